This design comes from an exercise in tuning for a short achievable clock period and few clock cycles per item on the open sky130 flow, not from production work. At most, simulation tests tie the RTL to the original design; equivalence was not proved. The runs stand in the order in which they began. Some may have run side by side, so a run need not build on the results above it, and the first need not be the original design. Some runs may be left out. An edit can pass the tests and still lose a function that they never use. The RTL of runs 2 and 3 was laid out without a check of its function.

$ cat design/flow/design.v
package vft_pkg;
  localparam logic OP_COUNT = 1'b0;
  localparam logic OP_READ  = 1'b1;
  localparam logic [2:0] ST_NEW         = 3'd0;
  localparam logic [2:0] ST_INCREMENTED = 3'd1;
  localparam logic [2:0] ST_FULL        = 3'd2;
  localparam logic [2:0] ST_READ_OK     = 3'd3;
  localparam logic [2:0] ST_UNUSED      = 3'd4;
  localparam logic [31:0] COUNT_MAX = 32'hFFFF_FFFF;
  typedef struct packed {
    logic               operation;
    logic signed [31:0] value;
    logic        [3:0]  index;
  } vft_in_t;
  typedef struct packed {
    logic signed [31:0] entry_value;
    logic        [31:0] entry_count;
    logic        [2:0]  status;
    logic        [4:0]  used_entries;
  } vft_out_t;
  typedef struct packed {
    logic [31:0] value;
    logic [31:0] count;
  } vft_entry_t;
  typedef enum logic [2:0] {
    S_IDLE,
    S_SCAN,
    S_APPEND,
    S_RDWAIT,
    S_DONE
  } vft_state_e;
endpackage
module vft_mem #(
  parameter int ENTRIES = 16,
  parameter int AW      = 4
) (
  input  logic          clk_i,
  input  logic          we_i,
  input  logic [AW-1:0] waddr_i,
  input  vft_pkg::vft_entry_t    wdata_i,
  input  logic [AW-1:0] raddr_i,
  output vft_pkg::vft_entry_t    rdata_o
);
  logic [63:0] mem_q [0:ENTRIES-1];
  vft_pkg::vft_entry_t rdata_q;
  always_ff @(posedge clk_i) begin
    if (we_i) begin
      mem_q[waddr_i] <= wdata_i;
    end
  end
  always_ff @(posedge clk_i) begin
    rdata_q <= mem_q[raddr_i];
  end
  assign rdata_o = rdata_q;
endmodule
module vft_ctrl #(
  parameter int ENTRIES = 16,
  parameter int AW      = 4,
  parameter int FW      = 5
) (
  input  logic          clk_i,
  input  logic          rst_ni,
  input  logic          in_valid_i,
  output logic          in_ready_o,
  input  vft_pkg::vft_in_t       in_data_i,
  output logic          res_valid_o,
  input  logic          res_ready_i,
  output vft_pkg::vft_out_t      res_o,
  output logic          mem_we_o,
  output logic [AW-1:0] mem_waddr_o,
  output vft_pkg::vft_entry_t    mem_wdata_o,
  output logic [AW-1:0] mem_raddr_o,
  input  vft_pkg::vft_entry_t    mem_rdata_i
);
  vft_pkg::vft_state_e state_q, state_d;
  logic [FW-1:0] fill_q, fill_d;
  logic [AW-1:0] ptr_q, ptr_d;
  vft_pkg::vft_in_t item_q;
  vft_pkg::vft_out_t res_q, res_d;
  logic res_ld, item_ld;
  logic        hit_w;
  logic [31:0] cnt_inc_w;
  logic [FW-1:0] ptr_next_w;
  logic        last_w;
  logic        idx_ok_w;
  logic        full_w;
  assign hit_w      = (mem_rdata_i.value == item_q.value);
  assign cnt_inc_w  = (mem_rdata_i.count == vft_pkg::COUNT_MAX) ? mem_rdata_i.count
                                                       : mem_rdata_i.count + 32'd1;
  assign ptr_next_w = FW'(ptr_q) + FW'(1);
  assign last_w     = (ptr_next_w == fill_q);
  assign idx_ok_w   = (32'(in_data_i.index) < 32'(fill_q)) &&
                      (32'(in_data_i.index) < ENTRIES);
  assign full_w     = (32'(fill_q) >= ENTRIES);
  always_comb begin
    state_d = state_q;
    unique case (state_q)
      vft_pkg::S_IDLE: begin
        if (in_valid_i) begin
          if (in_data_i.operation == vft_pkg::OP_READ) begin
            state_d = idx_ok_w ? vft_pkg::S_RDWAIT : vft_pkg::S_DONE;
          end else begin
            state_d = (fill_q == '0) ? vft_pkg::S_APPEND : vft_pkg::S_SCAN;
          end
        end
      end
      vft_pkg::S_SCAN: begin
        if (hit_w) begin
          state_d = vft_pkg::S_DONE;
        end else if (last_w) begin
          state_d = vft_pkg::S_APPEND;
        end
      end
      vft_pkg::S_APPEND: state_d = vft_pkg::S_DONE;
      vft_pkg::S_RDWAIT: state_d = vft_pkg::S_DONE;
      vft_pkg::S_DONE: begin
        if (res_ready_i) begin
          state_d = vft_pkg::S_IDLE;
        end
      end
      default: state_d = vft_pkg::S_IDLE;
    endcase
  end
  always_comb begin
    in_ready_o  = 1'b0;
    res_valid_o = 1'b0;
    mem_we_o    = 1'b0;
    mem_waddr_o = ptr_q;
    mem_wdata_o = {item_q.value, cnt_inc_w};
    mem_raddr_o = '0;
    item_ld     = 1'b0;
    res_ld      = 1'b0;
    res_d       = res_q;
    fill_d      = fill_q;
    ptr_d       = ptr_q;
    unique case (state_q)
      vft_pkg::S_IDLE: begin
        in_ready_o  = 1'b1;
        item_ld     = in_valid_i;
        ptr_d       = '0;
        mem_raddr_o = (in_data_i.operation == vft_pkg::OP_READ) ? AW'(in_data_i.index) : '0;
        if (in_valid_i && in_data_i.operation == vft_pkg::OP_READ && !idx_ok_w) begin
          res_ld = 1'b1;
          res_d  = {32'd0, 32'd0, vft_pkg::ST_UNUSED, 5'(fill_q)};
        end
      end
      vft_pkg::S_SCAN: begin
        mem_raddr_o = AW'(ptr_next_w);
        if (hit_w) begin
          mem_we_o = 1'b1;
          res_ld   = 1'b1;
          res_d    = {mem_rdata_i.value, cnt_inc_w, vft_pkg::ST_INCREMENTED, 5'(fill_q)};
        end else begin
          ptr_d = AW'(ptr_next_w);
        end
      end
      vft_pkg::S_APPEND: begin
        res_ld = 1'b1;
        if (full_w) begin
          res_d = {item_q.value, 32'd0, vft_pkg::ST_FULL, 5'(fill_q)};
        end else begin
          mem_we_o    = 1'b1;
          mem_waddr_o = AW'(fill_q);
          mem_wdata_o = {item_q.value, 32'd1};
          fill_d      = fill_q + FW'(1);
          res_d       = {item_q.value, 32'd1, vft_pkg::ST_NEW, 5'(fill_q + FW'(1))};
        end
      end
      vft_pkg::S_RDWAIT: begin
        res_ld = 1'b1;
        res_d  = {mem_rdata_i.value, mem_rdata_i.count, vft_pkg::ST_READ_OK, 5'(fill_q)};
      end
      vft_pkg::S_DONE: begin
        res_valid_o = 1'b1;
      end
      default: ;
    endcase
  end
  assign res_o = res_q;
  always_ff @(posedge clk_i or negedge rst_ni) begin
    if (!rst_ni) begin
      state_q <= vft_pkg::S_IDLE;
      fill_q  <= '0;
    end else begin
      state_q <= state_d;
      fill_q  <= fill_d;
    end
  end
  always_ff @(posedge clk_i) begin
    ptr_q <= ptr_d;
    if (item_ld) begin
      item_q <= in_data_i;
    end
    if (res_ld) begin
      res_q <= res_d;
    end
  end
endmodule
module value_frequency_table_core #(
  parameter int ENTRIES = 16
) (
  input  logic     clk_i,
  input  logic     rst_ni,
  input  logic     in_valid_i,
  output logic     in_ready_o,
  input  vft_pkg::vft_in_t  in_data_i,
  output logic     out_valid_o,
  input  logic     out_ready_i,
  output vft_pkg::vft_out_t out_data_o
);
  localparam int AW = (ENTRIES > 1) ? $clog2(ENTRIES) : 1;
  localparam int FW = $clog2(ENTRIES + 1);
  logic          mem_we;
  logic [AW-1:0] mem_waddr;
  logic [AW-1:0] mem_raddr;
  vft_pkg::vft_entry_t    mem_wdata;
  vft_pkg::vft_entry_t    mem_rdata;
  logic          res_valid;
  logic          res_ready;
  vft_pkg::vft_out_t      res;
  logic          out_valid_q, out_valid_d;
  vft_pkg::vft_out_t      out_data_q;
  vft_mem #(
    .ENTRIES (ENTRIES),
    .AW      (AW)
  ) u_mem (
    .clk_i   (clk_i),
    .we_i    (mem_we),
    .waddr_i (mem_waddr),
    .wdata_i (mem_wdata),
    .raddr_i (mem_raddr),
    .rdata_o (mem_rdata)
  );
  vft_ctrl #(
    .ENTRIES (ENTRIES),
    .AW      (AW),
    .FW      (FW)
  ) u_ctrl (
    .clk_i       (clk_i),
    .rst_ni      (rst_ni),
    .in_valid_i  (in_valid_i),
    .in_ready_o  (in_ready_o),
    .in_data_i   (in_data_i),
    .res_valid_o (res_valid),
    .res_ready_i (res_ready),
    .res_o       (res),
    .mem_we_o    (mem_we),
    .mem_waddr_o (mem_waddr),
    .mem_wdata_o (mem_wdata),
    .mem_raddr_o (mem_raddr),
    .mem_rdata_i (mem_rdata)
  );
  assign res_ready = !out_valid_q || out_ready_i;
  always_comb begin
    out_valid_d = out_valid_q;
    if (res_valid && res_ready) begin
      out_valid_d = 1'b1;
    end else if (out_ready_i) begin
      out_valid_d = 1'b0;
    end
  end
  always_ff @(posedge clk_i or negedge rst_ni) begin
    if (!rst_ni) begin
      out_valid_q <= 1'b0;
    end else begin
      out_valid_q <= out_valid_d;
    end
  end
  always_ff @(posedge clk_i) begin
    if (res_valid && res_ready) begin
      out_data_q <= res;
    end
  end
  assign out_valid_o = out_valid_q;
  assign out_data_o  = out_data_q;
endmodule
module vft_top (
  input  logic        clk_i,
  input  logic        rst_ni,
  input  logic        in_valid_i,
  output logic        in_ready_o,
  input  logic [36:0] in_data_i,
  output logic        out_valid_o,
  input  logic        out_ready_i,
  output logic [71:0] out_data_o
);
  vft_pkg::vft_in_t  in_word;
  vft_pkg::vft_out_t out_word;
  assign in_word    = in_data_i;
  assign out_data_o = out_word;
  value_frequency_table_core #(
    .ENTRIES (16)
  ) u_core (
    .clk_i       (clk_i),
    .rst_ni      (rst_ni),
    .in_valid_i  (in_valid_i),
    .in_ready_o  (in_ready_o),
    .in_data_i   (in_word),
    .out_valid_o (out_valid_o),
    .out_ready_i (out_ready_i),
    .out_data_o  (out_word)
  );
endmodule
$ cat design/flow/config.mk
export PLATFORM = sky130hd
export DESIGN_NAME = vft_top
export DESIGN_NICKNAME = vft_top
export VERILOG_FILES = /design/flow/design.v
export SDC_FILE = /design/flow/constraint.sdc
export NUM_CORES = 4
export LEC_CHECK = 0
export CAP_MARGIN = 20
export CORE_MARGIN = 2
export CORE_UTILIZATION = 40
export SLEW_MARGIN = 20
$ cat design/flow/run.sh
#!/bin/bash
# synth_recipe.tcl (not shown) runs the flow's synth.tcl, then flattens the netlist and writes it again
# the make line also repeats each setting of config.mk as NAME=value (left out here)
make -C /OpenROAD-flow-scripts/flow DESIGN_CONFIG=/design/flow/config.mk WORK_HOME=/design/flow/orfs CLKGATE_MAP_FILE= SYNTH_SCRIPT=/design/flow/synth_recipe.tcl finish
$ cat design/flow/constraint.sdc
create_clock -name core_clock -period 8.0 [get_ports {clk_i}]
set_input_delay 1.6000 -clock core_clock [delete_from_list [all_inputs] [get_ports {clk_i}]]
set_output_delay 1.6000 -clock core_clock [all_outputs]
set_load 0.01 [all_outputs]
==> metrics.cfg, run 1 <==
[run_status]
status = timing/DRC/antenna clean

[synthesis]
yosysWarnings = 3
ys_seq_area_frac = 0.758
synth_cell_types = 58
synth_seq_cells = 1277
synth_top_cell_by_area = edfxtp_1
async_flop_share = 0.00705
syn_area_um2 = 49700
avgSynthCellArea_um2 = 13.0
synth_edf_count = 1204
yosys-top-cells-area = edfxtp_1 73%, nand2_1 8.1%, nand3_1 7.9%, dfxtp_1 2.6%, nand4_1 1.1%
synth_nets = 3872
synth_ff_type = edfxtp_1
synth_top_area_share = 0.728
netlist_instances = 3824

[critical_path]
critPathMaxStageDelay_ns = 0.86
end_kind = flop
critPathBufInv = 1
critPathKind = reg -> reg
start_kind = flop
slowest_stage = nor2_4
cp.required_ns = 8.40
path_max_fanout = 40
crit_arrival_ns = 5.07
crit_chain = nand2b_2, nor2_1, nand4_1, o31a_1, nor2_4, buf_12
crit_family = simple AND/OR/NAND/NOR gates

[placed_design]
dp_hpwl_mm = 63.9
gp_congestion = 0.770
port-buffer-count = 114

[timing]
relSlewSlack = 0.268
fin_crit_sh = 0.584
holdWs_ns = 0.402
tightestPinTransition_ns = 1.10
slew_viol_final = 0
fin_tns_setup_ns = 0
finalHoldViolations = 0
rsz0062_at_grt = false
fin_crit_ns = 4.67
fmax_mhz = 214
setup_viol = 0
finClkSkew_ns = 0.0309

[die]
start_util = 0.402
die_area_um2 = 127000
core_um2 = 123000
fp.dieW_um = 356
rows = 129
io_pins = 115
die_y_um = 356

[detailed_routing]
drc_errors = 0
wire_per_inst_um = 22.7
dr.pass1.iters = 6
ant_nets = 0
wl_mm = 128
dr.first_iter.drc_count = 3851
vias_per_cell = 5.44
vias = 30700

[hold_path]
min_path_type = reg -> reg

[layout]
num_antenna_cells = 0
areaGrowthSynthToFinish_pct = 15.1
nets = 3956
drive_gt1_frac = 0.0735
fillers = 10800

[clocking]
worst_skew_pair.late_latency_ns = 0.75
cts_inserted_buffers = 133
cts-root-buf = clkbuf_16
htreeDepth = 4
cts.reportedPaths.clkPinSlew_ns = 0.06
cts_resized = 0
cts.sinks = 1277
post_cts_buffers = 0
hold_buffers = 0
cts_tree = built
cts_buffer_depth = 3

[global_routing]
grt_pass1_vias = 29100
grt_start_max_net_pins = 156
overflow = 0
antenna_found_initial = 3
grtUsageTotal = 0.200
grt_pass1_wl_mm = 190

[job]
drv_cap = 0

==> area by class of cell <==
class                           instances  area [um^2]  area share
Multi-Input combinational cell       2304        11200       0.197
Clock buffer                          188         3720      0.0651
Clock inverter                         51          517     0.00904
Inverter                                9         33.8    0.000591
Sequential cell                      1277        37700       0.659
Tap cell                             1637         2050      0.0358
Timing Repair Buffer                  183         1950      0.0341
==> sequential cells by signal, summed over array words and instances (netlist names) <==
signal	flops
u_core.u_mem.mem_q	1024
u_core.out_data_q	72
u_core.u_ctrl.res_q	72
u_core.u_mem.rdata_q	64
u_core.u_ctrl.item_q	32
u_core.u_ctrl.fill_q	5
u_core.u_ctrl.ptr_q	4
u_core.u_ctrl.state_q	3
u_core.out_valid_q	1
==> routing by layer <==
layer  vias up  part of all wire  global-route usage  routed length, um
li1      14000                 -                   -                  -
met1     15300              0.45               0.297              57700
met2      1210              0.45               0.305              58200
met3       195             0.072              0.0292               9240
met4         0             0.023              0.0595               3000
met5         -                 0                   0                  0
==> worst reg2reg max path: stages (launching register included) <==
cell	delay (ns)
dfrtp_1	0.68
nand2b_2	0.61
nor2_1	0.72
nand4_1	0.50
o31a_1	0.53
nor2_4	0.86
buf_12	0.40
==> cell usage in the layout (no fill, tap or decap), types with 24 or more instances in the layout <==
| master | count |
|---|---|
| dfxtp_1 | 64 |
| a22o_1 | 32 |
| nand4_1 | 91 |
| nor2_1 | 71 |
| clkbuf_16 | 137 |
| xor2_1 | 35 |
| nand3_1 | 784 |
| clkbuf_1 | 41 |
| edfxtp_1 | 1204 |
| clkinv_1 | 24 |
| xnor2_1 | 64 |
| clkdlybuf4s50_1 | 114 |
| nand2_1 | 1073 |
| buf_4 | 47 |
==> cells by family after synthesis <==
kind of cell	Yosys count	share of synthesized area
flops	1277	0.758
simple gates	2116	0.189
compound gates	82	0.0131
xor+xnor	99	0.0175
buf+inv	243	0.0207
fa+ha+maj	7	0.00176
==> synthesized netlist by cell type (all sizes together), types with 2 or more instances <==
| cell | count |
|---|---|
| or3 | 9 |
| edfxtp | 1204 |
| nand4 | 92 |
| nor3b | 3 |
| nand2b | 4 |
| o211a | 2 |
| a31oi | 7 |
| nor3 | 23 |
| dfxtp | 64 |
| a22o | 33 |
| xor2 | 35 |
| inv | 7 |
| nor2b | 4 |
| a41oi | 2 |
| or2 | 3 |
| dfrtp | 9 |
| nor4b | 2 |
| and2 | 4 |
| o21ai | 13 |
| and3 | 6 |
| clkbuf | 116 |
| nor2 | 91 |
| ha | 7 |
| nor4 | 11 |
| a21oi | 10 |
| nand3b | 2 |
| o31a | 2 |
| a41o | 2 |
| xnor2 | 64 |
| nand2 | 1074 |
| nand3 | 785 |
| clkinv | 2 |
| buf | 118 |
==> through the flow <==
| stage | utilization | setup WS [ns] | area [um^2] | instances |
|---|---|---|---|---|
| 3_5_place_dp | 0.428 | 3.15 | 52800 | 5406 |
| 2_1_floorplan | - | 2.83 | 49700 | 3824 |
| 6_report | 0.463 | 3.33 | 57200 | 5649 |
| 3_3_place_gp | 0.428 | 3.21 | 52800 | 5406 |
| 4_1_cts | 0.462 | 3.14 | 57100 | 5645 |
| 5_1_grt | 0.463 | 3.17 | 57200 | 5649 |
==> final timing paths <==
kind                                           from                          to  slack (ns)  depth (start not counted)
max                        u_core.u_ctrl.state_q[0]  u_core.u_mem.mem_q[10][40]        3.33                          6
min                         u_core.u_ctrl.res_q[63]       u_core.out_data_q[63]        0.40                          0
max reg2reg                u_core.u_ctrl.state_q[0]  u_core.u_mem.mem_q[10][40]        3.33                          6
min reg2reg                 u_core.u_ctrl.res_q[63]       u_core.out_data_q[63]        0.40                          0
max in group asynchronous                    rst_ni     u_core.u_ctrl.fill_q[0]        6.46                          1
min in group asynchronous                    rst_ni     u_core.u_ctrl.fill_q[4]        1.19                          1
Testbench counts, summed over its fixed seeds: cycles 113,253, items 12,800.
Power of run 1 is not shown: the default activity estimate is doubtful for this run.
==> inputs of run 2 (changes only) <==
==> design/flow/design.v (replaced) <==
package vft_pkg;
  localparam logic OP_COUNT = 1'b0;
  localparam logic OP_READ  = 1'b1;
  localparam logic [2:0] ST_NEW         = 3'd0;
  localparam logic [2:0] ST_INCREMENTED = 3'd1;
  localparam logic [2:0] ST_FULL        = 3'd2;
  localparam logic [2:0] ST_READ_OK     = 3'd3;
  localparam logic [2:0] ST_UNUSED      = 3'd4;
  localparam logic [31:0] COUNT_MAX = 32'hFFFF_FFFF;
  typedef struct packed {
    logic               operation;
    logic signed [31:0] value;
    logic        [3:0]  index;
  } vft_in_t;
  typedef struct packed {
    logic signed [31:0] entry_value;
    logic        [31:0] entry_count;
    logic        [2:0]  status;
    logic        [4:0]  used_entries;
  } vft_out_t;
  typedef struct packed {
    logic [31:0] value;
    logic [31:0] count;
  } vft_entry_t;
  typedef enum logic [2:0] {
    S_IDLE,
    S_SCAN,
    S_APPEND,
    S_RDWAIT,
    S_DONE
  } vft_state_e;
endpackage
module value_frequency_table_core #(
  parameter int ENTRIES = 16
) (
  input  logic        clk_i,
  input  logic        rst_ni,
  input  logic        in_valid_i,
  output logic        in_ready_o,
  input  logic [36:0] in_data_i,
  output logic        out_valid_o,
  input  logic        out_ready_i,
  output logic [71:0] out_data_o
);
  localparam int N    = ENTRIES;
  localparam int FW   = $clog2(N + 1);
  localparam int SKID = 4;            
  localparam int CAP  = SKID + 1;     
  localparam int SW   = $clog2(SKID);
  localparam int CW   = $clog2(CAP + 1);
  logic [N-1:0][31:0] tv_q;       
  logic [N-1:0][31:0] tc_q;       
  logic [N-1:0]       valid_q;    
  logic [N-1:0]       slot_q;     
  logic               full_q;     
  logic [FW-1:0]      fill_q;
  logic        in_ready_q;
  logic        i_vld_q;
  logic [36:0] i_data_q;
  always_ff @(posedge clk_i or negedge rst_ni) begin
    if (!rst_ni) begin
      i_vld_q <= 1'b0;
    end else begin
      i_vld_q <= in_valid_i & in_ready_q;
    end
  end
  always_ff @(posedge clk_i) begin
    i_data_q <= in_data_i;
  end
  logic        u_vld_q;
  logic        u_op_q;
  logic [31:0] u_val_q;
  logic [3:0]  u_idx_q;
  logic [N-1:0] hit_q;
  logic        u_new;
  logic         i_cnt;
  logic [31:0]  i_val;
  logic [N-1:0] eq_w;
  logic         byp_w;
  logic [N-1:0] hit_d;
  assign i_cnt = i_vld_q & (i_data_q[36] == vft_pkg::OP_COUNT);
  assign i_val = i_data_q[35:4];
  always_comb begin
    for (int k = 0; k < N; k++) begin
      eq_w[k] = valid_q[k] & (tv_q[k] == i_val);
    end
    byp_w = u_new & (u_val_q == i_val);
    for (int k = 0; k < N; k++) begin
      hit_d[k] = i_cnt & (eq_w[k] | (byp_w & slot_q[k]));
    end
  end
  always_ff @(posedge clk_i or negedge rst_ni) begin
    if (!rst_ni) begin
      u_vld_q <= 1'b0;
      hit_q   <= '0;
    end else begin
      u_vld_q <= i_vld_q;
      hit_q   <= hit_d;
    end
  end
  always_ff @(posedge clk_i) begin
    u_op_q  <= i_data_q[36];
    u_val_q <= i_val;
    u_idx_q <= i_data_q[3:0];
  end
  logic         u_anyhit;
  logic         u_cnt;
  logic         u_rd;
  logic         u_rdok;
  logic [N-1:0] u_idx_dec;
  logic [N-1:0] sel_d;
  logic [2:0]   status_d;
  assign u_anyhit = |hit_q;
  assign u_cnt    = u_vld_q & (u_op_q == vft_pkg::OP_COUNT);
  assign u_rd     = u_vld_q & (u_op_q == vft_pkg::OP_READ);
  assign u_new    = u_cnt & ~u_anyhit & ~full_q;
  assign u_rdok   = valid_q[u_idx_q];
  always_comb begin
    for (int k = 0; k < N; k++) begin
      u_idx_dec[k] = (u_idx_q == k[3:0]);
      sel_d[k] = hit_q[k] | (u_new & slot_q[k]) | (u_rd & valid_q[k] & u_idx_dec[k]);
    end
    if (u_op_q == vft_pkg::OP_READ) begin
      status_d = u_rdok ? vft_pkg::ST_READ_OK : vft_pkg::ST_UNUSED;
    end else if (u_anyhit) begin
      status_d = vft_pkg::ST_INCREMENTED;
    end else begin
      status_d = full_q ? vft_pkg::ST_FULL : vft_pkg::ST_NEW;
    end
  end
  for (genvar k = 0; k < N; k++) begin : g_entry
    always_ff @(posedge clk_i) begin
      if (slot_q[k]) begin
        tv_q[k] <= u_val_q;
        tc_q[k] <= 32'd1;
      end else if (hit_q[k] && (tc_q[k] != vft_pkg::COUNT_MAX)) begin
        tc_q[k] <= tc_q[k] + 32'd1;
      end
    end
  end
  always_ff @(posedge clk_i or negedge rst_ni) begin
    if (!rst_ni) begin
      valid_q <= '0;
      slot_q  <= N'(1);
      full_q  <= 1'b0;
      fill_q  <= '0;
    end else if (u_new) begin
      valid_q <= valid_q | slot_q;
      slot_q  <= {slot_q[N-2:0], 1'b0};
      full_q  <= slot_q[N-1];
      fill_q  <= fill_q + FW'(1);
    end
  end
  logic         r_vld_q;
  logic         r_rd_q;
  logic [N-1:0] r_sel_q;
  logic [2:0]   r_status_q;
  logic [31:0]  r_val_q;
  always_ff @(posedge clk_i or negedge rst_ni) begin
    if (!rst_ni) begin
      r_vld_q <= 1'b0;
    end else begin
      r_vld_q <= u_vld_q;
    end
  end
  always_ff @(posedge clk_i) begin
    r_rd_q     <= u_op_q;
    r_sel_q    <= sel_d;
    r_status_q <= status_d;
    r_val_q    <= u_val_q;
  end
  logic [31:0] r_vmux;
  logic [31:0] r_cmux;
  logic [71:0] res_w;
  always_comb begin
    r_vmux = '0;
    r_cmux = '0;
    for (int k = 0; k < N; k++) begin
      r_vmux = r_vmux | ({32{r_sel_q[k]}} & tv_q[k]);
      r_cmux = r_cmux | ({32{r_sel_q[k]}} & tc_q[k]);
    end
  end
  assign res_w = {(r_rd_q ? r_vmux : r_val_q), r_cmux, r_status_q, 5'(fill_q)};
  logic              ov_q;
  logic [71:0]       head_q;
  logic [SKID-1:0][71:0] skid_q;
  logic [SW-1:0]     rp_q, wp_q;
  logic [CW-1:0]     sc_q;
  logic              head_ld, skid_empty, push, pop;
  assign head_ld    = ~ov_q | out_ready_i;
  assign skid_empty = (sc_q == '0);
  assign push       = r_vld_q & ~(head_ld & skid_empty);
  assign pop        = head_ld & ~skid_empty;
  always_ff @(posedge clk_i or negedge rst_ni) begin
    if (!rst_ni) begin
      ov_q <= 1'b0;
      rp_q <= '0;
      wp_q <= '0;
      sc_q <= '0;
    end else begin
      if (head_ld) begin
        ov_q <= ~skid_empty | r_vld_q;
      end
      if (pop)  rp_q <= rp_q + SW'(1);
      if (push) wp_q <= wp_q + SW'(1);
      sc_q <= sc_q + CW'(push) - CW'(pop);
    end
  end
  always_ff @(posedge clk_i) begin
    if (head_ld) begin
      head_q <= skid_empty ? res_w : skid_q[rp_q];
    end
    for (int s = 0; s < SKID; s++) begin
      if (r_vld_q && (wp_q == SW'(s))) begin
        skid_q[s] <= res_w;
      end
    end
  end
  assign out_valid_o = ov_q;
  assign out_data_o  = head_q;
  logic [CW-1:0] cred_q;
  logic          acc, take;
  assign acc  = in_valid_i & in_ready_q;
  assign take = ov_q & out_ready_i;
  always_ff @(posedge clk_i or negedge rst_ni) begin
    if (!rst_ni) begin
      cred_q     <= '0;
      in_ready_q <= 1'b1;
    end else begin
      cred_q <= cred_q + CW'(acc) - CW'(take);
      if (acc && !take) begin
        in_ready_q <= (32'(cred_q) + 1 < CAP);
      end else if (!acc && take) begin
        in_ready_q <= 1'b1;
      end else begin
        in_ready_q <= (32'(cred_q) < CAP);
      end
    end
  end
  assign in_ready_o = in_ready_q;
endmodule
module vft_top (
  input  logic        clk_i,
  input  logic        rst_ni,
  input  logic        in_valid_i,
  output logic        in_ready_o,
  input  logic [36:0] in_data_i,
  output logic        out_valid_o,
  input  logic        out_ready_i,
  output logic [71:0] out_data_o
);
  value_frequency_table_core #(
    .ENTRIES (16)
  ) u_core (
    .clk_i       (clk_i),
    .rst_ni      (rst_ni),
    .in_valid_i  (in_valid_i),
    .in_ready_o  (in_ready_o),
    .in_data_i   (in_data_i),
    .out_valid_o (out_valid_o),
    .out_ready_i (out_ready_i),
    .out_data_o  (out_data_o)
  );
endmodule
==> run 2 against run 1 <==
  * Flip-flop and latch count grew 302
  * Die area rose by 44%
  * Global-route usage rose by 9.6 points
  * Highest routed layer is now met5
  * Synthesized cell count is 63% higher
  * Setup slack improved by 0.76 ns
  * Non-clock buffer count grew 39
  * Cell count rose by 56%
  * Routed wire length grew 120%
  * Critical path depth shrank 1
  * Synthesized area up 45%
==> metrics.cfg, run 2 <==
[synthesis]
synth_top_cell_by_area = edfxtp_1
synth_most_common_cell = edfxtp_1
async_flop_share = 0.0437
netlist_top_cells_count = 872 x edfxtp_1, 638 x dfxtp_1, 395 x xor2_1
syn_area_um2 = 72000
yosysWarnings = 1
avgSynthCellArea_um2 = 11.5
synth_edf_count = 872
ys_seq_area_frac = 0.565
synth_seq_cells = 1579
synth_ff_type = edfxtp_1
synth_cell_types = 81
synth_top_area_share = 0.364
netlist_instances = 6245
yosys-top-cells-area = edfxtp_1 36%, dfxtp_1 18%, xor2_1 4.8%, xnor2_1 4.1%, a221oi_1 2.7%
synth_nets = 6315

[clocking]
cts.reportedPaths.clkPinSlew_ns = 0.06
cts_buffer_depth = 3
cts_inserted_buffers = 172
cts_resized = 0
htreeDepth = 4
cts_tree = built
worst_skew_pair.late_latency_ns = 0.84
post_cts_buffers = 0
cts.sinks = 1579
cts-root-buf = clkbuf_16
hold_buffers = 0

[critical_path]
path_max_fanout = 18
worst-r2r-cell-count = 5
reg2reg_from = u_core.i_data_q[16]
crit_arrival_ns = 4.64
start_kind = flop
startpoint = u_core.i_data_q[16]
critPathKind = reg -> reg
end_kind = flop
cp.required_ns = 8.72

[layout]
fillers = 16300
mostFrequentLayoutCells = 872 x edfxtp_1, 621 x dfxtp_1, 395 x xor2_1
drive_gt1_frac = 0.0997
top_regs = u_core.tc_q x512, u_core.tv_q x512, u_core.skid_q x288
areaGrowthSynthToFinish_pct = 13.2
nets = 6348
final_common_cell = edfxtp_1
final_area_um2 = 81500

[die]
fp.dieW_um = 428
core_um2 = 179000
die_area_um2 = 183000
start_util = 0.403
die_y_um = 428
rows = 155
io_pins = 115

[global_routing]
grt_start_max_net_pins = 75
antenna_found_initial = 20
grt_pass1_vias = 51800
grtUsageTotal = 0.296
grt_pass1_wl_mm = 392
overflow = 0

[placed_design]
placed_area_um2 = 75600
gp_congestion = 1.07
port-buffer-count = 114
dp_worst_setup_slack_ns = 4.18
dp_hpwl_mm = 198

[detailed_routing]
dr.first_iter.drc_count = 9650
wl_mm = 283
wire_per_inst_um = 32.2
dr.pass1.iters = 8
drc_errors = 0
vias = 57600
vias_per_cell = 6.56
ant_nets = 0

[job]
drv_cap = 0

[timing]
tightestPinTransition_ns = 1.42
worst_slack_ns = 4.09
slew_viol_final = 0
fmax_mhz = 256
rsz0062_at_grt = false
setup_viol = 0
finClkSkew_ns = 0.0489
finalHoldViolations = 0
fin_crit_ns = 3.91
fin_tns_setup_ns = 0
relSlewSlack = 0.0469
fin_crit_sh = 0.489

[hold_path]
worstHoldStart = u_core.i_data_q[36]
hold_depth = 0
min_path_type = reg -> reg

[run_status]
status = timing/DRC/antenna clean

==> run 2: cell count changes in the layout (fill, tap and decap cells not counted), sizes merged, moves of 157 or more <==
cell | previous run | this run
edfxtp | 1204 | 872
o21ai | 13 | 178
dfxtp | 64 | 638
a21oi | 10 | 263
a22o | 33 | 220
nand2 | 1074 | 376
nand4 | 92 | 272
nand3 | 785 | 214
xor2 | 35 | 395
xnor2 | 64 | 340
nor2 | 91 | 336
or3 | 9 | 166
a221oi | 0 | 220
==> run 2: cell type report <==
class / instances / area (um^2) / share of cell area
Antenna cell: 8 / 20.0 / 0.000246
Sequential cell: 1579 / 40800 / 0.500
Timing Repair Buffer: 222 / 1980 / 0.0243
Clock inverter: 79 / 855 / 0.0105
Inverter: 112 / 422 / 0.00517
Clock buffer: 239 / 4860 / 0.0596
Tap cell: 2355 / 2950 / 0.0362
Multi-Input combinational cell: 4191 / 29700 / 0.364
==> run 2: worst paths after layout <==
| kind | endpoint | slack, ns |
|---|---|---|
| min | u_core.u_op_q | 0.36 |
| min in group asynchronous | u_core.rp_q[1] | 0.66 |
| min reg2reg | u_core.u_op_q | 0.36 |
| max reg2reg | u_core.hit_q[14] | 4.09 |
| max in group asynchronous | u_core.slot_q[15] | 6.22 |
| max | u_core.hit_q[14] | 4.09 |
==> run 2: kinds of logic (layout without fill, tap and decap cells) <==
kind of cell               count (synthesis)  in the layout  synth area share
xor gates and xnor gates                 735            735            0.0894
other                                      0              8                 0
muxes                                    169            169            0.0380
DFF                                     1579           1579             0.565
buffers and inverters                    475            652            0.0252
and+or+nand+nor                         1980           1980             0.149
adders and majority gates                 29             29           0.00525
AOI/OAI and AO/OA                       1278           1278             0.128
==> run 2: metrics by stage <==
stage / cells / hold WS, ns / utilization
floorplan: 6245 / 0.310 / -
global placement: 8452 / 0.337 / 0.423
detailed placement: 8453 / 0.348 / 0.423
CTS: 8771 / 0.358 / 0.455
global route: 8778 / 0.371 / 0.456
finish: 8785 / 0.358 / 0.456
==> run 2: worst max-delay path, cell delays in order (launching register included) <==
cell,delay [ns]
dfxtp_1,1.07
xnor2_1,0.35
nand4_1,0.15
nor4_1,0.79
nand4_1,0.94
o22ai_1,0.48
==> run 2: routing by layer <==
layer	GRT usage	wire [um]	up-vias
met2	0.413	114000	4011
met1	0.413	115000	28700
met4	0.129	14400	22
li1	-	-	24200
met5	0	138	-
met3	0.103	39200	735
Power of run 2 is not shown: the default activity estimate is doubtful for this run.
==> inputs of run 3 (changes only) <==
==> design/flow/design.v (replaced) <==
package vft_pkg;
  localparam logic OP_COUNT = 1'b0;
  localparam logic OP_READ  = 1'b1;
  localparam logic [2:0] ST_NEW         = 3'd0;
  localparam logic [2:0] ST_INCREMENTED = 3'd1;
  localparam logic [2:0] ST_FULL        = 3'd2;
  localparam logic [2:0] ST_READ_OK     = 3'd3;
  localparam logic [2:0] ST_UNUSED      = 3'd4;
  localparam logic [31:0] COUNT_MAX = 32'hFFFF_FFFF;
  typedef struct packed {
    logic               operation;
    logic signed [31:0] value;
    logic        [3:0]  index;
  } vft_in_t;
  typedef struct packed {
    logic signed [31:0] entry_value;
    logic        [31:0] entry_count;
    logic        [2:0]  status;
    logic        [4:0]  used_entries;
  } vft_out_t;
  typedef struct packed {
    logic [31:0] value;
    logic [31:0] count;
  } vft_entry_t;
  typedef enum logic [2:0] {
    S_IDLE,
    S_SCAN,
    S_APPEND,
    S_RDWAIT,
    S_DONE
  } vft_state_e;
endpackage
module value_frequency_table_core #(
  parameter int ENTRIES = 16
) (
  input  logic        clk_i,
  input  logic        rst_ni,
  input  logic        in_valid_i,
  output logic        in_ready_o,
  input  logic [36:0] in_data_i,
  output logic        out_valid_o,
  input  logic        out_ready_i,
  output logic [71:0] out_data_o
);
  localparam int N    = ENTRIES;
  localparam int FW   = $clog2(N + 1);
  localparam int SKID = 2;            
  localparam int CAP  = SKID + 1;     
  localparam int SW   = (SKID > 1) ? $clog2(SKID) : 1;
  localparam int CW   = $clog2(CAP + 1);
  logic [N-1:0][31:0] tv_q;       
  logic [N-1:0][31:0] tc_q;       
  logic [N-1:0]       valid_q;    
  logic [N-1:0]       slot_q;     
  logic               full_q;     
  logic [FW-1:0]      fill_q;
  logic        in_ready_q;
  logic         b_vld_q;
  logic         b_op_q;
  logic [31:0]  b_val_q;
  logic [3:0]   b_idx_q;
  logic [N-1:0] hit_q;
  logic         b_new;
  logic         acc;
  logic [31:0]  a_val;
  logic [N-1:0] hit_d;
  logic         byp_w;
  assign acc   = in_valid_i & in_ready_q;
  assign a_val = in_data_i[35:4];
  always_comb begin
    byp_w = b_new & (b_val_q == a_val);
    for (int k = 0; k < N; k++) begin
      hit_d[k] = acc & (in_data_i[36] == vft_pkg::OP_COUNT) &
                 ((valid_q[k] & (tv_q[k] == a_val)) | (byp_w & slot_q[k]));
    end
  end
  always_ff @(posedge clk_i or negedge rst_ni) begin
    if (!rst_ni) begin
      b_vld_q <= 1'b0;
      hit_q   <= '0;
    end else begin
      b_vld_q <= acc;
      hit_q   <= hit_d;
    end
  end
  always_ff @(posedge clk_i) begin
    b_op_q  <= in_data_i[36];
    b_val_q <= a_val;
    b_idx_q <= in_data_i[3:0];
  end
  logic               b_anyhit;
  logic               b_miss;      
  logic [N-1:0][31:0] tc_inc;      
  logic [N-1:0]       rd_sel;
  logic               rd_ok;
  logic [31:0]        r_val, r_cnt;
  logic [2:0]         r_status;
  logic [4:0]         r_used;
  logic [71:0]        res_w;
  assign b_anyhit = |hit_q;
  assign b_miss   = (b_op_q == vft_pkg::OP_COUNT) & ~b_anyhit & ~full_q;
  assign b_new    = b_vld_q & b_miss;
  assign rd_ok    = valid_q[b_idx_q];
  always_comb begin
    for (int k = 0; k < N; k++) begin
      tc_inc[k] = (tc_q[k] == vft_pkg::COUNT_MAX) ? tc_q[k] : tc_q[k] + 32'd1;
      rd_sel[k] = (b_op_q == vft_pkg::OP_READ) & valid_q[k] & (b_idx_q == k[3:0]);
    end
    r_val = '0;
    r_cnt = {31'd0, b_miss};
    for (int k = 0; k < N; k++) begin
      r_val = r_val | ({32{rd_sel[k]}} & tv_q[k]);
      r_cnt = r_cnt | ({32{rd_sel[k]}} & tc_q[k]) | ({32{hit_q[k]}} & tc_inc[k]);
    end
    if (b_op_q == vft_pkg::OP_COUNT) begin
      r_val = b_val_q;
    end
    if (b_op_q == vft_pkg::OP_READ) begin
      r_status = rd_ok ? vft_pkg::ST_READ_OK : vft_pkg::ST_UNUSED;
    end else if (b_anyhit) begin
      r_status = vft_pkg::ST_INCREMENTED;
    end else begin
      r_status = full_q ? vft_pkg::ST_FULL : vft_pkg::ST_NEW;
    end
    r_used = b_miss ? 5'(fill_q + FW'(1)) : 5'(fill_q);
  end
  assign res_w = {r_val, r_cnt, r_status, r_used};
  for (genvar k = 0; k < N; k++) begin : g_entry
    always_ff @(posedge clk_i) begin
      if (slot_q[k]) begin
        tv_q[k] <= b_val_q;
        tc_q[k] <= 32'd1;
      end else if (hit_q[k]) begin
        tc_q[k] <= tc_inc[k];
      end
    end
  end
  always_ff @(posedge clk_i or negedge rst_ni) begin
    if (!rst_ni) begin
      valid_q <= '0;
      slot_q  <= N'(1);
      full_q  <= 1'b0;
      fill_q  <= '0;
    end else if (b_new) begin
      valid_q <= valid_q | slot_q;
      slot_q  <= {slot_q[N-2:0], 1'b0};
      full_q  <= slot_q[N-1];
      fill_q  <= fill_q + FW'(1);
    end
  end
  logic                  ov_q;
  logic [71:0]           head_q;
  logic [SKID-1:0][71:0] skid_q;
  logic [SW-1:0]         rp_q, wp_q;
  logic [CW-1:0]         sc_q;
  logic                  head_ld, skid_empty, push, pop;
  assign head_ld    = ~ov_q | out_ready_i;
  assign skid_empty = (sc_q == '0);
  assign push       = b_vld_q & ~(head_ld & skid_empty);
  assign pop        = head_ld & ~skid_empty;
  always_ff @(posedge clk_i or negedge rst_ni) begin
    if (!rst_ni) begin
      ov_q <= 1'b0;
      rp_q <= '0;
      wp_q <= '0;
      sc_q <= '0;
    end else begin
      if (head_ld) begin
        ov_q <= ~skid_empty | b_vld_q;
      end
      if (pop)  rp_q <= (rp_q == SW'(SKID - 1)) ? '0 : rp_q + SW'(1);
      if (push) wp_q <= (wp_q == SW'(SKID - 1)) ? '0 : wp_q + SW'(1);
      sc_q <= sc_q + CW'(push) - CW'(pop);
    end
  end
  always_ff @(posedge clk_i) begin
    if (head_ld) begin
      head_q <= skid_empty ? res_w : skid_q[rp_q];
    end
    for (int s = 0; s < SKID; s++) begin
      if (b_vld_q && (wp_q == SW'(s))) begin
        skid_q[s] <= res_w;
      end
    end
  end
  assign out_valid_o = ov_q;
  assign out_data_o  = head_q;
  logic [CW-1:0] cred_q;
  logic          take;
  assign take = ov_q & out_ready_i;
  always_ff @(posedge clk_i or negedge rst_ni) begin
    if (!rst_ni) begin
      cred_q     <= '0;
      in_ready_q <= 1'b1;
    end else begin
      cred_q <= cred_q + CW'(acc) - CW'(take);
      if (acc && !take) begin
        in_ready_q <= (32'(cred_q) + 1 < CAP);
      end else if (!acc && take) begin
        in_ready_q <= 1'b1;
      end else begin
        in_ready_q <= (32'(cred_q) < CAP);
      end
    end
  end
  assign in_ready_o = in_ready_q;
endmodule
module vft_top (
  input  logic        clk_i,
  input  logic        rst_ni,
  input  logic        in_valid_i,
  output logic        in_ready_o,
  input  logic [36:0] in_data_i,
  output logic        out_valid_o,
  input  logic        out_ready_i,
  output logic [71:0] out_data_o
);
  value_frequency_table_core #(
    .ENTRIES (16)
  ) u_core (
    .clk_i       (clk_i),
    .rst_ni      (rst_ni),
    .in_valid_i  (in_valid_i),
    .in_ready_o  (in_ready_o),
    .in_data_i   (in_data_i),
    .out_valid_o (out_valid_o),
    .out_ready_i (out_ready_i),
    .out_data_o  (out_data_o)
  );
endmodule
--- a/design/flow/config.mk
+++ b/design/flow/config.mk
@@ -5,7 +5,9 @@
 export SDC_FILE = /design/flow/constraint.sdc
 export NUM_CORES = 4
 export LEC_CHECK = 0
+export ABC_CLOCK_PERIOD_IN_PS = 2500
 export CAP_MARGIN = 20
 export CORE_MARGIN = 2
-export CORE_UTILIZATION = 40
+export CORE_UTILIZATION = 60
+export SETUP_SLACK_MARGIN = 5
 export SLEW_MARGIN = 20
==> run 3 against run 2 <==
  * The run now fails in global routing
  * Synthesized cell count is 30% higher
  * Synthesized area is 6.1% higher
==> metrics.cfg, run 3 <==
[run_status]
error = [ERROR GRT-0232] Routing congestion too high. Check the congestion heatmap in the GUI.
stop_stage = global routing
status = aborted with a tool error

[synthesis]
yosysWarnings = 1
synth_edf_count = 728
avgSynthCellArea_um2 = 9.40
yosys-top-cells-area = edfxtp_1 29%, dfxtp_1 14%, xnor2_1 9.1%, xor2_1 4.6%, nand2_1 3.3%
synth_seq_cells = 1340
ys_seq_area_frac = 0.450
synth_top_area_share = 0.286
synth_top_cell_by_area = edfxtp_1
syn_area_um2 = 76400
synth_most_common_cell = xnor2_1
netlist_instances = 8136
async_flop_share = 0.0470
synth_ff_type = edfxtp_1
synth_nets = 8199
netlist_top_cells_count = 798 x xnor2_1, 728 x edfxtp_1, 663 x nand2_1
synth_cell_types = 105

[global_routing]
grtUsageTotal = 0.768
overflow = 6
grt_start_max_net_pins = 99

[placed_design]
gp_congestion = 1.41
port-buffer-count = 114
dp_hpwl_mm = 320

[clocking]
cts-root-buf = clkbuf_16
htreeDepth = 4
cts_inserted_buffers = 145
cts_buffer_depth = 3
cts.sinks = 1340
hold_buffers = 0

[die]
die_y_um = 361
fp.dieW_um = 361
rows = 130
io_pins = 115
start_util = 0.606

run 3: repair_timing:
item,in CTS
resized for setup,2098
cloned,41
setup endpoints to repair,571
setup buffers,534
endpoints found under the hold margin,0
pin swaps,375
run 3: stage by stage:
stage                     setup slack, ns  std cells  cell area, um^2
after floorplan                      4.42       8136            77100
after global placement               2.41       9391            78700
after detailed placement             2.75       9393            78700
after CTS                            4.67      10200            95700
run 3: kinds of logic after synthesis:
group | Yosys count | share of synthesized area
xor gates and xnor gates | 1201 | 0.138
and+or+nand+nor | 3273 | 0.223
buffers and inverters | 763 | 0.0396
adders and majority gates | 22 | 0.00360
AOI/OAI and AO/OA | 1454 | 0.134
DFF | 1340 | 0.450
muxes | 83 | 0.0118
run 3: how the worst min path moves through the flow:
| stage | from | to | slack [ns] | depth (start not counted) |
|---|---|---|---|---|
| after floorplan | u_core.cred_q[1] | u_core.in_ready_q | 0.42 | 1 |
| after global placement | u_core.cred_q[1] | u_core.in_ready_q | 0.45 | 1 |
| after detailed placement | u_core.cred_q[1] | u_core.in_ready_q | 0.47 | 1 |
| after CTS | u_core.cred_q[1] | u_core.in_ready_q | 0.49 | 1 |
run 3: routing by layer:
layer	overflow	global-route usage
met1	2	0.791
met2	2	0.868
met3	0	0.683
met4	2	0.670
met5	0	0.613
==> inputs of run 4 (changes only) <==
--- a/design/flow/design.v
+++ b/design/flow/design.v
@@ -44,9 +44,7 @@
 );
   localparam int N    = ENTRIES;
   localparam int FW   = $clog2(N + 1);
-  localparam int SKID = 2;            
-  localparam int CAP  = SKID + 1;     
-  localparam int SW   = (SKID > 1) ? $clog2(SKID) : 1;
+  localparam int CAP  = 4;            
   localparam int CW   = $clog2(CAP + 1);
   logic [N-1:0][31:0] tv_q;       
   logic [N-1:0][31:0] tc_q;       
@@ -91,12 +89,9 @@
   logic               b_anyhit;
   logic               b_miss;      
   logic [N-1:0][31:0] tc_inc;      
-  logic [N-1:0]       rd_sel;
+  logic [N-1:0]       sel_d;
   logic               rd_ok;
-  logic [31:0]        r_val, r_cnt;
-  logic [2:0]         r_status;
-  logic [4:0]         r_used;
-  logic [71:0]        res_w;
+  logic [2:0]         status_d;
   assign b_anyhit = |hit_q;
   assign b_miss   = (b_op_q == vft_pkg::OP_COUNT) & ~b_anyhit & ~full_q;
   assign b_new    = b_vld_q & b_miss;
@@ -104,27 +99,17 @@
   always_comb begin
     for (int k = 0; k < N; k++) begin
       tc_inc[k] = (tc_q[k] == vft_pkg::COUNT_MAX) ? tc_q[k] : tc_q[k] + 32'd1;
-      rd_sel[k] = (b_op_q == vft_pkg::OP_READ) & valid_q[k] & (b_idx_q == k[3:0]);
-    end
-    r_val = '0;
-    r_cnt = {31'd0, b_miss};
-    for (int k = 0; k < N; k++) begin
-      r_val = r_val | ({32{rd_sel[k]}} & tv_q[k]);
-      r_cnt = r_cnt | ({32{rd_sel[k]}} & tc_q[k]) | ({32{hit_q[k]}} & tc_inc[k]);
-    end
-    if (b_op_q == vft_pkg::OP_COUNT) begin
-      r_val = b_val_q;
+      sel_d[k]  = hit_q[k] | (b_miss & slot_q[k]) |
+                  ((b_op_q == vft_pkg::OP_READ) & valid_q[k] & (b_idx_q == k[3:0]));
     end
     if (b_op_q == vft_pkg::OP_READ) begin
-      r_status = rd_ok ? vft_pkg::ST_READ_OK : vft_pkg::ST_UNUSED;
+      status_d = rd_ok ? vft_pkg::ST_READ_OK : vft_pkg::ST_UNUSED;
     end else if (b_anyhit) begin
-      r_status = vft_pkg::ST_INCREMENTED;
-    end else begin
-      r_status = full_q ? vft_pkg::ST_FULL : vft_pkg::ST_NEW;
-    end
-    r_used = b_miss ? 5'(fill_q + FW'(1)) : 5'(fill_q);
-  end
-  assign res_w = {r_val, r_cnt, r_status, r_used};
+      status_d = vft_pkg::ST_INCREMENTED;
+    end else begin
+      status_d = full_q ? vft_pkg::ST_FULL : vft_pkg::ST_NEW;
+    end
+  end
   for (genvar k = 0; k < N; k++) begin : g_entry
     always_ff @(posedge clk_i) begin
       if (slot_q[k]) begin
@@ -148,59 +133,92 @@
       fill_q  <= fill_q + FW'(1);
     end
   end
-  logic                  ov_q;
-  logic [71:0]           head_q;
-  logic [SKID-1:0][71:0] skid_q;
-  logic [SW-1:0]         rp_q, wp_q;
-  logic [CW-1:0]         sc_q;
-  logic                  head_ld, skid_empty, push, pop;
-  assign head_ld    = ~ov_q | out_ready_i;
-  assign skid_empty = (sc_q == '0);
-  assign push       = b_vld_q & ~(head_ld & skid_empty);
-  assign pop        = head_ld & ~skid_empty;
+  logic         r_vld_q;
+  logic         r_op_q;
+  logic [N-1:0] r_sel_q;
+  logic [2:0]   r_status_q;
+  logic [31:0]  r_val_q;
+  logic [31:0]  r_vmux, r_cmux;
+  logic [71:0]  res_w;
+  always_ff @(posedge clk_i or negedge rst_ni) begin
+    if (!rst_ni) begin
+      r_vld_q <= 1'b0;
+    end else begin
+      r_vld_q <= b_vld_q;
+    end
+  end
+  always_ff @(posedge clk_i) begin
+    r_op_q     <= b_op_q;
+    r_sel_q    <= sel_d;
+    r_status_q <= status_d;
+    r_val_q    <= b_val_q;
+  end
+  always_comb begin
+    r_vmux = '0;
+    r_cmux = '0;
+    for (int k = 0; k < N; k++) begin
+      r_vmux = r_vmux | ({32{r_sel_q[k]}} & tv_q[k]);
+      r_cmux = r_cmux | ({32{r_sel_q[k]}} & tc_q[k]);
+    end
+  end
+  assign res_w = {((r_op_q == vft_pkg::OP_READ) ? r_vmux : r_val_q), r_cmux, r_status_q,
+                  5'(fill_q)};
+  localparam int QW = $clog2(CAP);
+  logic              ov_q;
+  logic [71:0]       head_q;
+  logic [CAP-1:0][71:0] q_q;
+  logic [QW-1:0]     rp_q, wp_q, rp_nx;
+  logic [CW-1:0]     qn_q;
+  logic              take;
+  logic [71:0]       cand_hold, cand_take;
+  assign take  = ov_q & out_ready_i;
+  assign rp_nx = (rp_q == QW'(CAP - 1)) ? '0 : rp_q + QW'(1);
+  assign cand_hold = (qn_q == '0)     ? res_w : q_q[rp_q];
+  assign cand_take = (qn_q == CW'(1)) ? res_w : q_q[rp_nx];
   always_ff @(posedge clk_i or negedge rst_ni) begin
     if (!rst_ni) begin
       ov_q <= 1'b0;
       rp_q <= '0;
       wp_q <= '0;
-      sc_q <= '0;
-    end else begin
-      if (head_ld) begin
-        ov_q <= ~skid_empty | b_vld_q;
-      end
-      if (pop)  rp_q <= (rp_q == SW'(SKID - 1)) ? '0 : rp_q + SW'(1);
-      if (push) wp_q <= (wp_q == SW'(SKID - 1)) ? '0 : wp_q + SW'(1);
-      sc_q <= sc_q + CW'(push) - CW'(pop);
-    end
-  end
-  always_ff @(posedge clk_i) begin
-    if (head_ld) begin
-      head_q <= skid_empty ? res_w : skid_q[rp_q];
-    end
-    for (int s = 0; s < SKID; s++) begin
-      if (b_vld_q && (wp_q == SW'(s))) begin
-        skid_q[s] <= res_w;
+      qn_q <= '0;
+    end else begin
+      if (take) begin
+        ov_q <= (qn_q > CW'(1)) | r_vld_q;
+        rp_q <= rp_nx;
+      end else begin
+        ov_q <= (qn_q != '0) | r_vld_q;
+      end
+      if (r_vld_q) begin
+        wp_q <= (wp_q == QW'(CAP - 1)) ? '0 : wp_q + QW'(1);
+      end
+      qn_q <= qn_q + CW'(r_vld_q) - CW'(take);
+    end
+  end
+  always_ff @(posedge clk_i) begin
+    head_q <= take ? cand_take : cand_hold;
+    for (int s = 0; s < CAP; s++) begin
+      if (r_vld_q && (wp_q == QW'(s))) begin
+        q_q[s] <= res_w;
       end
     end
   end
   assign out_valid_o = ov_q;
   assign out_data_o  = head_q;
   logic [CW-1:0] cred_q;
-  logic          take;
-  assign take = ov_q & out_ready_i;
-  always_ff @(posedge clk_i or negedge rst_ni) begin
-    if (!rst_ni) begin
-      cred_q     <= '0;
+  always_ff @(posedge clk_i or negedge rst_ni) begin
+    if (!rst_ni) begin
+      cred_q <= '0;
+    end else begin
+      cred_q <= cred_q + CW'(acc) - CW'(take);
+    end
+  end
+  always_ff @(posedge clk_i) begin
+    if (acc && !take) begin
+      in_ready_q <= (32'(cred_q) + 1 < CAP);
+    end else if (!acc && take) begin
       in_ready_q <= 1'b1;
     end else begin
-      cred_q <= cred_q + CW'(acc) - CW'(take);
-      if (acc && !take) begin
-        in_ready_q <= (32'(cred_q) + 1 < CAP);
-      end else if (!acc && take) begin
-        in_ready_q <= 1'b1;
-      end else begin
-        in_ready_q <= (32'(cred_q) < CAP);
-      end
+      in_ready_q <= (32'(cred_q) < CAP);
     end
   end
   assign in_ready_o = in_ready_q;
--- a/design/flow/config.mk
+++ b/design/flow/config.mk
@@ -8,6 +8,6 @@
 export ABC_CLOCK_PERIOD_IN_PS = 2500
 export CAP_MARGIN = 20
 export CORE_MARGIN = 2
-export CORE_UTILIZATION = 60
+export CORE_UTILIZATION = 45
 export SETUP_SLACK_MARGIN = 5
 export SLEW_MARGIN = 20
==> run 4 against run 3 <==
  * Now clean on timing, DRC and antenna
  * Synthesized cell count is 17% lower
  * Synthesized area decreased by 2.8%
==> metrics.cfg, run 4 <==
[synthesis]
syn_area_um2 = 74300
yosysWarnings = 1
avgSynthCellArea_um2 = 11.1
netlist_top_cells_count = 800 x edfxtp_1, 674 x dfxtp_1, 414 x xnor2_1
netlist_instances = 6719
synth_top_cell_by_area = edfxtp_1
synth_cell_types = 77
synth_most_common_cell = edfxtp_1
ys_seq_area_frac = 0.528
synth_nets = 6792
synth_seq_cells = 1541
async_flop_share = 0.0435
synth_ff_type = edfxtp_1
synth_edf_count = 800
yosys-top-cells-area = edfxtp_1 32%, dfxtp_1 18%, xnor2_1 4.9%, xor2_1 3.4%, a221oi_1 2.9%
synth_top_area_share = 0.323

[critical_path]
crit_chain = dlygate4sd2_1, buf_12, buf_4, xnor2_1, nand4_1, nor3_1, nand4_1, o22ai_1
path_max_fanout = 5
start_kind = primary input
slowest_stage = nand4_1
cp.required_ns = 8.74
crit_family = simple AND/OR/NAND/NOR gates
crit_arrival_ns = 3.87
cpMostUsedCell = nand4_1
critPathMaxStageDelay_ns = 0.49
critPathKind = in -> reg
critPathBufInv = 3
end_kind = flop

[clocking]
cts_inserted_buffers = 167
worst_skew_pair.late_latency_ns = 0.83
cts_tree = built
cts.reportedPaths.clkPinSlew_ns = 0.07
hold_buffers = 0
cts_buffer_depth = 3
cts-root-buf = clkbuf_16
cts.sinks = 1541
htreeDepth = 4

[timing]
fin_tns_setup_ns = 0
finClkSkew_ns = 0.0303
finalHoldViolations = 0
tightestPinTransition_ns = 1.20
slew_viol_final = 0
fmax_mhz = 319
fin_crit_ns = 3.13
fin_crit_sh = 0.392
relSlewSlack = 0.199
setup_viol = 0
rsz0062_at_grt = true

[layout]
final_common_cell = edfxtp_1
nets = 6907
mostFrequentLayoutCells = 800 x edfxtp_1, 630 x dfxtp_1, 409 x a21oi_1
drive_gt1_frac = 0.140
top_regs = u_core.tc_q x512, u_core.tv_q x512, u_core.q_q x288
areaGrowthSynthToFinish_pct = 14.5

[detailed_routing]
wl_mm = 308
ant_nets = 0
drc_errors = 0
dr.first_iter.drc_count = 10500
vias_per_cell = 6.87
wire_per_inst_um = 33.6
vias = 63000
dr.pass1.iters = 9

[global_routing]
antenna_found_initial = 26
overflow = 0
grt_pass1_wl_mm = 426
grt_pass1_vias = 56500
grt_start_max_net_pins = 66
grtUsageTotal = 0.353

[die]
die_area_um2 = 168000
io_pins = 115
fp.dieW_um = 410
rows = 149
die_y_um = 410
core_um2 = 164000
start_util = 0.452

[run_status]
status = timing/DRC/antenna clean

[hold_path]
min_path_type = reg -> reg

[placed_design]
port-buffer-count = 114
gp_congestion = 1.08
dp_hpwl_mm = 211

[job]
drv_cap = 0

[run 4: cell count changes after synthesis, moves of 125 or more]
cell and delta:
nand3_1 -169, nor2_1 -354, clkbuf_1 -222, a21oi_1 +147, dfxtp_1 +125, a22oi_1 -250, xnor2_1 -384, a22o_1 +190
nand2_1 -389, a221oi_1 +149, and3_1 -189
[run 4: stage by stage]
| step | instances | cell area [um^2] | utilization | hold WS [ns] | setup WS [ns] |
|---|---|---|---|---|---|
| 2_1_floorplan | 6719 | 74500 | - | 0.354 | 4.75 |
| 3_3_place_gp | 8708 | 77700 | 0.472 | 0.427 | 3.22 |
| 3_5_place_dp | 8708 | 77700 | 0.472 | 0.401 | 3.24 |
| 4_1_cts | 9127 | 84500 | 0.514 | 0.431 | 4.99 |
| 5_1_grt | 9162 | 85000 | 0.517 | 0.451 | 4.98 |
| 6_report | 9171 | 85100 | 0.517 | 0.433 | 4.87 |
[run 4: layout make-up]
type | count | area (um^2)
fill | 14500 | 79400
sequential | 1541 | 39300
multi-input combinational | 4625 | 33600
clock buffer | 227 | 4710
timing repair buffer | 388 | 3350
tap | 2189 | 2740
clock inverter | 81 | 908
inverter | 111 | 433
antenna | 9 | 22.5
[run 4: repair_timing]
item	CTS	global route
pin swaps	34	30
cloned	4	1
setup buffers	107	27
endpoints found under the setup margin	257	122
gates resized for setup	472	53
endpoints found under the hold margin	0	0
[run 4: per-layer routing]
layer | vias to the layer above | global-route usage | routed length, um
met5 | - | 0.0101 | 256
met4 | 18 | 0.149 | 16000
met3 | 873 | 0.139 | 45700
met2 | 4470 | 0.493 | 125000
met1 | 31300 | 0.481 | 121000
li1 | 26400 | - | -
[run 4: kinds of logic after synthesis]
kind of cell               after synthesis  synth area share
adders and majority gates               32           0.00559
muxes                                  311            0.0561
and+or+nand+nor                       1939             0.144
xor gates and xnor gates               706            0.0832
buffers and inverters                  558            0.0289
AOI/OAI and AO/OA                     1632             0.154
DFF                                   1541             0.528
[run 4: worst paths after layout]
| path | startpoint | slack, ns | cells past startpoint | endpoint |
|---|---|---|---|---|
| min in group asynchronous | rst_ni | 0.61 | 1 | u_core.ov_q |
| hold reg to reg | u_core.b_vld_q | 0.43 | 0 | u_core.r_vld_q |
| setup / recovery | in_data_i[13] | 4.87 | 8 | u_core.hit_q[9] |
| hold / removal | u_core.b_vld_q | 0.43 | 0 | u_core.r_vld_q |
| max in group asynchronous | rst_ni | 6.14 | 2 | u_core.slot_q[15] |
| setup reg to reg | u_core.r_sel_q[0] | 4.96 | 5 | u_core.head_q[20] |
Testbench counts for the RTL of run 4, summed over its fixed seeds: cycles 12,992, items 12,800.
Power of run 4 is not shown: the default activity estimate is doubtful for this run.
==> inputs of run 5 (changes only) <==
==> design/flow/flow/run.sh (new file) <==
#!/bin/bash
set -euo pipefail
bash standard.sh synth > synth.log 2>&1
bash standard.sh \
  "BUFFER_PORTS_ARGS=-buffer_cell sky130_fd_sc_hd__buf_4" \
  "SETUP_SLACK_MARGIN=${MARGIN:-5.3}" \
  finish > layout.log 2>&1
test -s out/final.def
==> design/flow/standard.sh (new file) <==
#!/bin/bash
# synth_recipe.tcl (not shown) runs the flow's synth.tcl, then flattens the netlist and writes it again
# the make line also repeats each setting of config.mk as NAME=value (left out here)
make -C /OpenROAD-flow-scripts/flow DESIGN_CONFIG=/design/flow/config.mk WORK_HOME=/design/flow/orfs CLKGATE_MAP_FILE= SYNTH_SCRIPT=/design/flow/synth_recipe.tcl "${@:-finish}"
--- a/design/flow/config.mk
+++ b/design/flow/config.mk
@@ -9,5 +9,4 @@
 export CAP_MARGIN = 20
 export CORE_MARGIN = 2
 export CORE_UTILIZATION = 45
-export SETUP_SLACK_MARGIN = 5
 export SLEW_MARGIN = 20
removed: design/flow/run.sh
==> run 5 against run 4 <==
  * Global-route usage decreased by 0.056 points
  * Count of clock-buffer cells in the layout increased by 10
  * Sequential share of layout area increased by 0.31 points
  * Hold slack improved by 0.042 ns
  * Die area unchanged
==> metrics.cfg, run 5 <==
[layout]
utilization = 0.515
mostFrequentLayoutCells = 800 x edfxtp_1, 585 x dfxtp_1, 411 x xnor2_1
final_common_cell = edfxtp_1
multiInputGateArea_um2 = 33700
fillers = 14400
top_regs = u_core.tc_q x512, u_core.tv_q x512, u_core.q_q x288
regArea_um2 = 39400
areaGrowthSynthToFinish_pct = 14.0
drive_gt1_frac = 0.141
nets = 6795

[synthesis]
synth-simple-area-share = 0.144
synth-compound-area-share = 0.154
synth_ff_type = edfxtp_1
syn_area_um2 = 74300
synth_top_area_share = 0.323
synth_xor_area_frac = 0.0832
synth_cell_types = 77
avgSynthCellArea_um2 = 11.1
async_flop_share = 0.0435
synth_top_cell_by_area = edfxtp_1
synth_edf_count = 800
ys_seq_area_frac = 0.528
synth_most_common_cell = edfxtp_1
synth_seq_cells = 1541
netlist_top_cells_count = 800 x edfxtp_1, 674 x dfxtp_1, 414 x xnor2_1
synthMuxAreaShare = 0.0561
synth_nets = 6792
synth_comb_area_leader = compound AO/OA/AOI/OAI gates
yosysWarnings = 1
synth_adder_area_share = 0.00559
netlist_instances = 6719
yosys-top-cells-area = edfxtp_1 32%, dfxtp_1 18%, xnor2_1 4.9%, xor2_1 3.4%, a221oi_1 2.9%

[clocking]
htreeDepth = 4
cts.reportedPaths.clkPinSlew_ns = 0.06
cts.sinks = 1541
cts-root-buf = clkbuf_16
cts_buffer_depth = 3
cts_inserted_buffers = 170
worst_skew_pair.late_latency_ns = 0.84
hold_buffers = 0
cts_tree = built

[hold_path]
min_path_type = reg -> reg
hold_depth = 0

[global_routing]
grt_pass1_vias = 56300
grt_pass1_wl_mm = 426
grtUsageTotal = 0.352
grt_start_max_net_pins = 59
overflow = 0
antenna_found_initial = 30

[detailed_routing]
ant_nets = 0
wire_per_inst_um = 33.8
dr.first_iter.drc_count = 10700
wl_mm = 307
highest_layer = met5
wl_met3_mm = 44.0
vias_per_cell = 6.89
vias = 62500
dr.pass1.iters = 10
wl_met1_mm = 122
routed-wl-met2_mm = 126
drc_errors = 0

[placed_design]
dp_hpwl_mm = 213
port-buffer-count = 114
dp_worst_setup_slack_ns = 4.08
gp_congestion = 1.14

[die]
io_pins = 115
fp.dieW_um = 410
die_y_um = 410
die_area_um2 = 168000
rows = 149
core_um2 = 164000
start_util = 0.452

[timing]
holdWs_ns = 0.475
relSlewSlack = 0.219
fin_crit_sh = 0.369
fin_tns_setup_ns = 0
setup_viol = 0
finClkSkew_ns = 0.0304
worst_slack_ns = 5.04
rsz0062_at_grt = true
tightestPinTransition_ns = 1.16
finalHoldViolations = 0
fin_crit_ns = 2.96
fmax_mhz = 338
slew_viol_final = 0

[critical_path]
critPathBufInv = 1
crit_family = flip-flops
crit_chain = buf_6
path_max_fanout = 2
critPathMaxStageDelay_ns = 0.41
cp.depth = 1
worst-r2r-cell-count = 6
end_kind = primary output
slowest_stage = dfrtp_2
critPathKind = reg -> out
crit_arrival_ns = 1.36
cp.required_ns = 6.40
start_kind = flop

[job]
drv_cap = 0

[run_status]
status = timing/DRC/antenna clean

-- run 5: cell types whose count changed in the layout (fill, tap and decap cells not counted), sizes merged, moves of 2 or more --
| cell | before | now |
|---|---|---|
| buf | 335 | 273 |
| bufinv | 14 | 12 |
| clkdlybuf4s15 | 11 | 0 |
| clkdlybuf4s50 | 8 | 0 |
| clkinv | 53 | 56 |
| dlygate4sd2 | 22 | 0 |
| dlymetal6s2s | 3 | 0 |
| inv | 120 | 115 |
-- run 5: worst paths after layout --
kind | from | end | slack (ns)
worst max-delay path | u_core.ov_q | out_valid_o | 5.04
worst min-delay path | u_core.b_val_q[10] | u_core.tv_q[10] | 0.48
worst max register to register | u_core.r_sel_q[5] | u_core.head_q[32] | 5.27
worst min register to register | u_core.b_val_q[10] | u_core.tv_q[10] | 0.48
max in group asynchronous | rst_ni | u_core.slot_q[12] | 6.09
min in group asynchronous | rst_ni | u_core.qn_q[1] | 0.60
-- run 5: repair_timing --
item	4_1_cts	5_1_grt
setup buffers	35	20
resized for setup	216	100
gates cloned	4	1
setup endpoints to repair	429	277
pin swaps	28	22
-- run 5: per-layer routing --
| metal | GRT usage | vias to the layer above |
|---|---|---|
| met3 | 0.134 | 777 |
| met4 | 0.135 | 22 |
| met1 | 0.486 | 31200 |
| li1 | - | 26200 |
| met2 | 0.496 | 4301 |
| met5 | 0.00316 | - |
-- run 5: logic make-up (layout without fill, tap and decap cells) --
kind of cell | Yosys count | after routing
other | 0 | 10
multiplexers | 311 | 311
buffers and inverters | 558 | 699
adder cells (fa/ha/maj) | 32 | 32
AND/OR/NAND/NOR | 1939 | 1943
XOR/XNOR | 706 | 706
AO/OA/AOI/OAI | 1632 | 1632
flip-flops | 1541 | 1541
-- run 5: layout make-up --
type,count,area share
multi-input combinational,4624,0.398
inverter,111,0.00511
clock inverter,77,0.00962
tap,2189,0.0324
clock buffer,237,0.0573
antenna,10,0.000296
sequential,1541,0.465
timing repair buffer,274,0.0320
-- run 5: metrics by stage --
| step | instances | cell area [um^2] |
|---|---|---|
| final | 9063 | 84700 |
| after global routing | 9054 | 84600 |
| after CTS | 9031 | 84000 |
| after detailed placement | 8678 | 77200 |
| after global placement | 8678 | 77200 |
| after floorplan | 6719 | 74600 |
Power of run 5 is not shown: the default activity estimate is doubtful for this run.
==> inputs of run 6 (changes only) <==
==> design/flow/flow/run.sh (replaced) <==
#!/bin/bash
set -euo pipefail
bash standard.sh synth > synth.log 2>&1
bash standard.sh \
  "BUFFER_PORTS_ARGS=-buffer_cell sky130_fd_sc_hd__buf_4" \
  "SETUP_SLACK_MARGIN=${MARGIN:-5.5}" \
  finish > layout.log 2>&1
test -s out/final.def
--- a/design/flow/config.mk
+++ b/design/flow/config.mk
@@ -9,4 +9,6 @@
 export CAP_MARGIN = 20
 export CORE_MARGIN = 2
 export CORE_UTILIZATION = 45
+export CTS_CLUSTER_DIAMETER = 100
+export CTS_CLUSTER_SIZE = 25
 export SLEW_MARGIN = 20
==> run 6 against run 5 <==
  * Maximum frequency is 1.1% lower
  * Hold slack better by 0.0021 ns
  * Critical path depth grew 6
  * Synthesized cell count unchanged
  * Cell count is 1.1% lower
  * Setup slack lost 0.033 ns
  * Utilization decreased by 0.90 points
  * First-iteration DRC count rose by 0.59%
  * Synthesized area did not move
  * Die area stayed put
  * Flip-flop and latch count unchanged
  * Largest cell class unchanged
==> metrics.cfg, run 6 <==
[synthesis]
netlist_instances = 6719
synth_ff_type = edfxtp_1
synth_most_common_cell = edfxtp_1
async_flop_share = 0.0435
yosys-top-cells-area = edfxtp_1 32%, dfxtp_1 18%, xnor2_1 4.9%, xor2_1 3.4%, a221oi_1 2.9%
ys_seq_area_frac = 0.528
avgSynthCellArea_um2 = 11.1
netlist_top_cells_count = 800 x edfxtp_1, 674 x dfxtp_1, 414 x xnor2_1
synth_edf_count = 800
synth_top_area_share = 0.323
synth_nets = 6792
synth_seq_cells = 1541
synth_top_cell_by_area = edfxtp_1
yosysWarnings = 1
synth_cell_types = 77
syn_area_um2 = 74300

[timing]
finClkSkew_ns = 0.0408
worst_slack_ns = 5.01
fin_crit_ns = 2.99
finalHoldViolations = 0
fin_crit_sh = 0.374
tightestPinTransition_ns = 1.18
slew_viol_final = 0
setup_viol = 0
fin_tns_setup_ns = 0
fmax_mhz = 335
rsz0062_at_grt = true
relSlewSlack = 0.206

[clocking]
htreeDepth = 3
cts_inserted_buffers = 73
cts.sinks = 1541
cts_buffer_depth = 3
cts-root-buf = clkbuf_16
hold_buffers = 0
cts_tree = built
worst_skew_pair.late_latency_ns = 0.74
cts.reportedPaths.clkPinSlew_ns = 0.12

[detailed_routing]
dr.pass1.iters = 8
vias = 62300
drc_errors = 0
wl_mm = 314
ant_nets = 0
dr.first_iter.drc_count = 10700
vias_per_cell = 6.95
wire_per_inst_um = 35.0

[global_routing]
grt_pass1_vias = 55600
overflow = 0
grtUsageTotal = 0.356
grt_start_max_net_pins = 67
antenna_found_initial = 28
grt_pass1_wl_mm = 429

[die]
start_util = 0.452
die_y_um = 410
fp.dieW_um = 410
core_um2 = 164000
die_area_um2 = 168000
rows = 149
io_pins = 115

[critical_path]
crit_arrival_ns = 3.65
end_kind = flop
critPathKind = in -> reg
start_kind = primary input
rrSetupSlack_ns = 5.28
path_max_fanout = 5
cp.required_ns = 8.67

[placed_design]
dp_hpwl_mm = 215
placedCellCount = 8673
dp_worst_setup_slack_ns = 3.84
gp_congestion = 1.12
port-buffer-count = 114

[layout]
drive_gt1_frac = 0.150
fin_cells = 8961
top_regs = u_core.tc_q x512, u_core.tv_q x512, u_core.q_q x288
final_common_cell = edfxtp_1
nets = 6785
multiInputGateArea_um2 = 34700
regArea_um2 = 39500
fillers = 14700
mostFrequentLayoutCells = 800 x edfxtp_1, 555 x dfxtp_1, 407 x a21oi_1
areaGrowthSynthToFinish_pct = 12.0

[hold_path]
min_path_type = reg -> reg

[job]
drv_cap = 0

[run_status]
status = timing/DRC/antenna clean

-- run 6: cell counts after synthesis --
Identical to the previous run, type by type.
-- run 6: layout make-up --
type | count | area share
Sequential cell | 1541 | 0.474
Multi-Input combinational cell | 4631 | 0.417
Timing Repair Buffer | 352 | 0.0438
Tap cell | 2189 | 0.0329
Clock buffer | 117 | 0.0243
Inverter | 111 | 0.00521
Clock inverter | 12 | 0.00182
Timing Repair inverter | 2 | 0.000211
Antenna cell | 6 | 0.000181
-- run 6: layer usage --
layer  vias up  global-route usage  wire length [um]  part of all wire
li1      26100                   -                 -                 -
met3       667               0.118             45000              0.14
met2      4306               0.511            130000              0.42
met5         -                   0               229           0.00073
met4        20               0.133             14500             0.046
met1     31200               0.496            123000              0.39
-- run 6: kinds of logic after synthesis --
group | Yosys count | share of synthesized area
compound gates | 1632 | 0.154
buf+inv | 558 | 0.0289
fa+ha+maj | 32 | 0.00559
xor+xnor | 706 | 0.0832
mux | 311 | 0.0561
flops | 1541 | 0.528
simple gates | 1939 | 0.144
-- run 6: worst max-delay path, stage by stage --
cell,delay (ns)
buf_16,0.12
buf_4,0.14
xnor2_1,0.65
nand4_1,0.23
nor4_1,0.39
nand4_1,0.27
o22ai_2,0.25
-- run 6: path summary, 6_finish.rpt --
path	from	to	depth (start not counted)
min in group asynchronous	rst_ni	u_core.cred_q[0]	1
setup reg to reg	u_core.b_val_q[1]	u_core.hit_q[12]	5
hold / removal	u_core.b_val_q[3]	u_core.r_val_q[3]	0
hold reg to reg	u_core.b_val_q[3]	u_core.r_val_q[3]	0
max in group asynchronous	rst_ni	u_core.slot_q[12]	2
setup / recovery	in_data_i[10]	u_core.hit_q[9]	7
-- run 6: per-stage QoR --
stage               utilization  cell area (um^2)  hold slack [ns]
finish                    0.506             83200            0.477
global route              0.506             83200            0.475
CTS                       0.497             81600            0.464
detailed placement        0.470             77200            0.451
global placement          0.469             77200            0.458
floorplan                     -             74700            0.354
-- run 6: repair_timing --
action | in CTS | in global routing
endpoints found under the setup margin | 585 | 454
pin swaps | 51 | 49
endpoints found under the hold margin | 0 | 0
setup buffers | 83 | 54
resized for setup | 358 | 201
gates cloned | 11 | 5
Power of run 6 is not shown: the default activity estimate is doubtful for this run.
==> inputs of run 7 (changes only) <==
--- a/design/flow/design.v
+++ b/design/flow/design.v
@@ -169,12 +169,15 @@
   logic [CAP-1:0][71:0] q_q;
   logic [QW-1:0]     rp_q, wp_q, rp_nx;
   logic [CW-1:0]     qn_q;
+  logic              q_any;
   logic              take;
-  logic [71:0]       cand_hold, cand_take;
-  assign take  = ov_q & out_ready_i;
+  logic [71:0]       cand_hold, cand_take, cand_rdy;
+  assign q_any = (qn_q != '0);
+  assign take  = q_any & out_ready_i;
   assign rp_nx = (rp_q == QW'(CAP - 1)) ? '0 : rp_q + QW'(1);
   assign cand_hold = (qn_q == '0)     ? res_w : q_q[rp_q];
   assign cand_take = (qn_q == CW'(1)) ? res_w : q_q[rp_nx];
+  assign cand_rdy  = q_any ? cand_take : cand_hold;
   always_ff @(posedge clk_i or negedge rst_ni) begin
     if (!rst_ni) begin
       ov_q <= 1'b0;
@@ -186,7 +189,7 @@
         ov_q <= (qn_q > CW'(1)) | r_vld_q;
         rp_q <= rp_nx;
       end else begin
-        ov_q <= (qn_q != '0) | r_vld_q;
+        ov_q <= q_any | r_vld_q;
       end
       if (r_vld_q) begin
         wp_q <= (wp_q == QW'(CAP - 1)) ? '0 : wp_q + QW'(1);
@@ -195,7 +198,7 @@
     end
   end
   always_ff @(posedge clk_i) begin
-    head_q <= take ? cand_take : cand_hold;
+    head_q <= out_ready_i ? cand_rdy : cand_hold;
     for (int s = 0; s < CAP; s++) begin
       if (r_vld_q && (wp_q == QW'(s))) begin
         q_q[s] <= res_w;
==> design/flow/flow/run.sh (replaced) <==
#!/bin/bash
set -euo pipefail
bash standard.sh synth > synth.log 2>&1
bash standard.sh \
  "BUFFER_PORTS_ARGS=-buffer_cell sky130_fd_sc_hd__buf_4" \
  "IO_CONSTRAINTS=$PWD/flow/io.tcl" \
  "SETUP_SLACK_MARGIN=${MARGIN:-5.5}" \
  finish > layout.log 2>&1
test -s out/final.def
==> design/flow/flow/io.tcl (new file) <==
# Result side on the right edge, word side on the left edge.
set_io_pin_constraint -pin_names {out_data_o[*] out_valid_o out_ready_i in_ready_o} -region right:*
set_io_pin_constraint -pin_names {in_data_i[*] in_valid_i} -region left:*
--- a/design/flow/config.mk
+++ b/design/flow/config.mk
@@ -10,5 +10,5 @@
 export CORE_MARGIN = 2
 export CORE_UTILIZATION = 45
 export CTS_CLUSTER_DIAMETER = 100
-export CTS_CLUSTER_SIZE = 25
+export CTS_CLUSTER_SIZE = 20
 export SLEW_MARGIN = 20
==> run 7 against run 6 <==
  * First-iteration DRC count is 8.1% lower
  * Hold slack better by 0.026 ns
  * Final area is 0.84% lower
  * Critical endpoint is now out_valid_o
  * Flip-flop and latch count stayed put
  * Still clean
  * Non-clock buffer count is 10 lower
  * Cell count is 1.3% lower
  * Routed wire length is 1.3% lower
  * Synthesized cell count is 1.8% lower
  * Count of clock-buffer cells in the layout is 23 higher
==> metrics.cfg, run 7 <==
[clocking]
cts.reportedPaths.clkPinSlew_ns = 0.09
hold_buffers = 0
cts.sinks = 1541
worst_skew_pair.late_latency_ns = 0.76
cts-root-buf = clkbuf_16
cts_tree = built
cts_buffer_depth = 3
cts_inserted_buffers = 87
htreeDepth = 3

[global_routing]
grt_pass1_vias = 54400
overflow = 0
grt_pass1_wl_mm = 423
grtUsageTotal = 0.361
antenna_found_initial = 25
grt_start_max_net_pins = 75

[die]
die_area_um2 = 166000
start_util = 0.454
die_y_um = 407
core_um2 = 161000
io_pins = 115
fp.dieW_um = 407
rows = 147

[critical_path]
slowest_stage = dfrtp_1
start_kind = flop
end_kind = primary output
critPathKind = reg -> out
cp.required_ns = 6.40
crit_chain = buf_6
critPathBufInv = 1
rrSetupSlack_ns = 5.42
crit_arrival_ns = 1.23
crit_family = flip-flops
reg2reg_from = u_core.r_sel_q[2]
startpoint = u_core.ov_q
critPathMaxStageDelay_ns = 0.38
path_max_fanout = 1

[placed_design]
placedCellCount = 8552
port-buffer-count = 114
placed_area_um2 = 76000
gp_congestion = 1.13
dp_hpwl_mm = 216
dp_worst_setup_slack_ns = 3.98

[detailed_routing]
dr.first_iter.drc_count = 9842
drc_errors = 0
wire_per_inst_um = 35.0
vias = 61400
dr.pass1.iters = 9
ant_nets = 0
vias_per_cell = 6.94
wl_mm = 310

[layout]
areaGrowthSynthToFinish_pct = 12.9
final_common_cell = edfxtp_1
mostFrequentLayoutCells = 800 x edfxtp_1, 559 x dfxtp_1, 373 x xnor2_1
top_regs = u_core.tc_q x512, u_core.tv_q x512, u_core.q_q x288
nets = 6691
drive_gt1_frac = 0.153
final_area_um2 = 82500
fin_cells = 8847

[synthesis]
netlist_instances = 6595
synth_top_area_share = 0.329
synth_nets = 6668
synth_most_common_cell = edfxtp_1
netlist_top_cells_count = 800 x edfxtp_1, 674 x dfxtp_1, 388 x xnor2_1
avgSynthCellArea_um2 = 11.1
yosysWarnings = 1
synth_seq_cells = 1541
synth_edf_count = 800
synth_cell_types = 85
async_flop_share = 0.0435
synth_ff_type = edfxtp_1
ys_seq_area_frac = 0.537
synth_top_cell_by_area = edfxtp_1
yosys-top-cells-area = edfxtp_1 33%, dfxtp_1 18%, xnor2_1 4.7%, xor2_1 3.8%, a221oi_1 2.7%
syn_area_um2 = 73100

[timing]
tightestPinTransition_ns = 1.18
fmax_mhz = 353
slew_viol_final = 0
fin_crit_sh = 0.354
finClkSkew_ns = 0.0483
fin_tns_setup_ns = 0
relSlewSlack = 0.214
finalHoldViolations = 0
fin_crit_ns = 2.83
rsz0062_at_grt = true
setup_viol = 0
worst_slack_ns = 5.17

[hold_path]
worstHoldStart = u_core.b_vld_q
min_path_type = reg -> reg

[job]
drv_cap = 0

[run_status]
status = timing/DRC/antenna clean

[run 7: metal layers]
layer / wire length (um) / part of all wire / track usage / vias up
met5: 166 / 0.00054 / 0.00297 / -
met4: 15300 / 0.049 / 0.141 / 18
met3: 47300 / 0.15 / 0.144 / 809
met2: 125000 / 0.40 / 0.505 / 4472
met1: 122000 / 0.39 / 0.497 / 30700
li1: - / - / - / 25400
[run 7: area by class of cell]
type                            instances  area [um^2]
Tap cell                             2160         2700
Multi-Input combinational cell       4523        33600
Clock buffer                          140         2390
Inverter                              123          467
Sequential cell                      1541        39400
Clock inverter                          8          136
Fill cell                           14200        78500
Antenna cell                           10         25.0
Timing Repair Buffer                  342         3700
[run 7: repair_timing]
| item | 4_1_cts | 5_1_grt |
|---|---|---|
| gates resized for setup | 414 | 158 |
| pin swaps | 54 | 53 |
| cloned | 3 | 1 |
| setup endpoints to repair | 582 | 422 |
| setup buffers | 69 | 63 |
[run 7: per-stage QoR]
step                hold slack [ns]   util
floorplan                     0.354      -
global placement              0.469  0.472
detailed placement            0.464  0.472
CTS                           0.495  0.503
global route                  0.505  0.512
finish                        0.504  0.512
[run 7: kinds of logic (layout without fill, tap and decap cells)]
| family | count (synthesis) | in the layout | synth area share |
|---|---|---|---|
| and+or+nand+nor | 1973 | 1974 | 0.146 |
| muxes | 288 | 288 | 0.0543 |
| DFF | 1541 | 1541 | 0.537 |
| adders and majority gates | 32 | 32 | 0.00569 |
| AOI/OAI and AO/OA | 1526 | 1527 | 0.146 |
| buffers and inverters | 533 | 613 | 0.0280 |
| xor gates and xnor gates | 702 | 702 | 0.0842 |
| other | 0 | 10 | 0 |
[run 7: final timing paths]
check | endpoint | cells after the start
max | out_valid_o | 1
min | u_core.r_vld_q | 0
max reg2reg | u_core.head_q[38] | 7
min reg2reg | u_core.r_vld_q | 0
max in group asynchronous | u_core.slot_q[10] | 2
min in group asynchronous | u_core.qn_q[0] | 1
[run 7: worst register-to-register path, delay by kind of cell (launching register included)]
| kind | cells | cell delay (ns) |
|---|---|---|
| compound gates | 3 | 1.00 |
| flops | 1 | 0.47 |
| buf+inv | 3 | 0.77 |
| simple gates | 1 | 0.17 |
Testbench counts for the RTL of run 7, summed over its fixed seeds: cycles 12,992, items 12,800.
Power of run 7 is not shown: the default activity estimate is doubtful for this run.
==> inputs of run 8 (changes only) <==
--- a/design/flow/design.v
+++ b/design/flow/design.v
@@ -44,7 +44,7 @@
 );
   localparam int N    = ENTRIES;
   localparam int FW   = $clog2(N + 1);
-  localparam int CAP  = 4;            
+  localparam int CAP  = 5;            
   localparam int CW   = $clog2(CAP + 1);
   logic [N-1:0][31:0] tv_q;       
   logic [N-1:0][31:0] tc_q;       
@@ -60,15 +60,27 @@
   logic [N-1:0] hit_q;
   logic         b_new;
   logic         acc;
+  logic         i_vld_q;
+  logic [36:0]  i_data_q;
   logic [31:0]  a_val;
   logic [N-1:0] hit_d;
   logic         byp_w;
   assign acc   = in_valid_i & in_ready_q;
-  assign a_val = in_data_i[35:4];
+  assign a_val = i_data_q[35:4];
+  always_ff @(posedge clk_i or negedge rst_ni) begin
+    if (!rst_ni) begin
+      i_vld_q <= 1'b0;
+    end else begin
+      i_vld_q <= acc;
+    end
+  end
+  always_ff @(posedge clk_i) begin
+    i_data_q <= in_data_i;
+  end
   always_comb begin
     byp_w = b_new & (b_val_q == a_val);
     for (int k = 0; k < N; k++) begin
-      hit_d[k] = acc & (in_data_i[36] == vft_pkg::OP_COUNT) &
+      hit_d[k] = i_vld_q & (i_data_q[36] == vft_pkg::OP_COUNT) &
                  ((valid_q[k] & (tv_q[k] == a_val)) | (byp_w & slot_q[k]));
     end
   end
@@ -77,14 +89,14 @@
       b_vld_q <= 1'b0;
       hit_q   <= '0;
     end else begin
-      b_vld_q <= acc;
+      b_vld_q <= i_vld_q;
       hit_q   <= hit_d;
     end
   end
   always_ff @(posedge clk_i) begin
-    b_op_q  <= in_data_i[36];
+    b_op_q  <= i_data_q[36];
     b_val_q <= a_val;
-    b_idx_q <= in_data_i[3:0];
+    b_idx_q <= i_data_q[3:0];
   end
   logic               b_anyhit;
   logic               b_miss;      
==> run 8 against run 7 <==
  * Critical path depth unchanged
  * Clock skew down 0.0093 ns
  * Non-clock buffer count up 42
  * Via count up 5.2%
  * Sequential share of layout area up 0.62 points
  * Routed wire length up 3.6%
  * First-iteration DRC count up 6.1%
  * Hold slack worse by 0.17 ns
  * Maximum frequency down 2.7%
  * Utilization down 0.28 points
==> metrics.cfg, run 8 <==
[synthesis]
avgSynthCellArea_um2 = 11.3
yosysWarnings = 1
synth_most_common_cell = edfxtp_1
synth_edf_count = 872
ys_seq_area_frac = 0.541
synth_top_cell_by_area = edfxtp_1
syn_area_um2 = 77900
synth_seq_cells = 1653
synth_cell_types = 90
netlist_top_cells_count = 872 x edfxtp_1, 711 x dfxtp_1, 440 x xor2_1
synth_ff_type = edfxtp_1
netlist_instances = 6875
async_flop_share = 0.0423
synth_nets = 6950
synth_top_area_share = 0.336
yosys-top-cells-area = edfxtp_1 34%, dfxtp_1 18%, xor2_1 4.9%, a22o_1 3.2%, xnor2_1 3.2%

[global_routing]
antenna_found_initial = 23
grt_pass1_wl_mm = 442
overflow = 0
grt_pass1_vias = 58400
grtUsageTotal = 0.350
grt_start_max_net_pins = 82

[timing]
tightestPinTransition_ns = 1.15
fmax_mhz = 344
slew_viol_final = 0
fin_crit_ns = 2.91
finClkSkew_ns = 0.0390
holdWs_ns = 0.329
setup_viol = 0
relSlewSlack = 0.225
fin_crit_sh = 0.364
rsz0062_at_grt = true
fin_tns_setup_ns = 0
finalHoldViolations = 0

[critical_path]
critPathKind = reg -> out
crit_arrival_ns = 1.31
cp.required_ns = 6.40
start_kind = flop
critPathMaxStageDelay_ns = 0.41
path_max_fanout = 1
slowest_stage = dfrtp_1
critPathBufInv = 1
end_kind = primary output
crit_chain = buf_6
crit_family = flip-flops

[detailed_routing]
wl_mm = 321
vias_per_cell = 6.96
vias = 64600
dr.first_iter.drc_count = 10400
ant_nets = 0
wire_per_inst_um = 34.6
dr.pass1.iters = 8
drc_errors = 0

[die]
die_y_um = 420
fp.dieW_um = 420
io_pins = 115
start_util = 0.453
core_um2 = 172000
die_area_um2 = 177000
rows = 152

[layout]
utilization = 0.510
areaGrowthSynthToFinish_pct = 12.4
mostFrequentLayoutCells = 872 x edfxtp_1, 591 x dfxtp_1, 436 x xor2_1
top_regs = u_core.tc_q x512, u_core.tv_q x512, u_core.q_q x360
drive_gt1_frac = 0.159
nets = 6971
final_common_cell = edfxtp_1
fin_cells = 9281

[clocking]
cts.sinks = 1653
cts.reportedPaths.clkPinSlew_ns = 0.09
cts_buffer_depth = 3
cts_inserted_buffers = 94
cts-root-buf = clkbuf_16
cts_tree = built
htreeDepth = 3
hold_buffers = 0
worst_skew_pair.late_latency_ns = 0.77

[placed_design]
gp_congestion = 1.06
port-buffer-count = 114
placedCellCount = 8962
dp_hpwl_mm = 216

[run_status]
status = timing/DRC/antenna clean

[hold_path]
min_path_type = reg -> reg

[job]
drv_cap = 0

## run 8: worst paths after layout
path,from,end,slack [ns],cells after the start
max,u_core.ov_q,out_valid_o,5.09,1
max in group asynchronous,rst_ni,u_core.slot_q[13],6.09,2
min in group asynchronous,rst_ni,u_core.fill_q[3],0.67,1
min,u_core.i_data_q[3],u_core.b_idx_q[3],0.33,0
max reg2reg,u_core.i_data_q[34],u_core.hit_q[6],5.39,6
min reg2reg,u_core.i_data_q[3],u_core.b_idx_q[3],0.33,0
## run 8: routing by layer
metal / wire, um / part of all wire / up-vias / track usage
met5: 330 / 0.0010 / - / 0
met4: 13400 / 0.042 / 20 / 0.126
met3: 47200 / 0.15 / 653 / 0.121
met2: 133000 / 0.41 / 4613 / 0.496
met1: 127000 / 0.40 / 32400 / 0.492
li1: - / - / 26900 / -
## run 8: timing repair
action	CTS	global route
endpoints found under the setup margin	724	537
setup buffers	77	49
gates resized for setup	344	144
gates cloned	16	5
pin swaps	47	42
## run 8: logic make-up after synthesis
logic type	Yosys count	share of synthesized area
buffers and inverters	574	0.0286
AO/OA/AOI/OAI	1755	0.166
AND/OR/NAND/NOR	1950	0.140
multiplexers	186	0.0379
flip-flops	1653	0.541
XOR/XNOR	723	0.0812
adder cells (fa/ha/maj)	34	0.00565
## run 8: area by class of cell
cell class	instances	area, um^2
Fill cell	15200	84300
Sequential cell	1653	42400
Multi-Input combinational cell	4664	35300
Timing Repair Buffer	384	3780
Tap cell	2310	2890
Clock buffer	151	2570
Inverter	99	377
Clock inverter	12	199
Antenna cell	8	20.0
## run 8: through the flow
step	cell area [um^2]	setup slack, ns
4_1_cts	86400	5.05
5_1_grt	87600	5.07
3_3_place_gp	81400	3.95
2_1_floorplan	78700	5.07
6_report	87600	5.09
3_5_place_dp	81400	3.89
Testbench counts for the RTL of run 8, summed over its fixed seeds: cycles 13,056, items 12,800.
Power of run 8 is not shown: the default activity estimate is doubtful for this run.
==> inputs of run 9 (changes only) <==
--- a/design/flow/design.v
+++ b/design/flow/design.v
@@ -44,7 +44,7 @@
 );
   localparam int N    = ENTRIES;
   localparam int FW   = $clog2(N + 1);
-  localparam int CAP  = 5;            
+  localparam int CAP  = 4;            
   localparam int CW   = $clog2(CAP + 1);
   logic [N-1:0][31:0] tv_q;       
   logic [N-1:0][31:0] tc_q;       
@@ -57,46 +57,55 @@
   logic         b_op_q;
   logic [31:0]  b_val_q;
   logic [3:0]   b_idx_q;
-  logic [N-1:0] hit_q;
   logic         b_new;
-  logic         acc;
-  logic         i_vld_q;
-  logic [36:0]  i_data_q;
-  logic [31:0]  a_val;
-  logic [N-1:0] hit_d;
-  logic         byp_w;
+  localparam int NB = 4;              
+  localparam int BW = 32 / NB;
+  logic                  acc;
+  logic [31:0]           a_val;
+  logic [N-1:0][NB-1:0]  peq_d, peq_q;    
+  logic [NB-1:0]         pby_d, pby_q;    
   assign acc   = in_valid_i & in_ready_q;
-  assign a_val = i_data_q[35:4];
-  always_ff @(posedge clk_i or negedge rst_ni) begin
-    if (!rst_ni) begin
-      i_vld_q <= 1'b0;
-    end else begin
-      i_vld_q <= acc;
-    end
-  end
-  always_ff @(posedge clk_i) begin
-    i_data_q <= in_data_i;
-  end
-  always_comb begin
-    byp_w = b_new & (b_val_q == a_val);
+  assign a_val = in_data_i[35:4];
+  always_comb begin
+    for (int j = 0; j < NB; j++) begin
+      pby_d[j] = (b_val_q[j*BW +: BW] == a_val[j*BW +: BW]);
+      for (int k = 0; k < N; k++) begin
+        peq_d[k][j] = (tv_q[k][j*BW +: BW] == a_val[j*BW +: BW]);
+      end
+    end
+  end
+  always_ff @(posedge clk_i or negedge rst_ni) begin
+    if (!rst_ni) begin
+      b_vld_q <= 1'b0;
+    end else begin
+      b_vld_q <= acc;
+    end
+  end
+  always_ff @(posedge clk_i) begin
+    b_op_q  <= in_data_i[36];
+    b_val_q <= a_val;
+    b_idx_q <= in_data_i[3:0];
+    peq_q   <= peq_d;
+    pby_q   <= pby_d;
+  end
+  logic         y_new_q;     
+  logic [N-1:0] y_slot_q;    
+  logic [N-1:0] hit_w;
+  always_ff @(posedge clk_i or negedge rst_ni) begin
+    if (!rst_ni) begin
+      y_new_q <= 1'b0;
+    end else begin
+      y_new_q <= b_new;
+    end
+  end
+  always_ff @(posedge clk_i) begin
+    y_slot_q <= slot_q;
+  end
+  always_comb begin
     for (int k = 0; k < N; k++) begin
-      hit_d[k] = i_vld_q & (i_data_q[36] == vft_pkg::OP_COUNT) &
-                 ((valid_q[k] & (tv_q[k] == a_val)) | (byp_w & slot_q[k]));
-    end
-  end
-  always_ff @(posedge clk_i or negedge rst_ni) begin
-    if (!rst_ni) begin
-      b_vld_q <= 1'b0;
-      hit_q   <= '0;
-    end else begin
-      b_vld_q <= i_vld_q;
-      hit_q   <= hit_d;
-    end
-  end
-  always_ff @(posedge clk_i) begin
-    b_op_q  <= i_data_q[36];
-    b_val_q <= a_val;
-    b_idx_q <= i_data_q[3:0];
+      hit_w[k] = b_vld_q & (b_op_q == vft_pkg::OP_COUNT) & valid_q[k] &
+                 ((y_new_q & y_slot_q[k]) ? (&pby_q) : (&peq_q[k]));
+    end
   end
   logic               b_anyhit;
   logic               b_miss;      
@@ -104,14 +113,14 @@
   logic [N-1:0]       sel_d;
   logic               rd_ok;
   logic [2:0]         status_d;
-  assign b_anyhit = |hit_q;
+  assign b_anyhit = |hit_w;
   assign b_miss   = (b_op_q == vft_pkg::OP_COUNT) & ~b_anyhit & ~full_q;
   assign b_new    = b_vld_q & b_miss;
   assign rd_ok    = valid_q[b_idx_q];
   always_comb begin
     for (int k = 0; k < N; k++) begin
       tc_inc[k] = (tc_q[k] == vft_pkg::COUNT_MAX) ? tc_q[k] : tc_q[k] + 32'd1;
-      sel_d[k]  = hit_q[k] | (b_miss & slot_q[k]) |
+      sel_d[k]  = hit_w[k] | (b_miss & slot_q[k]) |
                   ((b_op_q == vft_pkg::OP_READ) & valid_q[k] & (b_idx_q == k[3:0]));
     end
     if (b_op_q == vft_pkg::OP_READ) begin
@@ -127,7 +136,7 @@
       if (slot_q[k]) begin
         tv_q[k] <= b_val_q;
         tc_q[k] <= 32'd1;
-      end else if (hit_q[k]) begin
+      end else if (hit_w[k]) begin
         tc_q[k] <= tc_inc[k];
       end
     end
==> run 9 against run 8 <==
  * Still clean on timing, DRC and antenna
  * Maximum frequency fell by 0.80%
  * Utilization barely moved
  * Non-clock buffer count fell by 59
  * Clock skew rose by 0.00073 ns
  * Final area fell by 6.7%
  * Global-route usage fell by 3.9 points
  * Register-to-register slack got worse by 0.02 ns
  * Sequential share of layout area rose by 1.6 points
  * Flip-flop and latch count fell by 43
  * Hold slack improved by 0.17 ns
  * First-iteration DRC count fell by 27%
  * Via count fell by 16%
  * Largest cell class unchanged
==> metrics.cfg, run 9 <==
[hold_path]
hold_end = u_core.tc_q[63]
hold_depth = 2
worstHoldStart = u_core.tc_q[63]
min_path_type = reg -> reg

[timing]
fin_tns_setup_ns = 0
slew_viol_final = 0
worst_slack_ns = 5.07
setup_viol = 0
fin_crit_ns = 2.93
fmax_mhz = 341
finClkSkew_ns = 0.0397
tightestPinTransition_ns = 1.18
relSlewSlack = 0.214
rsz0062_at_grt = true
fin_crit_sh = 0.367
finalHoldViolations = 0

[synthesis]
async_flop_share = 0.0323
syn_area_um2 = 72500
synth_seq_cells = 1610
synth_edf_count = 800
synth_nets = 6306
netlist_top_cells_count = 800 x edfxtp_1, 758 x dfxtp_1, 745 x xnor2_1
synth_top_area_share = 0.331
netlist_instances = 6233
synth_most_common_cell = edfxtp_1
ys_seq_area_frac = 0.558
yosysWarnings = 1
synth_top_cell_by_area = edfxtp_1
avgSynthCellArea_um2 = 11.6
yosys-top-cells-area = edfxtp_1 33%, dfxtp_1 21%, xnor2_1 9.0%, mux4_2 4.6%, nor2_1 3.3%
synth_ff_type = edfxtp_1
synth_cell_types = 81

[die]
die_area_um2 = 164000
core_um2 = 160000
io_pins = 115
die_y_um = 405
fp.dieW_um = 405
start_util = 0.452
rows = 147

[clocking]
worst_skew_pair.late_latency_ns = 0.74
cts_tree = built
cts_inserted_buffers = 90
cts-root-buf = clkbuf_16
cts.sinks = 1610
htreeDepth = 3
cts_buffer_depth = 3
cts.reportedPaths.clkPinSlew_ns = 0.09

[critical_path]
path_max_fanout = 1
crit_family = flip-flops
crit_arrival_ns = 1.33
critPathMaxStageDelay_ns = 0.46
rrSetupSlack_ns = 5.37
critPathBufInv = 1
critPathKind = reg -> out
start_kind = flop
slowest_stage = dfrtp_2
end_kind = primary output
reg2reg_from = u_core.y_new_q
crit_chain = buf_6
worst-r2r-cell-count = 10
r2r_end = u_core.fill_q[1]
startpoint = u_core.ov_q
cp.required_ns = 6.40

[global_routing]
overflow = 0
grt_start_max_net_pins = 70
grt_use_met3 = 0.0684
grt_pass1_wl_mm = 368
met1_usage = 0.430
grt_use_met2 = 0.471
grtUsageTotal = 0.311
grt-busiest-layer = met2
antenna_found_initial = 14
grt_pass1_vias = 51000

[detailed_routing]
dr.pass1.iters = 8
wl_mm = 262
drc_errors = 0
ant_nets = 0
wire_per_inst_um = 30.8
dr.first_iter.drc_count = 7611
vias = 54400
vias_per_cell = 6.39

[layout]
top_regs = u_core.tc_q x512, u_core.tv_q x512, u_core.q_q x288
nets = 6361
final_common_cell = edfxtp_1
utilization = 0.509
drive_gt1_frac = 0.148
areaGrowthSynthToFinish_pct = 12.6
mostFrequentLayoutCells = 800 x edfxtp_1, 745 x xnor2_1, 635 x dfxtp_1

[job]
drv_cap = 0

[placed_design]
port-buffer-count = 114
gp_congestion = 0.968
dp_worst_setup_slack_ns = 3.97
dp_hpwl_mm = 172

[run_status]
status = timing/DRC/antenna clean

==> run 9: cell type report <==
type	count	area (um^2)
Inverter	106	400
Antenna cell	1	2.50
Tap cell	2160	2700
Fill cell	14100	78700
Timing Repair Buffer	325	3620
Clock inverter	6	73.8
Sequential cell	1610	40900
Clock buffer	148	2510
Multi-Input combinational cell	4155	31500
==> run 9: cells by family (layout without fill, tap and decap cells) <==
kind of cell / after synthesis / in the layout / synth area share
and+or+nand+nor: 2007 / 2011 / 0.141
DFF: 1610 / 1610 / 0.558
xor gates and xnor gates: 965 / 965 / 0.117
AOI/OAI and AO/OA: 909 / 910 / 0.0943
buffers and inverters: 473 / 585 / 0.0255
muxes: 237 / 237 / 0.0587
adders and majority gates: 32 / 32 / 0.00573
other: 0 / 1 / 0
==> run 9: routing by layer <==
metal  part of all wire  wire [um]
met2               0.44     115000
met5            0.00043        113
met3               0.11      30200
met1               0.40     104000
met4              0.048      12700
==> run 9: how the worst max path moves through the flow <==
stage	cells after the start	slack, ns	endpoint
5_1_grt	1	5.02	out_valid_o
3_3_place_gp	6	4.03	u_core.head_q[36]
6_report	1	5.07	out_valid_o
3_5_place_dp	6	3.97	u_core.head_q[35]
2_1_floorplan	9	5.12	u_core.qn_q[1]
4_1_cts	1	5.02	out_valid_o
==> run 9: through the flow <==
| stage | area (um^2) | cells | hold WS [ns] |
|---|---|---|---|
| 5_1_grt | 81700 | 8511 | 0.527 |
| 3_5_place_dp | 75400 | 8202 | 0.487 |
| 4_1_cts | 80600 | 8461 | 0.499 |
| 2_1_floorplan | 72800 | 6233 | 0.389 |
| 6_report | 81700 | 8511 | 0.495 |
| 3_3_place_gp | 75400 | 8202 | 0.473 |
==> run 9: timing repair <==
item                       in CTS  in global routing
pin swaps                      59                 37
setup buffers                  94                 46
gates resized for setup       383                153
setup endpoints to repair     962                459
cloned                         11                  3
hold buffers                    0                  0
Testbench counts for the RTL of run 9, summed over its fixed seeds: cycles 12,992, items 12,800.
Power of run 9 is not shown: the default activity estimate is doubtful for this run.
==> inputs of run 10 (changes only) <==
--- a/design/flow/config.mk
+++ b/design/flow/config.mk
@@ -8,7 +8,7 @@
 export ABC_CLOCK_PERIOD_IN_PS = 2500
 export CAP_MARGIN = 20
 export CORE_MARGIN = 2
-export CORE_UTILIZATION = 45
+export CORE_UTILIZATION = 55
 export CTS_CLUSTER_DIAMETER = 100
 export CTS_CLUSTER_SIZE = 20
 export SLEW_MARGIN = 20
==> run 10 against run 9 <==
  * Via count about the same
  * Final area decreased by 0.77%
  * Hold slack got worse by 0.014 ns
  * Critical path depth unchanged
  * Critical path type unchanged
  * Largest cell class unchanged
  * Highest routed layer unchanged
==> metrics.cfg, run 10 <==
[clocking]
cts_buffer_depth = 3
cts-root-buf = clkbuf_16
worst_skew_pair.late_latency_ns = 0.75
hold_buffers = 0
cts_inserted_buffers = 90
cts.reportedPaths.clkPinSlew_ns = 0.09
htreeDepth = 3
cts_tree = built
cts.sinks = 1610

[synthesis]
synth_cell_types = 81
synth_top_area_share = 0.331
async_flop_share = 0.0323
synth_top_cell_by_area = edfxtp_1
synth_nets = 6306
synth_seq_cells = 1610
ys_seq_area_frac = 0.558
synth_edf_count = 800
synth_most_common_cell = edfxtp_1
synth_ff_type = edfxtp_1
yosysWarnings = 1
yosys-top-cells-area = edfxtp_1 33%, dfxtp_1 21%, xnor2_1 9.0%, mux4_2 4.6%, nor2_1 3.3%
syn_area_um2 = 72500
netlist_top_cells_count = 800 x edfxtp_1, 758 x dfxtp_1, 745 x xnor2_1
avgSynthCellArea_um2 = 11.6
netlist_instances = 6233

[die]
die_area_um2 = 135000
core_um2 = 131000
rows = 133
fp.dieW_um = 367
io_pins = 115
start_util = 0.553
die_y_um = 367

[timing]
fin_crit_sh = 0.366
rsz0062_at_grt = true
fmax_mhz = 342
fin_tns_setup_ns = 0
finClkSkew_ns = 0.0368
finalHoldViolations = 0
tightestPinTransition_ns = 1.11
fin_crit_ns = 2.93
slew_viol_final = 0
relSlewSlack = 0.258
setup_viol = 0

[critical_path]
critPathKind = reg -> out
critPathBufInv = 1
slowest_stage = dfrtp_2
end_kind = primary output
crit_chain = buf_6
cp.required_ns = 6.40
crit_arrival_ns = 1.33
path_max_fanout = 1
critPathMaxStageDelay_ns = 0.46
crit_family = flip-flops
start_kind = flop

[global_routing]
grtUsageTotal = 0.377
grt_start_max_net_pins = 70
grt_pass1_wl_mm = 366
antenna_found_initial = 10
overflow = 0
grt_pass1_vias = 50300

[placed_design]
dp_hpwl_mm = 173
port-buffer-count = 114
gp_congestion = 0.979
placedCellCount = 7798

[hold_path]
min_path_type = reg -> reg

[detailed_routing]
ant_nets = 0
wl_mm = 262
drc_errors = 0
dr.first_iter.drc_count = 7984
vias_per_cell = 6.70
vias = 54400
dr.pass1.iters = 6
wire_per_inst_um = 32.3

[layout]
drive_gt1_frac = 0.150
fin_cells = 8113
nets = 6363
mostFrequentLayoutCells = 800 x edfxtp_1, 745 x xnor2_1, 626 x nor2_1, 626 x dfxtp_1, 345 x nand4_1
areaGrowthSynthToFinish_pct = 11.8
final_common_cell = edfxtp_1
top_regs = u_core.tc_q x512, u_core.tv_q x512, u_core.q_q x288

[run_status]
status = timing/DRC/antenna clean

[job]
drv_cap = 0

## run 10: cell type report
cell class	count	area, um^2
diodes	4	10.0
clock buffers	150	2530
clock inverters	6	71.3
fillers	10600	50100
inverters	106	400
multi-input cells	4155	31500
flip-flops and latches	1610	40900
well taps	1755	2200
repair buffers	327	3540
## run 10: path summary, 6_finish.rpt
kind,startpoint,end,slack [ns],cells after the start
setup / recovery,u_core.ov_q,out_valid_o,5.07,1
min in group asynchronous,rst_ni,u_core.slot_q[11],0.92,1
max in group asynchronous,rst_ni,u_core.slot_q[14],6.49,1
setup reg to reg,u_core.y_new_q,u_core.fill_q[1],5.47,10
hold / removal,u_core.b_vld_q,u_core.r_vld_q,0.48,0
hold reg to reg,u_core.b_vld_q,u_core.r_vld_q,0.48,0
## run 10: repair_timing
action | in CTS | in global routing
endpoints found under the setup margin | 940 | 434
pin swaps | 42 | 40
gates cloned | 7 | 3
endpoints found under the hold margin | 0 | 0
resized for setup | 356 | 174
setup buffers | 78 | 67
## run 10: cell families (layout without fill, tap and decap cells)
group | after synthesis | count (layout) | share of synthesized area
compound gates | 909 | 910 | 0.0943
xor+xnor | 965 | 965 | 0.117
fa+ha+maj | 32 | 32 | 0.00573
buf+inv | 473 | 589 | 0.0255
flops | 1610 | 1610 | 0.558
mux | 237 | 237 | 0.0587
other cells | 0 | 4 | 0
simple gates | 2007 | 2011 | 0.141
## run 10: metrics by stage
step	hold slack, ns	util	instance area, um^2	setup slack, ns
3_3_place_gp	0.462	0.571	74900	4.50
3_5_place_dp	0.462	0.571	74900	4.47
5_1_grt	0.489	0.618	81100	5.03
2_1_floorplan	0.389	-	72800	5.12
6_report	0.481	0.618	81100	5.07
4_1_cts	0.467	0.608	79700	5.04
## run 10: worst reg2reg max path, cell delays in order, from the launching register on
cell	delay, ns
dfrtp_2	0.46
buf_6	0.17
nand2_1	0.11
mux2i_4	0.24
a31oi_4	0.25
nand4bb_4	0.17
nor4_4	0.26
buf_6	0.16
buf_6	0.13
buf_12	0.14
mux2_4	0.33
## run 10: routing by layer
layer / routed length [um] / GRT usage
met4: 14600 / 0.175
met5: 86 / 0
met2: 116000 / 0.577
met1: 102000 / 0.509
met3: 28700 / 0.0876
Power of run 10 is not shown: the default activity estimate is doubtful for this run.
==> inputs of run 11 (changes only) <==
==> design/flow/flow/run.sh (replaced) <==
#!/bin/bash
set -euo pipefail
bash standard.sh synth > synth.log 2>&1
bash standard.sh \
  "BUFFER_PORTS_ARGS=-buffer_cell sky130_fd_sc_hd__buf_4" \
  "IO_CONSTRAINTS=$PWD/flow/io.tcl" \
  "PRE_DETAIL_PLACE_TCL=$PWD/flow/out_flops.tcl" \
  "SETUP_SLACK_MARGIN=${MARGIN:-5.5}" \
  finish > layout.log 2>&1
test -s out/final.def
==> design/flow/flow/out_flops.tcl (new file) <==
# Before detailed placement: move each flip-flop that drives an output port's
# buffer onto that buffer's spot, so the register sits by its pin; detailed
# placement then legalizes it next to the buffer. Nothing else changes.
set block [ord::get_db_block]
set moved 0
foreach bt [$block getBTerms] {
  if {[$bt getIoType] != "OUTPUT"} { continue }
  set net [$bt getNet]
  if {$net == "NULL"} { continue }
  set buf ""
  foreach it [$net getITerms] {
    if {[$it isOutputSignal]} { set buf [$it getInst] }
  }
  if {$buf == ""} { continue }
  set drv ""
  foreach it [$buf getITerms] {
    if {[$it isInputSignal]} {
      set in [$it getNet]
      if {$in == "NULL"} { continue }
      foreach jt [$in getITerms] {
        if {[$jt isOutputSignal]} { set drv [$jt getInst] }
      }
    }
  }
  if {$drv == "" || ![string match "*__df*" [[$drv getMaster] getName]]} { continue }
  set loc [$buf getLocation]
  $drv setLocation [lindex $loc 0] [lindex $loc 1]
  incr moved
}
puts "out_flops: moved $moved output flip-flops next to their port buffers"
--- a/design/flow/config.mk
+++ b/design/flow/config.mk
@@ -8,7 +8,7 @@
 export ABC_CLOCK_PERIOD_IN_PS = 2500
 export CAP_MARGIN = 20
 export CORE_MARGIN = 2
-export CORE_UTILIZATION = 55
+export CORE_UTILIZATION = 45
 export CTS_CLUSTER_DIAMETER = 100
 export CTS_CLUSTER_SIZE = 20
 export SLEW_MARGIN = 20
==> run 11 against run 10 <==
  * Synthesized area unchanged
  * Setup slack improved by 0.099 ns
  * Final area increased by 2.3%
  * Synthesized cell count unchanged
  * Utilization decreased by 10 points
  * Sequential share of layout area decreased by 1.3 points
  * First-iteration DRC count decreased by 1.1%
  * Register-to-register slack got worse by 0.10 ns
  * Count of clock-buffer cells in the layout decreased by 2
  * Critical path depth unchanged
  * Highest routed layer unchanged
==> metrics.cfg, run 11 <==
[die]
rows = 147
fp.dieW_um = 405
die_y_um = 405
core_um2 = 160000
die_area_um2 = 164000
start_util = 0.452
io_pins = 115

[timing]
worst_slack_ns = 5.17
fin_tns_setup_ns = 0
finalHoldViolations = 0
setup_viol = 0
finClkSkew_ns = 0.0272
fmax_mhz = 354
fin_crit_ns = 2.83
tightestPinTransition_ns = 1.18
relSlewSlack = 0.212
rsz0062_at_grt = true
fin_crit_sh = 0.353
slew_viol_final = 0

[layout]
drive_gt1_frac = 0.164
final_common_cell = edfxtp_1
top_regs = u_core.tc_q x512, u_core.tv_q x512, u_core.q_q x288
areaGrowthSynthToFinish_pct = 14.3
nets = 6433
mostFrequentLayoutCells = 800 x edfxtp_1, 745 x xnor2_1, 642 x dfxtp_1

[synthesis]
synth_seq_cells = 1610
synth_top_area_share = 0.331
syn_area_um2 = 72500
synth_edf_count = 800
yosysWarnings = 1
avgSynthCellArea_um2 = 11.6
async_flop_share = 0.0323
synth_top_cell_by_area = edfxtp_1
netlist_instances = 6233
synth_most_common_cell = edfxtp_1
synth_ff_type = edfxtp_1
synth_cell_types = 81
synth_nets = 6306
ys_seq_area_frac = 0.558
netlist_top_cells_count = 800 x edfxtp_1, 758 x dfxtp_1, 745 x xnor2_1
yosys-top-cells-area = edfxtp_1 33%, dfxtp_1 21%, xnor2_1 9.0%, mux4_2 4.6%, nor2_1 3.3%

[placed_design]
port-buffer-count = 114
gp_congestion = 0.968
dp_worst_setup_slack_ns = 3.22
dp_hpwl_mm = 173

[global_routing]
antenna_found_initial = 18
overflow = 0
grtUsageTotal = 0.315
met1_usage = 0.439
grt_use_met3 = 0.0630
grt_use_met2 = 0.478
grt_start_max_net_pins = 70
grt_pass1_wl_mm = 373
grt-busiest-layer = met2
grt_pass1_vias = 51200

[critical_path]
critPathKind = reg -> out
crit_arrival_ns = 1.23
crit_chain = buf_6
crit_family = flip-flops
critPathBufInv = 1
end_kind = primary output
slowest_stage = dfrtp_1
start_kind = flop
cp.required_ns = 6.40
critPathMaxStageDelay_ns = 0.38
path_max_fanout = 1

[clocking]
cts_tree = built
htreeDepth = 3
worst_skew_pair.late_latency_ns = 0.74
cts.sinks = 1610
cts.reportedPaths.clkPinSlew_ns = 0.09
cts_buffer_depth = 3
cts-root-buf = clkbuf_16
cts_inserted_buffers = 90

[detailed_routing]
ant_nets = 0
dr.pass1.iters = 5
wire_per_inst_um = 31.2
dr.first_iter.drc_count = 7897
vias = 55300
vias_per_cell = 6.44
drc_errors = 0
wl_mm = 268

[run_status]
status = timing/DRC/antenna clean

[job]
drv_cap = 0

[hold_path]
min_path_type = reg -> reg

## run 11: layer usage
| metal | up-vias | part of all wire |
|---|---|---|
| li1 | 23400 | - |
| met1 | 27900 | 0.40 |
| met2 | 3368 | 0.44 |
| met3 | 575 | 0.11 |
| met4 | 8 | 0.052 |
| met5 | - | 0.00026 |
## run 11: cell families (layout without fill, tap and decap cells)
family	Yosys count	in the layout	share of synthesized area
compound gates	909	911	0.0943
fa+ha+maj	32	32	0.00573
flops	1610	1610	0.558
other cells	0	3	0
xor+xnor	965	965	0.117
simple gates	2007	2012	0.141
mux	237	237	0.0587
buf+inv	473	657	0.0255
## run 11: final timing paths
path | cells past startpoint | slack, ns | to | from
max | 1 | 5.17 | out_valid_o | u_core.ov_q
min | 2 | 0.51 | u_core.tc_q[379] | u_core.tc_q[379]
max reg2reg | 10 | 5.37 | u_core.r_status_q[1] | u_core.y_new_q
min reg2reg | 2 | 0.51 | u_core.tc_q[379] | u_core.tc_q[379]
max in group asynchronous | 1 | 6.44 | u_core.slot_q[15] | rst_ni
min in group asynchronous | 1 | 0.94 | u_core.cred_q[0] | rst_ni
## run 11: stage by stage
stage	hold WS, ns	utilization	std cells	area (um^2)
finish	0.508	0.517	8587	82900
global route	0.494	0.517	8584	82900
CTS	0.501	0.509	8516	81600
detailed placement	0.488	0.470	8202	75400
global placement	0.473	0.470	8202	75400
floorplan	0.389	-	6233	72800
## run 11: repair_timing
item / in CTS / in global routing
gates resized for setup: 415 / 165
pin swaps: 50 / 50
endpoints found under the setup margin: 966 / 428
hold buffers: 0 / 0
cloned: 14 / 11
setup buffers: 144 / 57
## run 11: final cells by class
type | count | area [um^2]
tap | 2160 | 2700
inverter | 106 | 400
clock buffer | 148 | 2500
fill | 13900 | 77400
sequential | 1610 | 40800
antenna | 3 | 7.51
multi-input combinational | 4157 | 31900
timing repair buffer | 395 | 4540
clock inverter | 8 | 128
Power of run 11 is not shown: the default activity estimate is doubtful for this run.
==> inputs of run 12 (changes only) <==
--- a/design/flow/config.mk
+++ b/design/flow/config.mk
@@ -8,7 +8,7 @@
 export ABC_CLOCK_PERIOD_IN_PS = 2500
 export CAP_MARGIN = 20
 export CORE_MARGIN = 2
-export CORE_UTILIZATION = 45
+export CORE_UTILIZATION = 55
 export CTS_CLUSTER_DIAMETER = 100
 export CTS_CLUSTER_SIZE = 20
 export SLEW_MARGIN = 20
==> run 12 against run 11 <==
  * Still clean on timing, DRC and antenna
  * Synthesized cell count unchanged
  * Hold slack got worse by 0.058 ns
  * Global-route usage increased by 7.1 points
  * Count of clock-buffer cells in the layout increased by 4
  * Maximum frequency decreased by 2.0%
  * Largest cell class unchanged
  * Highest routed layer unchanged
==> metrics.cfg, run 12 <==
[layout]
final_area_um2 = 82500
top_regs = u_core.tc_q x512, u_core.tv_q x512, u_core.q_q x288
mostFrequentLayoutCells = 800 x edfxtp_1, 745 x xnor2_1, 627 x nor2_1, 627 x dfxtp_1, 345 x nand4_1
drive_gt1_frac = 0.166
final_common_cell = edfxtp_1
nets = 6437
fillers = 10300
areaGrowthSynthToFinish_pct = 13.7

[clocking]
cts-root-buf = clkbuf_16
cts_tree = built
cts_inserted_buffers = 90
cts.reportedPaths.clkPinSlew_ns = 0.09
cts_buffer_depth = 3
cts.sinks = 1610
htreeDepth = 3
worst_skew_pair.late_latency_ns = 0.75
hold_buffers = 0

[critical_path]
worst-r2r-cell-count = 13
crit_chain = buf_6
critPathMaxStageDelay_ns = 0.41
path_max_fanout = 1
critPathBufInv = 1
crit_arrival_ns = 1.29
end_kind = primary output
cp.required_ns = 6.40
cp.depth = 1
slowest_stage = dfrtp_1
critPathKind = reg -> out
crit_family = flip-flops
start_kind = flop

[die]
io_pins = 115
rows = 133
start_util = 0.553
die_area_um2 = 135000
die_y_um = 367
core_um2 = 131000
fp.dieW_um = 367

[timing]
finClkSkew_ns = 0.0288
fmax_mhz = 347
setup_viol = 0
finalHoldViolations = 0
worst_slack_ns = 5.11
tightestPinTransition_ns = 1.14
fin_crit_sh = 0.361
relSlewSlack = 0.242
fin_tns_setup_ns = 0
rsz0062_at_grt = true
slew_viol_final = 0
fin_crit_ns = 2.89

[synthesis]
synth_top_cell_by_area = edfxtp_1
synth_edf_count = 800
synth_most_common_cell = edfxtp_1
synth_cell_types = 81
netlist_instances = 6233
synth_top_area_share = 0.331
avgSynthCellArea_um2 = 11.6
synth_ff_type = edfxtp_1
syn_area_um2 = 72500
ys_seq_area_frac = 0.558
netlist_top_cells_count = 800 x edfxtp_1, 758 x dfxtp_1, 745 x xnor2_1
yosys-top-cells-area = edfxtp_1 33%, dfxtp_1 21%, xnor2_1 9.0%, mux4_2 4.6%, nor2_1 3.3%
synth_nets = 6306
synth_seq_cells = 1610
async_flop_share = 0.0323
yosysWarnings = 1

[global_routing]
antenna_found_initial = 23
grt_pass1_wl_mm = 374
overflow = 0
grt_pass1_vias = 51100
grtUsageTotal = 0.386
grt_start_max_net_pins = 70

[hold_path]
hold_depth = 0
min_path_type = reg -> reg

[detailed_routing]
vias = 55100
vias_per_cell = 6.73
wire_per_inst_um = 32.9
dr.first_iter.drc_count = 8199
ant_nets = 0
drc_errors = 0
wl_mm = 270
dr.pass1.iters = 6

[run_status]
status = timing/DRC/antenna clean

[placed_design]
dp_worst_setup_slack_ns = 3.67
placed_area_um2 = 74900
port-buffer-count = 114
dp_hpwl_mm = 174
gp_congestion = 0.979

[job]
drv_cap = 0

==> run 12: per-stage QoR <==
| step | util | cells | hold WS (ns) |
|---|---|---|---|
| floorplan | - | 6233 | 0.389 |
| global placement | 0.571 | 7798 | 0.462 |
| detailed placement | 0.571 | 7798 | 0.475 |
| CTS | 0.618 | 8108 | 0.452 |
| global route | 0.629 | 8186 | 0.455 |
| finish | 0.629 | 8198 | 0.449 |
==> run 12: metal layers <==
metal | GRT usage | share of wire | routed length [um] | up-vias
li1 | - | - | - | 23500
met1 | 0.517 | 0.38 | 104000 | 27700
met2 | 0.590 | 0.45 | 120000 | 3328
met3 | 0.0914 | 0.11 | 29800 | 656
met4 | 0.189 | 0.060 | 16100 | 12
met5 | 0 | 0.00029 | 78 | -
==> run 12: path summary, 6_finish.rpt <==
| check | start | endpoint | slack, ns |
|---|---|---|---|
| max in group asynchronous | rst_ni | u_core.slot_q[14] | 6.41 |
| worst min-delay path | u_core.b_vld_q | u_core.r_vld_q | 0.45 |
| min in group asynchronous | rst_ni | u_core.cred_q[0] | 0.91 |
| worst min register to register | u_core.b_vld_q | u_core.r_vld_q | 0.45 |
| worst max-delay path | u_core.ov_q | out_valid_o | 5.11 |
| worst max register to register | u_core.y_new_q | u_core.r_sel_q[5] | 5.37 |
==> run 12: final cells by class <==
class / instances / area (um^2) / share of cell area
well taps: 1755 / 2200 / 0.0266
clock inverters: 6 / 71.3 / 0.000865
repair buffers: 401 / 4530 / 0.0549
diodes: 13 / 32.5 / 0.000394
flip-flops and latches: 1610 / 40800 / 0.495
inverters: 106 / 400 / 0.00485
clock buffers: 152 / 2550 / 0.0309
multi-input cells: 4155 / 31900 / 0.387
==> run 12: kinds of logic (layout without fill, tap and decap cells) <==
| kind of cell | count (synthesis) | count (layout) | share of synthesized area |
|---|---|---|---|
| buffers and inverters | 473 | 665 | 0.0255 |
| other | 0 | 13 | 0 |
| adder cells (fa/ha/maj) | 32 | 32 | 0.00573 |
| AO/OA/AOI/OAI | 909 | 910 | 0.0943 |
| AND/OR/NAND/NOR | 2007 | 2011 | 0.141 |
| multiplexers | 237 | 237 | 0.0587 |
| flip-flops | 1610 | 1610 | 0.558 |
| XOR/XNOR | 965 | 965 | 0.117 |
==> run 12: repair_timing <==
action / in CTS / in global routing
resized for setup: 408 / 180
setup buffers: 140 / 72
pin swaps: 55 / 58
endpoints found under the setup margin: 932 / 434
gates cloned: 12 / 5
Power of run 12 is not shown: the default activity estimate is doubtful for this run.
==> inputs of run 13 (changes only) <==
--- a/design/flow/config.mk
+++ b/design/flow/config.mk
@@ -8,7 +8,7 @@
 export ABC_CLOCK_PERIOD_IN_PS = 2500
 export CAP_MARGIN = 20
 export CORE_MARGIN = 2
-export CORE_UTILIZATION = 55
+export CORE_UTILIZATION = 45
 export CTS_CLUSTER_DIAMETER = 100
-export CTS_CLUSTER_SIZE = 20
+export CTS_CLUSTER_SIZE = 22
 export SLEW_MARGIN = 20
==> run 13 against run 12 <==
  * Still clean
  * Non-clock buffer count shrank 4
  * Count of clock-buffer cells in the layout shrank 18
  * Register-to-register slack lost 0.19 ns
  * Utilization shrank 11 points
  * Sequential share of layout area shrank 0.30 points
  * Final area grew 0.56%
  * Setup slack gained 0.045 ns
  * Synthesized area is the same
  * Die area grew 22%
  * Cell count grew 4.6%
  * Global-route usage shrank 7.1 points
  * Maximum frequency grew 1.6%
  * Critical endpoint unchanged
==> metrics.cfg, run 13 <==
[critical_path]
critPathKind = reg -> out
critPathBufInv = 1
rrSetupSlack_ns = 5.18
cp.required_ns = 6.40
crit_family = flip-flops
startpoint = u_core.ov_q
reg2reg_from = u_core.y_new_q
start_kind = flop
slowest_stage = dfrtp_1
r2r_end = u_core.slot_q[5]
crit_arrival_ns = 1.24
crit_chain = buf_6
critPathMaxStageDelay_ns = 0.39
end_kind = primary output
cp.depth = 1
worst-r2r-cell-count = 11
endpoint = out_valid_o
path_max_fanout = 1

[layout]
nets = 6427
areaGrowthSynthToFinish_pct = 14.3
regArea_um2 = 40800
final_common_cell = edfxtp_1
fillers = 13900
drive_gt1_frac = 0.171
multiInputGateArea_um2 = 32200
top_regs = u_core.tc_q x512, u_core.tv_q x512, u_core.q_q x288
mostFrequentLayoutCells = 800 x edfxtp_1, 745 x xnor2_1, 637 x dfxtp_1

[detailed_routing]
drc_errors = 0
vias_per_cell = 6.41
dr.pass1.iters = 6
wire_per_inst_um = 31.2
vias = 55000
wl_mm = 267
dr.first_iter.drc_count = 7814
ant_nets = 0

[synthesis]
yosys-top-cells-area = edfxtp_1 33%, dfxtp_1 21%, xnor2_1 9.0%, mux4_2 4.6%, nor2_1 3.3%
synth_ff_type = edfxtp_1
synth_top_cell_by_area = edfxtp_1
synth-compound-area-share = 0.0943
synth_nets = 6306
avgSynthCellArea_um2 = 11.6
synth_cell_types = 81
yosysWarnings = 1
synth_comb_area_leader = simple AND/OR/NAND/NOR gates
ys_seq_area_frac = 0.558
synth_edf_count = 800
netlist_instances = 6233
synth-simple-area-share = 0.141
synth_top_area_share = 0.331
syn_area_um2 = 72500
synth_xor_area_frac = 0.117
synthMuxAreaShare = 0.0587
synth_seq_cells = 1610
async_flop_share = 0.0323
synth_most_common_cell = edfxtp_1
netlist_top_cells_count = 800 x edfxtp_1, 758 x dfxtp_1, 745 x xnor2_1
synth_adder_area_share = 0.00573

[timing]
rsz0062_at_grt = true
relSlewSlack = 0.185
setup_viol = 0
tightestPinTransition_ns = 1.22
finClkSkew_ns = 0.0331
slew_viol_final = 0
fin_tns_setup_ns = 0
fmax_mhz = 352
finalHoldViolations = 0
fin_crit_ns = 2.84
holdWs_ns = 0.501
fin_crit_sh = 0.355

[clocking]
cts.reportedPaths.clkPinSlew_ns = 0.09
cts.sinks = 1610
htreeDepth = 3
cts_tree = built
cts_buffer_depth = 3
hold_buffers = 0
worst_skew_pair.late_latency_ns = 0.73
cts-root-buf = clkbuf_16
cts_inserted_buffers = 83

[placed_design]
dp_hpwl_mm = 173
port-buffer-count = 114
gp_congestion = 0.968

[die]
core_um2 = 160000
rows = 147
die_y_um = 405
fp.dieW_um = 405
die_area_um2 = 164000
start_util = 0.452
io_pins = 115

[hold_path]
worstHoldStart = u_core.tc_q[321]
min_path_type = reg -> reg

[job]
drv_cap = 0

[global_routing]
grt_pass1_wl_mm = 373
grt_start_max_net_pins = 70
grtUsageTotal = 0.315
antenna_found_initial = 28
grt_pass1_vias = 51200
overflow = 0

[run_status]
status = timing/DRC/antenna clean

==> run 13: through the flow <==
step                area (um^2)  worst slack, ns  instances  utilization
floorplan                 72800             5.12       6233            -
global route              82900             5.11       8570        0.517
detailed placement        75400             3.22       8202        0.470
global placement          75400             4.03       8202        0.470
finish                    82900             5.16       8575        0.517
CTS                       81400             5.12       8508        0.508
==> run 13: routing by layer <==
layer  wire length, um  GRT usage  vias up
li1                  -          -    23400
met1            107000      0.439    27900
met2            117000      0.477     3104
met3             30200     0.0653      543
met4             14100      0.134       10
met5                46          0        -
==> run 13: kinds of logic (layout without fill, tap and decap cells) <==
group	after synthesis	in the layout
and+or+nand+nor	2007	2012
DFF	1610	1610
xor gates and xnor gates	965	965
AOI/OAI and AO/OA	909	910
buffers and inverters	473	644
muxes	237	237
adders and majority gates	32	32
other	0	5
==> run 13: worst min path at each step <==
| stage | to | slack, ns | depth (start not counted) |
|---|---|---|---|
| 6_report | u_core.tc_q[321] | 0.50 | 2 |
| 2_1_floorplan | u_core.r_vld_q | 0.39 | 0 |
| 4_1_cts | u_core.tc_q[321] | 0.50 | 2 |
| 3_5_place_dp | u_core.tc_q[321] | 0.49 | 2 |
| 5_1_grt | u_core.r_op_q | 0.52 | 0 |
| 3_3_place_gp | u_core.tc_q[63] | 0.47 | 2 |
==> run 13: layout make-up <==
type                    instances  share of cell area
diodes                          5            0.000151
multi-input cells            4156               0.388
clock buffers                 134              0.0276
clock inverters                 7             0.00106
inverters                     106             0.00483
well taps                    2160              0.0326
repair buffers                397              0.0539
flip-flops and latches       1610               0.492
==> run 13: timing repair <==
| action | in CTS | in global routing |
|---|---|---|
| setup buffers | 149 | 58 |
| gates resized for setup | 403 | 257 |
| gates cloned | 16 | 4 |
| pin swaps | 58 | 66 |
| setup endpoints to repair | 964 | 484 |
Power of run 13 is not shown: the default activity estimate is doubtful for this run.

re-timing with driven ports:
In the flow no input, the clock included, has a driving cell. The finished layouts below were timed again as built, in two steps.
Step 1 sets driving cells, clkbuf_16 on the clock port and buf_2 on the other inputs (assumed; they add their load-dependent delay and slew).
Step 2 adds t to the input delays and takes it off the output delays; t is the mean of the earliest and latest rising clock arrival at the registers after step 1. Input paths then give back, and output paths get back, about the clock's delay inside the block.
Three values: ideal ports, drivers, drivers and shift; two values: the first two.
run	shift t [ns]	setup WS [ns]	hold WS [ns]	slew at the worst register clock pin (ns)	worst slew at a driven data input, ns
run 1	0.809	3.326 / 3.326 / 3.209	0.402 / 0.402 / 0.402	0.06 / 0.06	0.05
run 2	0.903	4.088 / 4.088 / 4.088	0.358 / 0.358 / 0.358	0.07 / 0.07	0.06
run 4	0.911	4.866 / 4.941 / 4.030	0.433 / 0.433 / 0.433	0.07 / 0.07	0.04
run 5	0.917	5.045 / 4.953 / 4.234	0.475 / 0.475 / 0.475	0.07 / 0.07	0.13
run 6	0.813	5.012 / 5.002 / 4.189	0.477 / 0.477 / 0.477	0.12 / 0.12	0.17
run 7	0.821	5.167 / 5.084 / 4.458	0.504 / 0.504 / 0.504	0.11 / 0.11	0.17
run 8	0.839	5.089 / 5.000 / 4.774	0.329 / 0.329 / 0.329	0.10 / 0.10	0.07
run 9	0.796	5.066 / 4.989 / 4.840	0.495 / 0.495 / 0.495	0.09 / 0.09	0.18
run 10	0.818	5.074 / 4.990 / 4.751	0.481 / 0.481 / 0.481	0.10 / 0.10	0.13
run 11	0.808	5.173 / 5.091 / 4.800	0.508 / 0.508 / 0.508	0.10 / 0.10	0.19
run 12	0.823	5.115 / 5.028 / 4.762	0.449 / 0.449 / 0.449	0.10 / 0.10	0.14
run 13	0.802	5.159 / 5.075 / 4.803	0.501 / 0.501 / 0.501	0.10 / 0.10	0.20
After both steps every run listed still meets setup and hold. The setup slack of run 4, which loses most, moves by +0.075 ns with the drivers and by -0.836 ns with both steps.
